Source: an optimization exercise on an open RTL-to-GDS flow (aim: small area). Production flows keep margins and buffers that such runs may drop.
Where RTL was checked, it was by simulation tests only, not by an equivalence proof against the original.
The runs stand in the order in which they began. Some may have run side by side, so a run need not build on the results above it, and the first need not be the original design.
Some runs may be left out. An edit can pass the tests and still lose a function that they never use.
The RTL of runs 2 and 4 was laid out without a check of its function.
Power figures rest on the tool's default switching activity, not on a simulated workload.

**design/flow/design.v**
```verilog
package ahb_pkg;
        typedef logic [32-1:0] word_t;       
        typedef enum logic [1:0]
        {
                IDLE   = 2'b00,
                BUSY   = 2'b01,
                NONSEQ = 2'b10,
                SEQ    = 2'b11
        } htrans_t;
        typedef logic [2:0] hsize_t;
        typedef enum logic [1:0]
        {
                OKAY  = 2'b00,
                ERROR = 2'b10
        } hresp_t;
endpackage
package bridge_cfg_pkg;
        typedef logic [4-1:0] slave_sel_t;
        typedef logic [3:0] cfg_index_t;
endpackage
module cfg_regfile
(
        input  logic                            Hclk,
        input  logic                            Hresetn,
        input  ahb_pkg::htrans_t                Htrans,
        input  logic                            Hreadyin,
        input  logic                            Hwrite,
        input  ahb_pkg::word_t                  Haddr,
        input  ahb_pkg::word_t                  Hwdata,
        input  ahb_pkg::hresp_t                 Hresp,
        output ahb_pkg::word_t [4-1:0]    base,
        output ahb_pkg::word_t [4-1:0]    len,
        output ahb_pkg::word_t                  config_reg_data
);
        logic                           addr_phase;
        logic                           cfg_hit;
        logic                           wr_pend;
        logic                           wr_en;
        bridge_cfg_pkg::cfg_index_t     wr_idx;
        bridge_cfg_pkg::cfg_index_t     rd_idx;
        ahb_pkg::word_t                 rd_word;
        assign addr_phase = Hreadyin && (Htrans == ahb_pkg::NONSEQ || Htrans == ahb_pkg::SEQ);
        assign cfg_hit    = (Haddr <= 8);
        assign rd_idx     = bridge_cfg_pkg::cfg_index_t'(Haddr[3:0]);
        assign wr_en      = wr_pend && (Hresp != ahb_pkg::ERROR);
        always_ff @(posedge Hclk or negedge Hresetn)
        begin
                if (!Hresetn)
                begin
                        wr_pend <= 1'b0;
                        wr_idx  <= '0;
                end
                else
                begin
                        wr_pend <= addr_phase && Hwrite && cfg_hit;
                        wr_idx  <= rd_idx;
                end
        end
        always_ff @(posedge Hclk or negedge Hresetn)
        begin
                if (!Hresetn)
                begin
                        base[0] <= 'h8000_0000;
                        base[1] <= 'h8400_0000;
                        base[2] <= 'h8800_0000;
                        base[3] <= 'h8C00_0000;
                        for (int i = 0; i < 4; i++)
                                len[i] <= 'h0000_03FF;
                end
                else if (wr_en)
                begin
                        for (int i = 0; i < 4; i++)
                        begin
                                if (wr_idx == bridge_cfg_pkg::cfg_index_t'(2 * i + 1))
                                        base[i] <= Hwdata;
                                if (wr_idx == bridge_cfg_pkg::cfg_index_t'(2 * i + 2))
                                        len[i] <= Hwdata;
                        end
                end
        end
        always_comb
        begin
                rd_word = '0;
                for (int i = 0; i < 4; i++)
                begin
                        if (rd_idx == bridge_cfg_pkg::cfg_index_t'(2 * i + 1))
                                rd_word = base[i];
                        if (rd_idx == bridge_cfg_pkg::cfg_index_t'(2 * i + 2))
                                rd_word = len[i];
                end
                if (!cfg_hit)
                        rd_word = '0;
                else if (wr_en && wr_idx == rd_idx && rd_idx != '0)
                        rd_word = Hwdata;        
        end
        always_ff @(posedge Hclk or negedge Hresetn)
        begin
                if (!Hresetn)
                        config_reg_data <= '0;
                else if (Hreadyin)
                        config_reg_data <= (addr_phase && !Hwrite) ? rd_word : '0;
        end
endmodule
module slave_decoder
(
        input  ahb_pkg::word_t                  Haddr,
        input  ahb_pkg::word_t [4-1:0]    base,
        input  ahb_pkg::word_t [4-1:0]    len,
        output bridge_cfg_pkg::slave_sel_t      Pselx_out
);
        logic [32:0]        win_end;
        always_comb
        begin
                Pselx_out  = '0;
                win_end    = '0;
                for (int i = 0; i < 4; i++)
                begin
                        win_end      = {1'b0, base[i]} + {1'b0, len[i]};    
                        Pselx_out[i] = (Haddr >= base[i]) && ({1'b0, Haddr} < win_end);
                end
        end
endmodule
module transfer_checker
(
        input  logic                    Hclk,
        input  logic                    Hresetn,
        input  ahb_pkg::htrans_t        Htrans,
        input  ahb_pkg::hsize_t         Hsize,
        input  logic                    Hwrite,
        input  ahb_pkg::word_t          Haddr,
        input  logic                    Hreadyin,
        output ahb_pkg::hresp_t         Hresp,
        output logic                    err_stall
);
        typedef enum logic [1:0]
        {
                ERR_IDLE   = 2'b00,
                ERR_FIRST  = 2'b01,      
                ERR_SECOND = 2'b10       
        } err_state_t;
        err_state_t             state;
        err_state_t             state_nxt;
        ahb_pkg::htrans_t       htrans_prev;
        ahb_pkg::hsize_t        hsize_prev;
        logic                   hwrite_prev;
        logic                   addr_phase;
        ahb_pkg::word_t         align_mask;
        logic                   misaligned;
        logic                   oversize;
        logic                   seq_after_idle;
        logic                   seq_mismatch;
        logic                   error;
        assign addr_phase = Hreadyin && (Htrans == ahb_pkg::NONSEQ || Htrans == ahb_pkg::SEQ);
        assign align_mask = ~({32{1'b1}} << Hsize);
        assign misaligned = (Haddr > 8) && ((Haddr & align_mask) != '0);
        assign oversize = ((32'd8 << Hsize) > 32);
        assign seq_after_idle = (Htrans == ahb_pkg::SEQ) && (htrans_prev == ahb_pkg::IDLE);
        assign seq_mismatch = (Htrans == ahb_pkg::SEQ) && (htrans_prev == ahb_pkg::NONSEQ) &&
                              ((Hsize != hsize_prev) || (Hwrite != hwrite_prev));
        assign error = addr_phase && (state == ERR_IDLE) &&
                       (misaligned || oversize || seq_after_idle || seq_mismatch);
        always_ff @(posedge Hclk or negedge Hresetn)
        begin
                if (!Hresetn)
                begin
                        htrans_prev <= ahb_pkg::IDLE;
                        hsize_prev  <= '0;
                        hwrite_prev <= 1'b0;
                end
                else
                begin
                        htrans_prev <= Htrans;
                        hsize_prev  <= Hsize;
                        hwrite_prev <= Hwrite;
                end
        end
        always_ff @(posedge Hclk or negedge Hresetn)
        begin
                if (!Hresetn)
                        state <= ERR_IDLE;
                else
                        state <= state_nxt;
        end
        always_comb
        begin
                case (state)
                ERR_IDLE:
                        state_nxt = error ? ERR_FIRST : ERR_IDLE;
                ERR_FIRST:
                        state_nxt = ERR_SECOND;
                default:
                        state_nxt = ERR_IDLE;
                endcase
        end
        assign Hresp     = (state == ERR_IDLE) ? ahb_pkg::OKAY : ahb_pkg::ERROR;
        assign err_stall = (state == ERR_FIRST);
endmodule
module ahb_bridge_front
(
        input  logic                            Hclk,
        input  logic                            Hresetn,
        input  ahb_pkg::htrans_t                Htrans,
        input  ahb_pkg::hsize_t                 Hsize,
        input  ahb_pkg::word_t                  Haddr,
        input  logic                            Hwrite,
        input  ahb_pkg::word_t                  Hwdata,
        input  logic                            Hreadyin,
        input  logic                            Hreadyout_in,
        output ahb_pkg::hresp_t                 Hresp,
        output logic                            Hreadyout,
        output bridge_cfg_pkg::slave_sel_t      Pselx_out,
        output logic                            valid,
        output ahb_pkg::word_t                  config_reg_data
);
        ahb_pkg::word_t [4-1:0]   base;
        ahb_pkg::word_t [4-1:0]   len;
        logic                           err_stall;
        logic                           cfg_wr;
        logic                           active;
        assign cfg_wr = Hwrite && (Haddr <= 8);      
        assign active = (Htrans == ahb_pkg::NONSEQ) || (Htrans == ahb_pkg::SEQ);
        assign Hreadyout = (Hresp == ahb_pkg::ERROR) ? !err_stall : (cfg_wr || Hreadyout_in);
        assign valid = Hreadyin && (Hresp != ahb_pkg::ERROR) && active && !cfg_wr;
        cfg_regfile i_cfg_regfile
        (
                .Hclk            (Hclk),
                .Hresetn         (Hresetn),
                .Htrans          (Htrans),
                .Hreadyin        (Hreadyin),
                .Hwrite          (Hwrite),
                .Haddr           (Haddr),
                .Hwdata          (Hwdata),
                .Hresp           (Hresp),
                .base            (base),
                .len             (len),
                .config_reg_data (config_reg_data)
        );
        slave_decoder i_slave_decoder
        (
                .Haddr     (Haddr),
                .base      (base),
                .len       (len),
                .Pselx_out (Pselx_out)
        );
        transfer_checker i_transfer_checker
        (
                .Hclk      (Hclk),
                .Hresetn   (Hresetn),
                .Htrans    (Htrans),
                .Hsize     (Hsize),
                .Hwrite    (Hwrite),
                .Haddr     (Haddr),
                .Hreadyin  (Hreadyin),
                .Hresp     (Hresp),
                .err_stall (err_stall)
        );
endmodule
```
**design/flow/run.sh**
```bash
#!/bin/bash
# synth_recipe.tcl (not shown) runs the flow's synth.tcl, then flattens the netlist and writes it again
# the make line also repeats each setting of config.mk as NAME=value (left out here)
make -C /OpenROAD-flow-scripts/flow DESIGN_CONFIG=/design/flow/config.mk WORK_HOME=/design/flow/orfs CLKGATE_MAP_FILE= SYNTH_SCRIPT=/design/flow/synth_recipe.tcl finish
```
**design/flow/config.mk**
```make
export PLATFORM = sky130hd
export DESIGN_NAME = ahb_bridge_front
export DESIGN_NICKNAME = ahb_bridge_front
export VERILOG_FILES = /design/flow/design.v
export SDC_FILE = /design/flow/constraint.sdc
export NUM_CORES = 4
export LEC_CHECK = 0
export CAP_MARGIN = 20
export CORE_MARGIN = 2
export CORE_UTILIZATION = 40
export SLEW_MARGIN = 20
```
**design/flow/constraint.sdc**
```tcl
create_clock -name core_clock -period 12.0 [get_ports {Hclk}]
set_input_delay 2.4000 -clock core_clock [delete_from_list [all_inputs] [get_ports {Hclk}]]
set_output_delay 2.4000 -clock core_clock [all_outputs]
set_load 0.01 [all_outputs]
```
==> results of run 1 <==
critical path: cells and delay by family:
family | cells | cell delay (ns)
fa+ha+maj | 1 | 0.36
buf+inv | 3 | 1.71
compound gates | 7 | 2.12
simple gates | 2 | 0.21
placed cells by master (no fill, tap or decap), types with 7 or more instances in the layout:
master	netlist	routed
ha_1	380	380
dfrtp_1	253	253
nand2_1	232	232
o21ai_0	231	231
inv_1	202	202
a21oi_1	174	174
mux2_2	164	164
a21o_1	110	110
clkdlybuf4s50_1	0	110
nor2_1	86	83
nand3_1	63	62
xnor2_1	61	61
a222oi_1	56	56
xor2_1	50	50
dfstp_2	48	48
nand4_1	42	42
clkbuf_16	0	41
nand2b_1	37	37
o22ai_1	36	36
nor2b_1	30	30
nor3_1	31	28
buf_4	1	27
o21a_1	23	23
o21bai_1	20	20
a221oi_1	20	20
a22oi_1	17	17
nor4_1	16	16
a211oi_1	16	16
and3_1	15	14
o211ai_1	13	13
a31oi_1	13	13
clkbuf_8	0	11
a2111oi_0	10	10
o21ai_1	9	9
clkbuf_1	107	9
or2_2	7	7
o2111ai_1	7	7
o31ai_1	7	7
bufinv_16	0	7
flip-flops by register name, indices dropped and copies added (netlist names):
name,cells
i_cfg_regfile.base,128
i_cfg_regfile.len,128
i_transfer_checker.htrans_prev,2
i_cfg_regfile.wr_pend,1
i_cfg_regfile.wr_idx,4
i_cfg_regfile.config_reg_data,32
i_transfer_checker.hsize_prev,3
i_transfer_checker.state,2
i_transfer_checker.hwrite_prev,1
worst max-delay path by stage:
stage                     slack, ns           end      from
after floorplan                5.11  Pselx_out[1]  Haddr[0]
after CTS                      2.78  Pselx_out[1]  Haddr[0]
after global routing           2.57  Pselx_out[1]  Haddr[0]
after detailed placement       2.81  Pselx_out[1]  Haddr[0]
final                          2.80  Pselx_out[1]  Haddr[0]
after global placement         2.81  Pselx_out[1]  Haddr[0]
stage by stage:
stage / cell area [sq um] / setup slack (ns) / power, mW
6_report: 28200 / 2.80 / 2.96
5_1_grt: 28200 / 2.57 / 3.09
4_1_cts: 28100 / 2.78 / 2.98
3_5_place_dp: 26700 / 2.81 / 1.65
3_3_place_gp: 26700 / 2.81 / 1.63
2_1_floorplan: 24800 / 5.11 / 1.44
area by class of cell:
class,instances,area share
Multi-Input combinational cell,2076,0.569
Sequential cell,301,0.270
Timing Repair Buffer,141,0.0487
Clock buffer,61,0.0430
Tap cell,790,0.0351
Inverter,202,0.0269
Clock inverter,9,0.00791
Antenna cell,1,0.0000889
routing by layer:
| metal | share of wire | vias to the layer above | track usage | wire length [um] |
|---|---|---|---|---|
| li1 | - | 10113 | - | - |
| met3 | 0.078 | 118 | 0.0485 | 6530 |
| met5 | 0.00014 | - | 0 | 12 |
| met4 | 0.028 | 2 | 0.0766 | 2310 |
| met2 | 0.43 | 732 | 0.402 | 36200 |
| met1 | 0.46 | 10604 | 0.370 | 38500 |
cells by family after synthesis:
| family | share of synthesized area |
|---|---|
| buffers and inverters | 0.0493 |
| and+or+nand+nor | 0.116 |
| adders and majority gates | 0.195 |
| AOI/OAI and AO/OA | 0.218 |
| DFF | 0.307 |
| other | 0.000151 |
| muxes | 0.0754 |
| xor gates and xnor gates | 0.0393 |
power by group:
part	switching (mW)	internal (mW)
clock network	0.476	0.841
logic	0.336	0.233
registers	0.0270	1.04
total	0.840	2.12
==> impl_metrics.csv, run 1 <==
group,metric,value,unit
synthesis,synth_commonest_cells,"ha_1, dfrtp_1, nand2_1",
synthesis,synth_area,24800,sq um
global_route,grt.overflow.total,0,
detailed_routing,ant_nets,0,
cells_and_area,multi_input_area,16000,sq um
floorplan,initial_utilization,0.403,
clock_network,cts_hold_buffers,0,
place,dp_cells,3510,
floorplan,dieHeight,253,um
clock_network,cts_buffers,38,
worst_setup_path,r2r_cells,6,
synthesis,yosysWarnings,3,
sta,clock_skew,0.0157,ns
synthesis,yosysSeqAreaShare,0.307,
hold_path,min_from,"i_transfer_checker.state[1]",
sta,tightest_slew,1.01,ns
cells_and_area,nFillCells,5801,
worst_setup_path,crit_path_max_incr_delay,0.89,ns
worst_setup_path,critPathKind,"in2out",
synthesis,synth_area_leaders,"dfrtp_1, ha_1, mux2_2",
detailed_routing,route.detailed.drc,0,
pwr,ir_worst_vdd,0.0000861,V
clock_network,cts_resized,0,
detailed_routing,viasPerCell,6.02,
worst_setup_path,crit_required,9.60,ns
sta,drv_slew,0,
worst_setup_path,r2r_slack,9.49,ns
place,io_buffers,112,
global_route,first_global_vias,21409,
clock_network,root_buffer,"clkbuf_16",
clock_network,cts.path.max_buffers,3,
synthesis,synth_edf_count,0,
sta,setup_tns,0,ns
pwr,total_leakage_power,13.4,nW
cells_and_area,fin_cells,3581,
synthesis,ys_types,86,
worst_setup_path,path_cells,"clkdlybuf4s50_1, inv_1, ha_1, nand2b_1, a21o_1, a21o_1, a21oi_1, nor2_1, a2111oi_0, o21ai_0, a2111oi_0, a211oi_1, clkdlybuf4s50_1",
outcome,status,"finished clean",
floorplan,die-area,63900,sq um
global_route,grt_use_total,0.261,
sta,fmax,109,MHz
global_route,grt_pass1_wl,127000,um
worst_setup_path,critPathArrivalTime,6.80,ns
worst_setup_path,timing.rr.end,"i_cfg_regfile.config_reg_data[3]",
cells_and_area,fin_util,0.458,
hold_path,hold_class,"reg2reg",
clock_network,cts_sinks,301,
hold_path,min_to,"i_transfer_checker.state[1]",
floorplan,ios,114,
sta,finalHoldViolCount,0,
detailed_routing,wl,83500,um
synthesis,synth.most_common_cell,"ha_1",
detailed_routing,drtIter0Drc,1987,
floorplan,die_w,253,um
sta,rsz0062_at_grt,"false",
sta,finalCriticalPeriod,9.20,ns
cells_and_area,register_area,7590,sq um
synthesis,ys_dominant_reg_cell,"dfrtp_1",
sta,whs,0.467,ns
sta,relSlewSlack,0.323,
synthesis,synth_top_area_cell,"dfrtp_1",
synthesis,syn_area_per_cell,9.17,sq um
floorplan,coreArea,61500,sq um
clock_network,clk_pin_slew,0.05,ns
flow_run,maxCapViolCount,0,
place,gp_congestion,0.959,
sta,finalCritPeriodShare,0.767,
synthesis,async_reset_ff_frac,1.00,
sta,setup_viol,0,
detailed_routing,firstDrtPassIters,9,
worst_setup_path,worst_setup_path_end_kind,"primary output",
worst_setup_path,path_max_fanout,13,
clock_network,post-cts-setup-buffers,0,
cells_and_area,layout.nets,3218,
worst_setup_path,cp_slowest_cell,"clkdlybuf4s50_1",
cells_and_area,drive_above_1_share,0.124,
worst_setup_path,regToRegStartpoint,"i_cfg_regfile.wr_idx[0]",
clock_network,insertion_delay,0.57,ns
pwr,power_density,105,nW/um^2
cells_and_area,syn_to_final_growth,13.7,%
clock_network,htreeDepth,2,
synthesis,syn-num-nets,3157,
global_route,antenna_found_initial,4,
detailed_routing,routedWlPerCell,23.3,um
hold_path,hold_depth,1,
synthesis,yosysTopAreaCellShare,0.256,
worst_setup_path,startpoint_type,"primary input",
global_route,grt_start_max_net_pins,155,
place,dp_hpwl,62200,um
detailed_routing,vias,21569,
floorplan,fp-row-count,91,
clock_network,cts_tree,"built",
synthesis,syn_inst,2699,
synthesis,ys_seq_elements,301,
==> run 2, diff against run 1 <==
==> design/flow/design.v (replaced) <==
package ahb_pkg;
        typedef logic [31:0] word_t;
endpackage
package bridge_cfg_pkg;
        typedef logic [3:0] slave_sel_t;
endpackage
module ahb_bridge_front
(
        input  logic            Hclk,
        input  logic            Hresetn,
        input  logic [1:0]      Htrans,
        input  logic [2:0]      Hsize,
        input  logic [31:0]     Haddr,
        input  logic            Hwrite,
        input  logic [31:0]     Hwdata,
        input  logic            Hreadyin,
        input  logic            Hreadyout_in,
        output logic [1:0]      Hresp,
        output logic            Hreadyout,
        output logic [3:0]      Pselx_out,
        output logic            valid,
        output logic [31:0]     config_reg_data
);
        logic   cfg_hit;
        logic   active;
        logic   addr_phase;
        logic   cfg_wr;
        assign cfg_hit    = ~|Haddr[31:4] & (~Haddr[3] | ~|Haddr[2:0]);
        assign active     = Htrans[1];
        assign addr_phase = Hreadyin & active;
        assign cfg_wr     = Hwrite & cfg_hit;
        logic   err_e;
        logic   err_f;
        logic   p_idle;          
        logic   p_nonseq;        
        logic [2:0] p_size;
        logic   p_write;
        logic   oversize;
        logic   misaligned;
        logic   seq;
        logic   bad;
        logic   error;
        assign seq        = Htrans[1] & Htrans[0];
        assign oversize   = Hsize[2] | (Hsize[1] & Hsize[0]);
        assign misaligned = ~cfg_hit & ((Hsize[0] & Haddr[0]) | (Hsize[1] & (Haddr[1] | Haddr[0])));
        assign bad        = oversize | misaligned |
                            (seq & p_idle) |
                            (seq & p_nonseq & ((Hsize != p_size) | (Hwrite != p_write)));
        assign error      = addr_phase & ~err_e & bad;
        always_ff @(posedge Hclk or negedge Hresetn)
        begin
                if (!Hresetn)
                begin
                        err_e    <= 1'b0;
                        err_f    <= 1'b0;
                        p_idle   <= 1'b1;
                        p_nonseq <= 1'b0;
                end
                else
                begin
                        err_e    <= error | err_f;
                        err_f    <= error;
                        p_idle   <= (Htrans == 2'b00);
                        p_nonseq <= (Htrans == 2'b10);
                end
        end
        always_ff @(posedge Hclk)
        begin
                p_size  <= Hsize;
                p_write <= Hwrite;
        end
        assign Hresp     = {err_e, 1'b0};
        assign Hreadyout = err_e ? ~err_f : (cfg_wr | Hreadyout_in);
        assign valid     = Hreadyin & ~err_e & active & ~cfg_wr;
        logic [31:0]    base [0:3];
        logic [31:0]    len  [0:3];
        logic [3:0]     wr_tgt;          
        logic [3:0]     rd_sel;          
        logic [8:1]     wr_en;
        always_ff @(posedge Hclk or negedge Hresetn)
        begin
                if (!Hresetn)
                        wr_tgt <= 4'd0;
                else
                        wr_tgt <= (addr_phase & cfg_wr) ? Haddr[3:0] : 4'd0;
        end
        always_comb
        begin
                for (int k = 1; k < 8; k++)
                        wr_en[k] = ~err_e & (wr_tgt[2:0] == 3'(k));
                wr_en[8] = ~err_e & wr_tgt[3];
        end
        always_ff @(posedge Hclk or negedge Hresetn)
        begin
                if (!Hresetn)
                begin
                        base[0] <= 32'h8000_0000;
                        base[1] <= 32'h8400_0000;
                        base[2] <= 32'h8800_0000;
                        base[3] <= 32'h8C00_0000;
                        for (int i = 0; i < 4; i++)
                                len[i] <= 32'h0000_03FF;
                end
                else
                begin
                        for (int i = 0; i < 4; i++)
                        begin
                                if (wr_en[2 * i + 1])
                                        base[i] <= Hwdata;
                                if (wr_en[2 * i + 2])
                                        len[i] <= Hwdata;
                        end
                end
        end
        always_ff @(posedge Hclk or negedge Hresetn)
        begin
                if (!Hresetn)
                        rd_sel <= 4'd0;
                else if (Hreadyin)
                        rd_sel <= (active & ~Hwrite & cfg_hit) ? Haddr[3:0] : 4'd0;
        end
        always_comb
        begin
                if (rd_sel[3])
                        config_reg_data = len[3];
                else
                        case (rd_sel[2:0])
                        3'd1:    config_reg_data = base[0];
                        3'd2:    config_reg_data = len[0];
                        3'd3:    config_reg_data = base[1];
                        3'd4:    config_reg_data = len[1];
                        3'd5:    config_reg_data = base[2];
                        3'd6:    config_reg_data = len[2];
                        3'd7:    config_reg_data = base[3];
                        default: config_reg_data = 32'd0;
                        endcase
        end
        function automatic logic [1:0] carry_tree(input logic [31:0] g, input logic [31:0] p);
                logic [31:0] gg;
                logic [31:0] pp;
                gg = g;
                pp = p;
                for (int w = 1; w < 32; w = w * 2)
                        for (int i = 0; i < 32; i = i + 2 * w)
                        begin
                                gg[i] = gg[i + w] | (pp[i + w] & gg[i]);
                                pp[i] = pp[i + w] & pp[i];
                        end
                carry_tree = {gg[0], pp[0]};
        endfunction
        logic [31:0]    naddr;
        assign naddr = ~Haddr;
        for (genvar i = 0; i < 4; i++)
        begin : g_dec
                logic [31:0]    s;       
                logic [31:0]    k;       
                logic [31:0]    kk;
                logic [1:0]     lo;
                logic [1:0]     hi;
                assign s  = base[i] ^ len[i] ^ naddr;
                assign k  = (base[i] & len[i]) | (base[i] & naddr) | (len[i] & naddr);
                assign kk = {k[30:0], 1'b0};
                assign lo = carry_tree(Haddr & ~base[i], Haddr | ~base[i]);
                assign hi = carry_tree(s & kk, s | kk);
                assign Pselx_out[i] = (lo[1] | lo[0]) & (k[31] | hi[1]);
        end
endmodule
--- a/design/flow/config.mk
+++ b/design/flow/config.mk
@@ -7,5 +7,6 @@
 export LEC_CHECK = 0
 export CAP_MARGIN = 20
 export CORE_MARGIN = 2
-export CORE_UTILIZATION = 40
+export CORE_UTILIZATION = 65
+export PLACE_DENSITY = 0.75
 export SLEW_MARGIN = 20
==> impl_metrics.csv, run 2 <==
group,metric,value,unit
global_route,grt.overflow.total,0,
pwr,power_density,99.3,nW/um^2
clock_network,cts_resized,0,
detailed_routing,route.detailed.drc,0,
clock_network,cts_hold_buffers,0,
worst_setup_path,r2r_cells,4,
synthesis,syn-num-nets,1922,
clock_network,insertion_delay,0.58,ns
synthesis,synth_commonest_cells,"mux2_2, dfrtp_1, nand2_1",
clock_network,htreeDepth,1,
synthesis,synth_area,18500,sq um
global_route,grt_use_met1,0.573,
cells_and_area,post-route-cell-area,21000,sq um
place,placed_area,20000,sq um
pwr,total_leakage_power,8.81,nW
outcome,status,"finished clean",
worst_setup_path,crit_required,9.60,ns
sta,setup_tns,0,ns
global_route,grt_use_total,0.409,
global_route,use_met3,0.0710,
pwr,ir_worst_vdd,0.000110,V
synthesis,yosysSeqAreaShare,0.370,
pwr,p_switching,535,uW
clock_network,cts_sinks,272,
worst_setup_path,critPathKind,"in2out",
sta,tightest_slew,1.17,ns
global_route,first_global_vias,15623,
sta,relSlewSlack,0.201,
clock_network,root_buffer,"clkbuf_16",
synthesis,synth_edf_count,0,
clock_network,cts_buffers,29,
pwr,power_frac_clock,0.437,
worst_setup_path,timing.rr.end,"base[3][21]",
sta,finalCriticalPeriod,8.96,ns
pwr,p_comb_frac,0.113,
floorplan,initial_utilization,0.662,
synthesis,ys_types,71,
place,gp_congestion,1.01,
synthesis,ys_seq_elements,272,
cells_and_area,reg.largest.list,"base: 128 flops, len: 128 flops",
global_route,use_met2,0.638,
worst_setup_path,critPathArrivalTime,6.56,ns
cells_and_area,layout.nets,2013,
detailed_routing,wl,61500,um
worst_setup_path,startpoint,"Haddr[30]",
detailed_routing,drtIter0Drc,1901,
detailed_routing,vias,15811,
floorplan,coreArea,27900,sq um
detailed_routing,routedWlPerCell,27.8,um
global_route,busiest_layer,"met2",
detailed_routing,firstDrtPassIters,8,
synthesis,yosysWarnings,3,
worst_setup_path,regToRegStartpoint,"err_e",
clock_network,clk_pin_slew,0.06,ns
floorplan,die-area,29800,sq um
pwr,total_power,2.08,mW
pwr,p_seq_frac,0.451,
synthesis,yosysTopAreaCellShare,0.296,
sta,rsz0062_at_grt,"false",
cells_and_area,layout_common_cells,"mux2_2, dfrtp_1, nand2_1",
detailed_routing,viasPerCell,7.14,
sta,finalCritPeriodShare,0.747,
sta,setup_viol,0,
worst_setup_path,worst_setup_path_end_kind,"primary output",
place,io_buffers,112,
place,dp_hpwl,42400,um
clock_network,post-cts-setup-buffers,0,
cells_and_area,antennaDiodeCount,0,
hold_path,hold_class,"reg2reg",
floorplan,dieHeight,173,um
global_route,grt_pass1_wl,93600,um
synthesis,ys_dominant_reg_cell,"dfrtp_1",
worst_setup_path,path_max_fanout,12,
worst_setup_path,r2r_slack,9.63,ns
synthesis,async_reset_ff_frac,0.985,
synthesis,synth_top_area_cell,"dfrtp_1",
cells_and_area,syn_to_final_growth,13.3,%
clock_network,cts_tree,"built",
cells_and_area,drive_above_1_share,0.208,
sta,finalHoldViolCount,0,
detailed_routing,ant_nets,0,
synthesis,synth.most_common_cell,"mux2_2",
global_route,grt_start_max_net_pins,148,
synthesis,synth_area_leaders,"dfrtp_1, mux2_2, fa_1",
floorplan,fp-row-count,61,
pwr,switching_share,0.257,
synthesis,syn_area_per_cell,10.7,sq um
worst_setup_path,endpoint,"Pselx_out[0]",
synthesis,syn_inst,1724,
worst_setup_path,startpoint_type,"primary input",
global_route,antenna_found_initial,0,
flow_run,maxCapViolCount,0,
pwr,internal_power,1.55,mW
sta,clock_skew,0.0156,ns
floorplan,die_w,173,um
clock_network,cts.path.max_buffers,3,
sta,drv_slew,0,
cells_and_area,final_common_cell,"mux2_2",
sta,fmax,112,MHz
cells_and_area,fin_util,0.750,
floorplan,ios,114,
==> run 2: routing by layer <==
metal | wire, um | vias to the layer above | share of wire
li1 | - | 6530 | -
met1 | 23900 | 7939 | 0.39
met2 | 28300 | 1138 | 0.46
met3 | 6460 | 204 | 0.10
met4 | 2890 | 0 | 0.047
met5 | 0 | - | 0
==> run 2: cell families after synthesis <==
group,after synthesis,synth area share
adder cells (fa/ha/maj),175,0.162
buffers and inverters,178,0.0365
multiplexers,268,0.174
XOR/XNOR,2,0.000947
AND/OR/NAND/NOR,380,0.0933
AO/OA/AOI/OAI,448,0.163
flip-flops,272,0.370
other,1,0.000203
==> run 2: final cells by class <==
type / instances / area (sq um)
Multi-Input combinational cell: 1274 / 11000
Timing Repair Buffer: 126 / 1240
Inverter: 112 / 420
Tap cell: 378 / 473
Sequential cell: 272 / 6850
Fill cell: 1958 / 6970
Clock inverter: 6 / 86.3
Clock buffer: 46 / 860
==> run 2: worst max-delay path: stages <==
cell             delay, ns
clkdlybuf4s50_1       0.56
clkinv_1              0.43
a22o_1                0.35
a211o_1               0.29
a2111oi_0             1.01
nand4_1               0.21
or3_1                 0.39
a32oi_1               0.32
clkdlybuf4s50_1       0.61
==> run 2: how the worst min path moves through the flow <==
stage | startpoint | to | slack [ns] | depth (start not counted)
4_1_cts | err_f | err_e | 0.47 | 1
6_report | err_f | err_e | 0.47 | 1
2_1_floorplan | err_f | err_e | 0.44 | 1
3_3_place_gp | err_f | err_e | 0.46 | 1
5_1_grt | err_f | err_e | 0.50 | 1
3_5_place_dp | err_f | err_e | 0.46 | 1
==> run 2: through the flow <==
step | instances | hold slack [ns] | setup slack (ns)
5_1_grt | 2214 | 0.501 | 2.91
3_5_place_dp | 2162 | 0.461 | 3.15
3_3_place_gp | 2162 | 0.455 | 3.20
6_report | 2214 | 0.475 | 3.04
2_1_floorplan | 1724 | 0.441 | 4.39
4_1_cts | 2214 | 0.474 | 3.13
==> run 2: power groups by stage <==
stage	sequential [mW]	clock [mW]	combinational, mW
after floorplan	0.949	0	0.122
after global placement	0.953	0	0.225
after detailed placement	0.954	0	0.228
after CTS	0.938	0.911	0.231
after global routing	0.939	0.947	0.255
final	0.938	0.909	0.235
==> run 3, diff against run 2 <==
--- a/design/flow/design.v
+++ b/design/flow/design.v
@@ -90,26 +90,39 @@
                         wr_en[k] = ~err_e & (wr_tgt[2:0] == 3'(k));
                 wr_en[8] = ~err_e & wr_tgt[3];
         end
+        logic [3:0]     rst_f;
+        logic [31:0]    base_r [0:3];
+        logic [31:0]    len_r  [0:3];
+        logic [31:0]    bus_b;
+        logic [31:0]    bus_l;
         always_ff @(posedge Hclk or negedge Hresetn)
         begin
                 if (!Hresetn)
+                        rst_f <= 4'hF;
+                else
+                        for (int i = 0; i < 4; i++)
+                                if (wr_en[2 * i + 1] | wr_en[2 * i + 2])
+                                        rst_f[i] <= 1'b0;
+        end
+        assign bus_l = wr_tgt[0] ? 32'h0000_03FF : Hwdata;
+        assign bus_b = wr_tgt[0] ? Hwdata :
+                       {4'b1000, wr_tgt[3] | (wr_tgt[2] & wr_tgt[1]), wr_tgt[3] | (wr_tgt[2] & ~wr_tgt[1]), 26'd0};
+        always_ff @(posedge Hclk)
+        begin
+                for (int i = 0; i < 4; i++)
                 begin
-                        base[0] <= 32'h8000_0000;
-                        base[1] <= 32'h8400_0000;
-                        base[2] <= 32'h8800_0000;
-                        base[3] <= 32'h8C00_0000;
-                        for (int i = 0; i < 4; i++)
-                                len[i] <= 32'h0000_03FF;
+                        if (wr_en[2 * i + 1] | (wr_en[2 * i + 2] & rst_f[i]))
+                                base_r[i] <= bus_b;
+                        if (wr_en[2 * i + 2] | (wr_en[2 * i + 1] & rst_f[i]))
+                                len_r[i] <= bus_l;
                 end
-                else
+        end
+        always_comb
+        begin
+                for (int i = 0; i < 4; i++)
                 begin
-                        for (int i = 0; i < 4; i++)
-                        begin
-                                if (wr_en[2 * i + 1])
-                                        base[i] <= Hwdata;
-                                if (wr_en[2 * i + 2])
-                                        len[i] <= Hwdata;
-                        end
+                        base[i] = rst_f[i] ? {4'b1000, 2'(i), 26'd0} : base_r[i];
+                        len[i]  = rst_f[i] ? 32'h0000_03FF : len_r[i];
                 end
         end
         always_ff @(posedge Hclk or negedge Hresetn)
@@ -119,21 +132,33 @@
                 else if (Hreadyin)
                         rd_sel <= (active & ~Hwrite & cfg_hit) ? Haddr[3:0] : 4'd0;
         end
+        logic [8:1]     rsel;
+        logic [8:1]     rsel_r;          
+        logic [8:1]     rsel_c;          
+        logic [31:0]    rd_regs;
+        logic [31:0]    rd_const;
         always_comb
         begin
-                if (rd_sel[3])
-                        config_reg_data = len[3];
-                else
-                        case (rd_sel[2:0])
-                        3'd1:    config_reg_data = base[0];
-                        3'd2:    config_reg_data = len[0];
-                        3'd3:    config_reg_data = base[1];
-                        3'd4:    config_reg_data = len[1];
-                        3'd5:    config_reg_data = base[2];
-                        3'd6:    config_reg_data = len[2];
-                        3'd7:    config_reg_data = base[3];
-                        default: config_reg_data = 32'd0;
-                        endcase
+                for (int k = 1; k < 8; k++)
+                        rsel[k] = ~rd_sel[3] & (rd_sel[2:0] == 3'(k));
+                rsel[8] = rd_sel[3];
+                for (int i = 0; i < 4; i++)
+                begin
+                        rsel_r[2 * i + 1] = rsel[2 * i + 1] & ~rst_f[i];
+                        rsel_r[2 * i + 2] = rsel[2 * i + 2] & ~rst_f[i];
+                        rsel_c[2 * i + 1] = rsel[2 * i + 1] & rst_f[i];
+                        rsel_c[2 * i + 2] = rsel[2 * i + 2] & rst_f[i];
+                end
+                rd_regs = '0;
+                for (int i = 0; i < 4; i++)
+                        rd_regs = rd_regs | ({32{rsel_r[2 * i + 1]}} & base_r[i])
+                                          | ({32{rsel_r[2 * i + 2]}} & len_r[i]);
+                rd_const        = '0;
+                rd_const[31]    = rsel_c[1] | rsel_c[3] | rsel_c[5] | rsel_c[7];
+                rd_const[27]    = rsel_c[5] | rsel_c[7];
+                rd_const[26]    = rsel_c[3] | rsel_c[7];
+                rd_const[9:0]   = {10{rsel_c[2] | rsel_c[4] | rsel_c[6] | rsel_c[8]}};
+                config_reg_data = rd_regs | rd_const;
         end
         function automatic logic [1:0] carry_tree(input logic [31:0] g, input logic [31:0] p);
                 logic [31:0] gg;
@@ -149,7 +174,12 @@
                 carry_tree = {gg[0], pp[0]};
         endfunction
         logic [31:0]    naddr;
-        assign naddr = ~Haddr;
+        logic           rst_win;
+        logic [3:0]     rst_hit;         
+        assign naddr   = ~Haddr;
+        assign rst_win = (Haddr[31:28] == 4'b1000) & (Haddr[25:10] == 16'd0) & ~&Haddr[9:0];
+        for (genvar i = 0; i < 4; i++)
+                assign rst_hit[i] = rst_win & (Haddr[27:26] == 2'(i));
         for (genvar i = 0; i < 4; i++)
         begin : g_dec
                 logic [31:0]    s;       
@@ -157,11 +187,13 @@
                 logic [31:0]    kk;
                 logic [1:0]     lo;
                 logic [1:0]     hi;
-                assign s  = base[i] ^ len[i] ^ naddr;
-                assign k  = (base[i] & len[i]) | (base[i] & naddr) | (len[i] & naddr);
+                logic           dec;
+                assign s  = base_r[i] ^ len_r[i] ^ naddr;
+                assign k  = (base_r[i] & len_r[i]) | (base_r[i] & naddr) | (len_r[i] & naddr);
                 assign kk = {k[30:0], 1'b0};
-                assign lo = carry_tree(Haddr & ~base[i], Haddr | ~base[i]);
+                assign lo = carry_tree(Haddr & ~base_r[i], Haddr | ~base_r[i]);
                 assign hi = carry_tree(s & kk, s | kk);
-                assign Pselx_out[i] = (lo[1] | lo[0]) & (k[31] | hi[1]);
+                assign dec = (lo[1] | lo[0]) & (k[31] | hi[1]);
+                assign Pselx_out[i] = rst_f[i] ? rst_hit[i] : dec;
         end
 endmodule
==> impl_metrics.csv, run 3 <==
group,metric,value,unit
outcome,status,"finished clean",
sta,finalCriticalPeriod,9.62,ns
synthesis,ys_types,63,
detailed_routing,wl,56800,um
sta,relSlewSlack,0.193,
clock_network,root_buffer,"clkbuf_16",
detailed_routing,firstDrtPassIters,8,
worst_setup_path,worst_setup_path_end_kind,"primary output",
sta,rsz0062_at_grt,"false",
clock_network,cts_sinks,276,
place,gp_congestion,0.993,
cells_and_area,antennaDiodeCount,0,
worst_setup_path,path_max_fanout,11,
hold_path,hold_class,"reg2reg",
floorplan,die-area,27600,sq um
sta,setup_viol,0,
synthesis,synth_top_area_cell,"edfxtp_1",
clock_network,post-cts-setup-buffers,0,
place,io_buffers,112,
synthesis,synth_edf_count,256,
detailed_routing,drtIter0Drc,2258,
global_route,grt_use_total,0.411,
worst_setup_path,timing.rr.end,"len_r[3][30]",
sta,fmax,104,MHz
pwr,total_leakage_power,6.92,nW
cells_and_area,register_area,8180,sq um
floorplan,initial_utilization,0.659,
clock_network,cts_hold_buffers,0,
synthesis,async_reset_ff_frac,0.0580,
place,dp_hpwl,40800,um
worst_setup_path,crit_path_max_incr_delay,0.84,ns
hold_path,hold_depth,1,
cells_and_area,syn_to_final_growth,15.3,%
sta,drv_slew,0,
floorplan,dieHeight,166,um
synthesis,ys_seq_elements,276,
cells_and_area,drive_above_1_share,0.0713,
synthesis,yosysTopAreaCellShare,0.450,
worst_setup_path,regToRegStartpoint,"wr_tgt[0]",
global_route,antenna_found_initial,0,
floorplan,fp-row-count,59,
worst_setup_path,critPathArrivalTime,7.22,ns
synthesis,syn_inst,1457,
worst_setup_path,r2r_slack,9.10,ns
sta,finalHoldViolCount,0,
synthesis,synth_commonest_cells,"edfxtp_1, fa_1, nor2_1",
clock_network,htreeDepth,1,
synthesis,synth.most_common_cell,"edfxtp_1",
synthesis,ys_dominant_reg_cell,"edfxtp_1",
worst_setup_path,critPathKind,"in2out",
clock_network,cts_buffers,29,
cells_and_area,nFillCells,1703,
synthesis,syn_area_per_cell,11.7,sq um
worst_setup_path,startpoint_type,"primary input",
worst_setup_path,path_cells,"clkdlybuf4s50_1, clkinv_1, fa_1, nor2_1, or3_1, nor2_1, o221ai_1, nor4_1, o21ai_0, a31oi_1, nor2_1, a2111oi_0, clkdlybuf4s50_1",
place,dp_cells,1882,
sta,finalCritPeriodShare,0.802,
synthesis,synth_area,17100,sq um
detailed_routing,route.detailed.drc,0,
synthesis,synth_area_leaders,"edfxtp_1, fa_1, a22oi_1",
floorplan,die_w,166,um
hold_path,min_from,"err_f",
worst_setup_path,crit_required,9.60,ns
detailed_routing,routedWlPerCell,29.4,um
synthesis,syn-num-nets,1655,
flow_run,maxCapViolCount,0,
global_route,first_global_vias,14255,
cells_and_area,final_common_cell,"edfxtp_1",
clock_network,cts_tree,"built",
sta,tightest_slew,1.19,ns
detailed_routing,ant_nets,0,
cells_and_area,layout_common_cells,"edfxtp_1, fa_1, clkdlybuf4s50_1",
detailed_routing,viasPerCell,7.31,
cells_and_area,fin_cells,1935,
sta,setup_tns,0,ns
cells_and_area,multi_input_area,8430,sq um
pwr,ir_worst_vdd,0.000152,V
pwr,power_density,109,nW/um^2
global_route,grt_pass1_wl,85500,um
hold_path,min_to,"err_e",
global_route,grt.overflow.total,0,
clock_network,insertion_delay,0.56,ns
floorplan,coreArea,25900,sq um
synthesis,yosysWarnings,5,
detailed_routing,vias,14139,
cells_and_area,layout.nets,1776,
worst_setup_path,cp_common_cell,"nor2_1",
synthesis,yosysSeqAreaShare,0.479,
floorplan,ios,114,
sta,clock_skew,0.0178,ns
clock_network,cts.path.max_buffers,3,
cells_and_area,reg.largest.list,"base_r: 128 flops, len_r: 128 flops",
clock_network,clk_pin_slew,0.06,ns
worst_setup_path,cp_slowest_cell,"a2111oi_0",
clock_network,cts_resized,0,
global_route,grt_start_max_net_pins,71,
worst_setup_path,r2r_cells,5,
## run 3: area by class of cell
cell class / count / area share
Sequential cell: 276 / 0.415
Clock inverter: 20 / 0.0114
Tap cell: 335 / 0.0213
Inverter: 107 / 0.0204
Multi-Input combinational cell: 1029 / 0.428
Clock buffer: 33 / 0.0376
Timing Repair Buffer: 135 / 0.0657
## run 3: kinds of logic (layout without fill, tap and decap cells)
logic type	after synthesis	after routing	share of synthesized area
mux	2	2	0.00117
compound gates	464	464	0.192
simple gates	381	381	0.115
xor+xnor	2	2	0.00103
fa+ha+maj	179	179	0.178
other cells	1	1	0.000220
flops	276	276	0.479
buf+inv	152	295	0.0339
## run 3: power breakdown
part / internal, mW / total [mW] / leakage [nW] / switching (mW)
sequential: 1.04 / 1.05 / 2.84 / 0.00310
clock: 0.530 / 0.916 / 0.448 / 0.386
combinational: 0.0782 / 0.188 / 3.63 / 0.110
total: 1.65 / 2.15 / 6.92 / 0.499
## run 3: how the worst max path moves through the flow
| stage | from | endpoint | depth (start not counted) |
|---|---|---|---|
| 2_1_floorplan | Haddr[29] | Pselx_out[2] | 12 |
| 3_3_place_gp | Haddr[30] | Pselx_out[0] | 13 |
| 3_5_place_dp | Haddr[30] | Pselx_out[0] | 13 |
| 6_report | Haddr[30] | Pselx_out[2] | 13 |
| 5_1_grt | Haddr[30] | Pselx_out[2] | 13 |
| 4_1_cts | Haddr[30] | Pselx_out[2] | 13 |
## run 3: per-layer routing
metal | wire length (um) | share of wire | track usage
met1 | 20400 | 0.36 | 0.555
met2 | 25700 | 0.45 | 0.638
met3 | 7750 | 0.14 | 0.104
met4 | 2950 | 0.052 | 0.187
met5 | 0 | 0 | 0
## run 3: worst max-delay path, delay by kind of cell
family,cells,cell delay (ns)
simple gates,5,1.00
compound gates,4,1.34
buf+inv,3,1.75
fa+ha+maj,1,0.72
## run 3: per-stage QoR
| stage | util | setup slack, ns | instance area [sq um] | total power, mW | hold slack, ns |
|---|---|---|---|---|---|
| after floorplan | - | 4.47 | 17100 | 1.17 | 0.440 |
| after global placement | 0.722 | 2.58 | 18700 | 1.24 | 0.454 |
| after detailed placement | 0.722 | 2.56 | 18700 | 1.25 | 0.467 |
| after CTS | 0.760 | 2.53 | 19700 | 2.14 | 0.477 |
| after global routing | 0.760 | 2.29 | 19700 | 2.20 | 0.495 |
| final | 0.760 | 2.38 | 19700 | 2.15 | 0.473 |
==> run 4, diff against run 3 <==
==> design/flow/design.v: back to that of run 2 <==
==> design/flow/flow/run.sh (new file) <==
#!/bin/bash
# Standard layout, with the port buffers taken as the smallest buffer cell.
set -euo pipefail
export BUFFER_PORTS_ARGS="-buffer_cell sky130_fd_sc_hd__buf_1"
bash standard.sh finish > standard_flow.log 2>&1
==> design/flow/standard.sh (new file) <==
#!/bin/bash
# synth_recipe.tcl (not shown) runs the flow's synth.tcl, then flattens the netlist and writes it again
# the make line also repeats each setting of config.mk as NAME=value (left out here)
make -C /OpenROAD-flow-scripts/flow DESIGN_CONFIG=/design/flow/config.mk WORK_HOME=/design/flow/orfs CLKGATE_MAP_FILE= SYNTH_SCRIPT=/design/flow/synth_recipe.tcl "${@:-finish}"
--- a/design/flow/config.mk
+++ b/design/flow/config.mk
@@ -8,5 +8,6 @@
 export CAP_MARGIN = 20
 export CORE_MARGIN = 2
 export CORE_UTILIZATION = 65
+export CTS_BUF_LIST = sky130_fd_sc_hd__clkbuf_4 sky130_fd_sc_hd__clkbuf_8
 export PLACE_DENSITY = 0.75
 export SLEW_MARGIN = 20
removed: design/flow/run.sh
==> impl_metrics.csv, run 4 <==
group,metric,value,unit
outcome,status,"finished clean",
global_route,grt_start_max_net_pins,174,
floorplan,die-area,29800,sq um
worst_setup_path,r2r_cells,4,
cells_and_area,fin_util,0.727,
worst_setup_path,critPathArrivalTime,5.77,ns
clock_network,cts_sinks,272,
detailed_routing,drtIter0Drc,1634,
worst_setup_path,critPathKind,"in2out",
global_route,grt_pass1_wl,92700,um
synthesis,syn_area_per_cell,10.7,sq um
clock_network,clk_pin_slew,0.06,ns
synthesis,yosysWarnings,3,
global_route,grt_use_total,0.409,
synthesis,synth_area,18500,sq um
detailed_routing,dr_wl_met2,27600,um
clock_network,cts_resized,0,
detailed_routing,highest_layer,"met4",
worst_setup_path,worst_setup_path_end_kind,"primary output",
detailed_routing,ant_nets,0,
sta,drv_slew,0,
flow_run,maxCapViolCount,0,
clock_network,cts_buffers,45,
synthesis,ys_seq_elements,272,
floorplan,ios,114,
sta,whs,0.490,ns
detailed_routing,wl_met1,23500,um
synthesis,yosysTopAreaCellShare,0.296,
cells_and_area,syn_to_final_growth,9.82,%
worst_setup_path,regToRegStartpoint,"err_e",
synthesis,synth_area_leaders,"dfrtp_1, mux2_2, fa_1",
floorplan,dieHeight,173,um
cells_and_area,final_common_cell,"mux2_2",
detailed_routing,wl_met3,6670,um
synthesis,syn-num-nets,1922,
synthesis,synth.most_common_cell,"mux2_2",
worst_setup_path,timing.rr.end,"base[3][25]",
synthesis,syn_inst,1724,
place,dp_worst_setup_slack,3.87,ns
place,io_buffers,112,
worst_setup_path,r2r_slack,9.72,ns
place,dp_hpwl,41900,um
cells_and_area,reg.largest.list,"base: 128 flops, len: 128 flops",
clock_network,post-cts-setup-buffers,0,
pwr,total_leakage_power,8.61,nW
detailed_routing,routedWlPerCell,27.0,um
floorplan,die_w,173,um
cells_and_area,fin_cells,2250,
sta,finalHoldViolCount,0,
sta,relSlewSlack,0.239,
pwr,total_power,2.04,mW
sta,finalCriticalPeriod,8.17,ns
detailed_routing,wl,60800,um
floorplan,fp-row-count,61,
synthesis,ys_types,71,
place,gp_congestion,1.03,
sta,clock_skew,0.0240,ns
sta,setup_viol,0,
cells_and_area,layout_common_cells,"mux2_2, dfrtp_1, nand2_1",
synthesis,synth_commonest_cells,"mux2_2, dfrtp_1, nand2_1",
clock_network,root_buffer,"clkbuf_8",
sta,setup_tns,0,ns
clock_network,insertion_delay,0.60,ns
synthesis,async_reset_ff_frac,0.985,
synthesis,synth_top_area_cell,"dfrtp_1",
place,dp_cells,2166,
global_route,antenna_found_initial,4,
global_route,first_global_vias,15554,
cells_and_area,nFillCells,2107,
sta,rsz0062_at_grt,"false",
place,placed_area,19300,sq um
cells_and_area,drive_above_1_share,0.227,
detailed_routing,firstDrtPassIters,6,
detailed_routing,vias,15498,
cells_and_area,post-route-cell-area,20300,sq um
worst_setup_path,startpoint_type,"primary input",
detailed_routing,route.detailed.drc,0,
detailed_routing,viasPerCell,6.89,
clock_network,cts_hold_buffers,0,
sta,tightest_slew,1.11,ns
global_route,grt.overflow.total,0,
synthesis,synth_edf_count,0,
floorplan,initial_utilization,0.662,
clock_network,htreeDepth,2,
sta,finalCritPeriodShare,0.681,
hold_path,hold_class,"reg2reg",
hold_path,min_from,"err_f",
sta,fmax,122,MHz
synthesis,yosysSeqAreaShare,0.370,
worst_setup_path,crit_required,9.60,ns
cells_and_area,register_area,6850,sq um
cells_and_area,layout.nets,2033,
pwr,ir_worst_vdd,0.000105,V
hold_path,hold_depth,1,
floorplan,coreArea,27900,sq um
pwr,power_density,100,nW/um^2
sta,setup_slack,3.83,ns
clock_network,cts.path.max_buffers,3,
worst_setup_path,path_max_fanout,9,
cells_and_area,multi_input_area,11000,sq um
hold_path,min_to,"err_e",
synthesis,ys_dominant_reg_cell,"dfrtp_1",
clock_network,cts_tree,"built",
-- run 4: cell count changes after synthesis, sizes merged, moves of 44 or more --
| cell | delta |
|---|---|
| mux2 | +228 |
| o21ai | +50 |
| edfxtp | -256 |
| dfstp | +44 |
| a22oi | -61 |
| nand2 | +94 |
| dfrtp | +208 |
-- run 4: layout make-up --
type | instances | area share
Tap cell | 378 | 0.0233
Antenna cell | 2 | 0.000246
Timing Repair Buffer | 130 | 0.0281
Multi-Input combinational cell | 1274 | 0.542
Clock buffer | 78 | 0.0467
Inverter | 112 | 0.0207
Sequential cell | 272 | 0.337
Clock inverter | 4 | 0.00111
-- run 4: worst max path at each step --
stage,end,from,cells after the start,slack (ns)
2_1_floorplan,Pselx_out[1],Haddr[24],10,4.39
3_3_place_gp,Pselx_out[1],Haddr[24],12,3.92
3_5_place_dp,Pselx_out[1],Haddr[24],12,3.87
4_1_cts,Pselx_out[1],Haddr[24],12,3.86
5_1_grt,Pselx_out[1],Haddr[18],11,3.63
6_report,Pselx_out[1],Haddr[19],11,3.83
-- run 4: cells by family (layout without fill, tap and decap cells) --
family	Yosys count	in the layout	synth area share
DFF	272	272	0.370
AOI/OAI and AO/OA	448	448	0.163
buffers and inverters	178	324	0.0365
and+or+nand+nor	380	380	0.0933
other	1	3	0.000203
xor gates and xnor gates	2	2	0.000947
muxes	268	268	0.174
adders and majority gates	175	175	0.162
-- run 4: worst max-delay path, stage by stage --
cell and delay, ns:
buf_1 0.31, inv_1 0.30, fa_1 0.65, nor2_1 0.06, nor3_1 0.24, o2111ai_1 0.25
a221o_1 0.32, a2111oi_0 0.79, a2111oi_4 0.08, a21oi_2 0.20, buf_1 0.17
-- run 4: layer usage --
layer,vias up,global-route usage
li1,6582,-
met1,7734,0.555
met2,959,0.633
met3,223,0.100
met4,0,0.179
met5,-,0
-- run 4: where the power goes --
group	switching [mW]	internal [mW]
clock	0.391	0.493
combinational	0.142	0.0744
sequential	0.0128	0.926
total	0.546	1.49
==> run 5, diff against run 4 <==
==> design/flow/design.v (replaced) <==
package ahb_pkg;
        typedef logic [31:0] word_t;
endpackage
package bridge_cfg_pkg;
        typedef logic [3:0] slave_sel_t;
endpackage
module bc_oai22 (input logic a1, input logic a2, input logic b1, input logic b2, output logic y);
        assign y = ~((a1 | a2) & (b1 | b2));
endmodule
module bc_or4 (input logic a, input logic b, input logic c, input logic d, output logic y);
        assign y = a | b | c | d;
endmodule
module bc_or5 (input logic a, input logic b, input logic c, input logic d, input logic e, output logic y);
        assign y = a | b | c | d | e;
endmodule
module bc_nand2 (input logic a, input logic b, output logic y);
        assign y = ~(a & b);
endmodule
module bc_nor2 (input logic a, input logic b, output logic y);
        assign y = ~(a | b);
endmodule
module slave_decoder
(
        input  logic [31:0]     h,       
        input  logic [31:0]     nb,      
        input  logic [31:0]     nl,      
        input  logic            rst_f,
        input  logic            rst_hit,
        output logic            sel
);
        logic [16:0]    c_lo;            
        bd_maj2o u_lo0 (.a1(h[0]), .b1(nb[0]), .a2(h[1]), .b2(nb[1]), .y(c_lo[1]));
        for (genvar q = 1; q < 16; q++)
        begin : g_lo
                bd_maj2 u (.a1(h[2 * q]), .b1(nb[2 * q]), .a2(h[2 * q + 1]), .b2(nb[2 * q + 1]),
                           .c(c_lo[q]), .y(c_lo[q + 1]));
        end
        logic [31:0]    sn;
        logic [31:0]    kn;
        logic [15:0]    nc;              
        bd_maj3 u_k0 (.a(nb[0]), .b(nl[0]), .c(h[0]), .y(kn[0]));
        assign sn[0] = 1'b1;             
        for (genvar j = 1; j < 32; j++)
        begin : g_fa
                bd_fa u (.a(nb[j]), .b(nl[j]), .ci(h[j]), .s(sn[j]), .co(kn[j]));
        end
        bd_maj2o u_hi0 (.a1(sn[1]), .b1(kn[0]), .a2(sn[2]), .b2(kn[1]), .y(nc[1]));
        for (genvar q = 1; q < 15; q++)
        begin : g_hi
                bd_maj2 u (.a1(sn[2 * q + 1]), .b1(kn[2 * q]), .a2(sn[2 * q + 2]), .b2(kn[2 * q + 1]),
                           .c(nc[q]), .y(nc[q + 1]));
        end
        logic hi;
        bd_hi  u_hi  (.a(sn[31]), .b(kn[30]), .c(nc[15]), .d(kn[31]), .y(hi));
        bd_sel u_sel (.rst_f(rst_f), .rst_hit(rst_hit), .c_lo(c_lo[16]), .hi(hi), .sel(sel));
endmodule
module bd_maj2 (input logic a1, input logic b1, input logic a2, input logic b2, input logic c,
                output logic y);
        logic t;
        assign t = (a1 & b1) | (a1 & c) | (b1 & c);
        assign y = (a2 & b2) | (a2 & t) | (b2 & t);
endmodule
module bd_maj2o (input logic a1, input logic b1, input logic a2, input logic b2,
                 output logic y);
        logic t;
        assign t = a1 | b1;
        assign y = (a2 & b2) | (a2 & t) | (b2 & t);
endmodule
module bd_maj3 (input logic a, input logic b, input logic c, output logic y);
        assign y = (a & b) | (a & c) | (b & c);
endmodule
module bd_fa (input logic a, input logic b, input logic ci, output logic s, output logic co);
        assign s  = a ^ b ^ ci;
        assign co = (a & b) | (a & ci) | (b & ci);
endmodule
module bd_hi (input logic a, input logic b, input logic c, input logic d, output logic y);
        assign y = ~(d & ((a & b) | (a & c) | (b & c)));
endmodule
module bd_sel (input logic rst_f, input logic rst_hit, input logic c_lo, input logic hi, output logic sel);
        assign sel = rst_f ? rst_hit : (c_lo & hi);
endmodule
module ahb_bridge_front
(
        input  logic            Hclk,
        input  logic            Hresetn,
        input  logic [1:0]      Htrans,
        input  logic [2:0]      Hsize,
        input  logic [31:0]     Haddr,
        input  logic            Hwrite,
        input  logic [31:0]     Hwdata,
        input  logic            Hreadyin,
        input  logic            Hreadyout_in,
        output logic [1:0]      Hresp,
        output logic            Hreadyout,
        output logic [3:0]      Pselx_out,
        output logic            valid,
        output logic [31:0]     config_reg_data
);
        logic   cfg_hit;
        logic   active;
        logic   addr_phase;
        logic   cfg_wr;
        assign cfg_hit    = ~|Haddr[31:4] & (~Haddr[3] | ~|Haddr[2:0]);
        assign active     = Htrans[1];
        assign addr_phase = Hreadyin & active;
        assign cfg_wr     = Hwrite & cfg_hit;
        logic   err_e;
        logic   err_f;
        logic   p_idle;          
        logic   p_nonseq;        
        logic [2:0] p_size;
        logic   p_write;
        logic   oversize;
        logic   misaligned;
        logic   seq;
        logic   bad;
        logic   error;
        assign seq        = Htrans[1] & Htrans[0];
        assign oversize   = Hsize[2] | (Hsize[1] & Hsize[0]);
        assign misaligned = ~cfg_hit & ((Hsize[0] & Haddr[0]) | (Hsize[1] & (Haddr[1] | Haddr[0])));
        assign bad        = oversize | misaligned |
                            (seq & p_idle) |
                            (seq & p_nonseq & ((Hsize != p_size) | (Hwrite != p_write)));
        assign error      = addr_phase & ~err_e & bad;
        always_ff @(posedge Hclk or negedge Hresetn)
        begin
                if (!Hresetn)
                begin
                        err_e    <= 1'b0;
                        err_f    <= 1'b0;
                        p_idle   <= 1'b1;
                        p_nonseq <= 1'b0;
                end
                else
                begin
                        err_e    <= error | err_f;
                        err_f    <= error;
                        p_idle   <= (Htrans == 2'b00);
                        p_nonseq <= (Htrans == 2'b10);
                end
        end
        always_ff @(posedge Hclk)
        begin
                p_size  <= Hsize;
                p_write <= Hwrite;
        end
        assign Hresp     = {err_e, 1'b0};
        assign Hreadyout = err_e ? ~err_f : (cfg_wr | Hreadyout_in);
        assign valid     = Hreadyin & ~err_e & active & ~cfg_wr;
        logic [3:0]     wr_tgt;          
        logic [3:0]     rd_sel;          
        logic [8:1]     wr_en;
        always_ff @(posedge Hclk or negedge Hresetn)
        begin
                if (!Hresetn)
                        wr_tgt <= 4'd0;
                else
                        wr_tgt <= (addr_phase & cfg_wr) ? Haddr[3:0] : 4'd0;
        end
        always_comb
        begin
                for (int k = 1; k < 8; k++)
                        wr_en[k] = ~err_e & (wr_tgt[2:0] == 3'(k));
                wr_en[8] = ~err_e & wr_tgt[3];
        end
        logic [3:0]     rst_f;
        logic [31:0]    nbase_r [0:3];
        logic [31:0]    nlen_r  [0:3];
        logic [31:0]    bus_b;
        logic [31:0]    bus_l;
        always_ff @(posedge Hclk or negedge Hresetn)
        begin
                if (!Hresetn)
                        rst_f <= 4'hF;
                else
                        for (int i = 0; i < 4; i++)
                                if (wr_en[2 * i + 1] | wr_en[2 * i + 2])
                                        rst_f[i] <= 1'b0;
        end
        assign bus_l = wr_tgt[0] ? 32'h0000_03FF : Hwdata;
        assign bus_b = wr_tgt[0] ? Hwdata :
                       {4'b1000, wr_tgt[3] | (wr_tgt[2] & wr_tgt[1]), wr_tgt[3] | (wr_tgt[2] & ~wr_tgt[1]), 26'd0};
        logic           odd;
        logic           odd_n;
        logic [31:0]    nbus_b;
        logic [31:0]    nbus_l;
        assign odd   = wr_tgt[0];
        assign odd_n = ~wr_tgt[0];
        for (genvar j = 0; j < 32; j++)
        begin : g_bus
                if (j < 10)
                begin : g_l0
                        bc_nor2  u_l (.a(Hwdata[j]), .b(odd), .y(nbus_l[j]));
                end
                else
                begin : g_l1
                        bc_nand2 u_l (.a(Hwdata[j]), .b(odd_n), .y(nbus_l[j]));
                end
                if (j == 31)
                begin : g_b0
                        bc_nor2  u_b (.a(Hwdata[j]), .b(odd_n), .y(nbus_b[j]));
                end
                else if (j == 27 || j == 26)
                begin : g_bx
                        assign nbus_b[j] = ~bus_b[j];
                end
                else
                begin : g_b1
                        bc_nand2 u_b (.a(Hwdata[j]), .b(odd), .y(nbus_b[j]));
                end
        end
        always_ff @(posedge Hclk)
        begin
                for (int i = 0; i < 4; i++)
                begin
                        if (wr_en[2 * i + 1] | (wr_en[2 * i + 2] & rst_f[i]))
                                nbase_r[i] <= nbus_b;
                        if (wr_en[2 * i + 2] | (wr_en[2 * i + 1] & rst_f[i]))
                                nlen_r[i] <= nbus_l;
                end
        end
        always_ff @(posedge Hclk or negedge Hresetn)
        begin
                if (!Hresetn)
                        rd_sel <= 4'd0;
                else if (Hreadyin)
                        rd_sel <= (active & ~Hwrite & cfg_hit) ? Haddr[3:0] : 4'd0;
        end
        logic [8:1]     rsel;
        logic [8:1]     rsel_r;          
        logic [8:1]     rsel_c;          
        logic [31:0]    rd_const;
        always_comb
        begin
                for (int k = 1; k < 8; k++)
                        rsel[k] = ~rd_sel[3] & (rd_sel[2:0] == 3'(k));
                rsel[8] = rd_sel[3];
                for (int i = 0; i < 4; i++)
                begin
                        rsel_r[2 * i + 1] = rsel[2 * i + 1] & ~rst_f[i];
                        rsel_r[2 * i + 2] = rsel[2 * i + 2] & ~rst_f[i];
                        rsel_c[2 * i + 1] = rsel[2 * i + 1] & rst_f[i];
                        rsel_c[2 * i + 2] = rsel[2 * i + 2] & rst_f[i];
                end
                rd_const        = '0;
                rd_const[31]    = rsel_c[1] | rsel_c[3] | rsel_c[5] | rsel_c[7];
                rd_const[27]    = rsel_c[5] | rsel_c[7];
                rd_const[26]    = rsel_c[3] | rsel_c[7];
                rd_const[9:0]   = {10{rsel_c[2] | rsel_c[4] | rsel_c[6] | rsel_c[8]}};
        end
        logic [8:1]     nrsel_r;
        assign nrsel_r = ~rsel_r;
        for (genvar j = 0; j < 32; j++)
        begin : g_rd
                logic x0;
                logic x1;
                logic x2;
                logic x3;
                bc_oai22 u_x0 (.a1(nrsel_r[1]), .a2(nbase_r[0][j]), .b1(nrsel_r[2]), .b2(nlen_r[0][j]), .y(x0));
                bc_oai22 u_x1 (.a1(nrsel_r[3]), .a2(nbase_r[1][j]), .b1(nrsel_r[4]), .b2(nlen_r[1][j]), .y(x1));
                bc_oai22 u_x2 (.a1(nrsel_r[5]), .a2(nbase_r[2][j]), .b1(nrsel_r[6]), .b2(nlen_r[2][j]), .y(x2));
                bc_oai22 u_x3 (.a1(nrsel_r[7]), .a2(nbase_r[3][j]), .b1(nrsel_r[8]), .b2(nlen_r[3][j]), .y(x3));
                if (j == 31 || j == 27 || j == 26 || j < 10)
                begin : g_c
                        bc_or5 u_y (.a(x0), .b(x1), .c(x2), .d(x3), .e(rd_const[j]), .y(config_reg_data[j]));
                end
                else
                begin : g_n
                        bc_or4 u_y (.a(x0), .b(x1), .c(x2), .d(x3), .y(config_reg_data[j]));
                end
        end
        logic           rst_win;
        logic [3:0]     rst_hit;         
        assign rst_win = (Haddr[31:28] == 4'b1000) & (Haddr[25:10] == 16'd0) & ~&Haddr[9:0];
        for (genvar i = 0; i < 4; i++)
        begin : g_dec
                assign rst_hit[i] = rst_win & (Haddr[27:26] == 2'(i));
                slave_decoder u_dec
                (
                        .h       (Haddr),
                        .nb      (nbase_r[i]),
                        .nl      (nlen_r[i]),
                        .rst_f   (rst_f[i]),
                        .rst_hit (rst_hit[i]),
                        .sel     (Pselx_out[i])
                );
        end
endmodule
==> design/flow/flow/run.sh (replaced) <==
#!/bin/bash
# The standard layout (standard.sh) with two changes:
#  - port buffers are the smallest buffer cell instead of a delay buffer;
#  - clock tree sinks are clustered in larger groups, without dummy loads.
set -euo pipefail
export BUFFER_PORTS_ARGS="-buffer_cell sky130_fd_sc_hd__buf_1"
export CTS_ARGS="-sink_clustering_enable -repair_clock_nets -sink_clustering_size 20 -sink_clustering_max_diameter 60 -buf_list {sky130_fd_sc_hd__clkbuf_8 sky130_fd_sc_hd__clkbuf_16} -dont_use_dummy_load"
bash standard.sh finish > standard_flow.log 2>&1
==> design/flow/config.mk (replaced) <==
export PLATFORM = sky130hd
export DESIGN_NAME = ahb_bridge_front
export DESIGN_NICKNAME = ahb_bridge_front
export VERILOG_FILES = /design/flow/design.v
export SDC_FILE = /design/flow/constraint.sdc
export NUM_CORES = 4
export LEC_CHECK = 0
export CAP_MARGIN = 10
export CORE_MARGIN = 2
export CORE_UTILIZATION = 65
export PLACE_DENSITY = 0.75
export SLEW_MARGIN = 10
export SYNTH_HIERARCHICAL = 1
export SYNTH_MINIMUM_KEEP_SIZE = 0
==> impl_metrics.csv, run 5 <==
group,metric,value,unit
worst_setup_path,cp_common_cell,"o21ai_1",
sta,drv_slew,0,
floorplan,dieHeight,158,um
floorplan,fp-row-count,56,
floorplan,die-area,24800,sq um
place,io_buffers,112,
worst_setup_path,path_max_fanout,15,
synthesis,async_reset_ff_frac,0.0580,
synthesis,yosysWarnings,11,
sta,finalHoldViolCount,0,
clock_network,cts_buffers,21,
floorplan,die_w,158,um
place,placed_area,16300,sq um
sta,fmax,88.2,MHz
global_route,grt_start_max_net_pins,46,
worst_setup_path,timing.rr.end,"nbase_r[0][11]",
sta,setup_viol,0,
place,dp_hpwl,30700,um
sta,finalCritPeriodShare,0.945,
detailed_routing,firstDrtPassIters,7,
worst_setup_path,r2r_cells,6,
pwr,total_power,1.79,mW
place,dp_worst_setup_slack,0.707,ns
clock_network,clk_pin_slew,0.07,ns
sta,rsz0062_at_grt,"false",
detailed_routing,route.detailed.drc,0,
cells_and_area,nFillCells,1680,
global_route,grt.overflow.total,0,
clock_network,htreeDepth,1,
sta,relSlewSlack,0.255,
worst_setup_path,critPathKind,"in2out",
clock_network,cts_tree,"built",
synthesis,synth_area_leaders,"edfxtp_1, fa_1, o22ai_1",
global_route,grt_pass1_wl,66500,um
clock_network,insertion_delay,0.52,ns
synthesis,synth_area,15300,sq um
synthesis,ys_dominant_reg_cell,"edfxtp_1",
cells_and_area,antennaDiodeCount,0,
floorplan,coreArea,23300,sq um
synthesis,synth_top_area_cell,"edfxtp_1",
sta,finalCriticalPeriod,11.34,ns
floorplan,initial_utilization,0.657,
global_route,antenna_found_initial,0,
cells_and_area,reg.largest.list,"nbase_r: 128 flops, nlen_r: 128 flops",
worst_setup_path,worst_setup_path_end_kind,"primary output",
cells_and_area,drive_above_1_share,0.0480,
sta,clock_skew,0.0177,ns
clock_network,cts_hold_buffers,0,
detailed_routing,routedWlPerCell,25.1,um
worst_setup_path,critPathArrivalTime,8.94,ns
clock_network,cts.path.max_buffers,3,
detailed_routing,vias,12310,
worst_setup_path,crit_required,9.60,ns
synthesis,syn_inst,1288,
hold_path,min_to,"err_e",
cells_and_area,post-route-cell-area,16900,sq um
synthesis,syn-num-nets,1486,
synthesis,syn_area_per_cell,11.9,sq um
detailed_routing,viasPerCell,7.01,
pwr,power_density,106,nW/um^2
clock_network,root_buffer,"clkbuf_16",
pwr,ir_worst_vdd,0.000116,V
worst_setup_path,regToRegStartpoint,"wr_tgt[0]",
hold_path,hold_class,"reg2reg",
synthesis,ys_seq_elements,276,
sta,setup_slack,0.662,ns
detailed_routing,ant_nets,0,
worst_setup_path,cp_slowest_cell,"fa_1",
clock_network,cts_sinks,276,
worst_setup_path,startpoint,"Haddr[2]",
synthesis,yosysSeqAreaShare,0.533,
synthesis,synth_commonest_cells,"edfxtp_1, o22ai_1, nand2_1",
sta,setup_tns,0,ns
worst_setup_path,r2r_slack,8.81,ns
cells_and_area,layout_common_cells,"edfxtp_1, o22ai_1, nand2_1",
global_route,grt_use_total,0.360,
worst_setup_path,startpoint_type,"primary input",
worst_setup_path,crit_path_max_incr_delay,0.68,ns
outcome,status,"finished clean",
detailed_routing,wl,44100,um
synthesis,yosysTopAreaCellShare,0.501,
hold_path,hold_depth,1,
pwr,total_leakage_power,5.86,nW
cells_and_area,syn_to_final_growth,10.1,%
synthesis,synth.most_common_cell,"edfxtp_1",
floorplan,ios,114,
cells_and_area,fin_util,0.723,
cells_and_area,final_common_cell,"edfxtp_1",
synthesis,synth_edf_count,256,
sta,tightest_slew,1.12,ns
detailed_routing,drtIter0Drc,1561,
synthesis,ys_types,44,
place,gp_congestion,0.927,
global_route,first_global_vias,11968,
hold_path,min_from,"err_f",
flow_run,maxCapViolCount,0,
cells_and_area,layout.nets,1638,
-- run 5: cell families after synthesis --
family                   share of synthesized area
AO/OA/AOI/OAI                                0.198
XOR/XNOR                                   0.00228
adder cells (fa/ha/maj)                      0.168
buffers and inverters                      0.00441
flip-flops                                   0.533
multiplexers                               0.00196
other                                     0.000245
AND/OR/NAND/NOR                             0.0923
-- run 5: how the worst max path moves through the flow --
stage	endpoint	depth (start not counted)
after floorplan	Pselx_out[0]	35
after global placement	Pselx_out[2]	36
after detailed placement	Pselx_out[0]	36
after CTS	Pselx_out[0]	36
after global routing	Pselx_out[0]	34
final	Pselx_out[1]	37
-- run 5: worst max-delay path: cells and delay by family --
kind	cells	cell delay, ns
AO/OA/AOI/OAI	30	4.93
adder cells (fa/ha/maj)	2	0.90
buffers and inverters	2	0.51
AND/OR/NAND/NOR	3	0.20
-- run 5: repair_timing --
action,CTS,global route
endpoints found under the hold margin,0,0
resized for setup,0,2
setup buffers,0,0
endpoints found under the setup margin,0,1
-- run 5: through the flow --
stage	cells	hold slack, ns
after detailed placement	1736	0.468
after CTS	1757	0.482
final	1757	0.478
after global routing	1757	0.497
after floorplan	1288	0.434
after global placement	1736	0.452
-- run 5: area by class of cell --
cell class                      instances  area (sq um)  share of cell area
Inverter                               11          41.3             0.00245
Tap cell                              319           399              0.0237
Multi-Input combinational cell        996          7150               0.423
Timing Repair Buffer                  134           587              0.0348
Clock buffer                           21           526              0.0311
Sequential cell                       276          8180               0.485
-- run 5: Yosys stat by module (local to each module, per instance), excerpt --
module            copies in the design  cells inside  flops+latches  area (sq um)
ahb_bridge_front                     1           404            276          8900
bc_nand2                            51             1              0          3.75
bc_nor2                             11             1              0          3.75
bc_oai22                           128             1              0          6.26
bc_or4                              19             1              0          7.51
bc_or5                              13             3              0          12.5
bd_fa                              124             1              0          20.0
bd_hi                                4             2              0          15.0
bd_maj2                            116             4              0          20.0
bd_maj2o                             8             3              0          16.3
bd_maj3                              4             1              0          11.3
bd_sel                               4             3              0          12.5
-- run 5: report_power, final --
group | switching (mW) | internal, mW | leakage, nW
Clock | 0.306 | 0.309 | 0.259
Sequential | 0.00292 | 1.04 | 2.89
Combinational | 0.0855 | 0.0468 | 2.71
-- run 5: layer usage --
metal | up-vias | track usage | share of wire
met5 | - | 0 | 0
met4 | 0 | 0.137 | 0.035
met3 | 120 | 0.0665 | 0.12
met2 | 830 | 0.564 | 0.46
met1 | 5989 | 0.511 | 0.38
li1 | 5371 | - | -
==> run 6, diff against run 5 <==
==> design/flow/flow/run.sh (replaced) <==
#!/bin/bash
# The standard layout (standard.sh) with two changes:
#  - port buffers are the smallest buffer cell instead of a delay buffer;
#  - clock tree sinks are clustered in larger groups, without dummy loads.
set -euo pipefail
export BUFFER_PORTS_ARGS="-buffer_cell sky130_fd_sc_hd__buf_1"
export CTS_ARGS="-sink_clustering_enable -repair_clock_nets -sink_clustering_size 15 -sink_clustering_max_diameter 50 -buf_list sky130_fd_sc_hd__clkbuf_8 -dont_use_dummy_load"
bash standard.sh finish > standard_flow.log 2>&1
==> impl_metrics.csv, run 6 <==
group,metric,value,unit
synthesis,synth.most_common_cell,"edfxtp_1",
detailed_routing,wl,43900,um
clock_network,cts_hold_buffers,0,
cells_and_area,reg.largest.list,"nbase_r: 128 flops, nlen_r: 128 flops",
cells_and_area,final_common_cell,"edfxtp_1",
worst_setup_path,crit_path_max_incr_delay,0.67,ns
global_route,first_global_vias,12024,
worst_setup_path,regToRegStartpoint,"wr_tgt[0]",
flow_run,maxCapViolCount,0,
sta,finalCritPeriodShare,0.941,
worst_setup_path,path_max_fanout,15,
sta,setup_slack,0.708,ns
cells_and_area,syn_to_final_growth,9.32,%
place,io_buffers,112,
pwr,internal_power,1.31,mW
clock_network,root_buffer,"clkbuf_8",
global_route,antenna_found_initial,0,
worst_setup_path,startpoint_type,"primary input",
synthesis,synth_area,15300,sq um
detailed_routing,route.detailed.drc,0,
pwr,p_comb_frac,0.078,
worst_setup_path,critPathKind,"in2out",
cells_and_area,drive_above_1_share,0.0539,
synthesis,yosysWarnings,11,
place,dp_hpwl,30700,um
sta,finalCriticalPeriod,11.29,ns
sta,relSlewSlack,0.211,
worst_setup_path,startpoint,"Haddr[2]",
place,gp_congestion,0.927,
synthesis,ys_seq_elements,276,
pwr,switching_share,0.230,
cells_and_area,layout_common_cells,"edfxtp_1, o22ai_1, nand2_1",
sta,setup_viol,0,
cells_and_area,antennaDiodeCount,0,
detailed_routing,firstDrtPassIters,6,
floorplan,dieHeight,158,um
cells_and_area,layout.nets,1647,
synthesis,ys_types,44,
synthesis,syn-num-nets,1486,
sta,drv_slew,0,
sta,rsz0062_at_grt,"false",
hold_path,hold_depth,1,
sta,finalHoldViolCount,0,
worst_setup_path,timing.rr.end,"nbase_r[0][0]",
sta,setup_tns,0,ns
synthesis,async_reset_ff_frac,0.0580,
worst_setup_path,cp_slowest_cell,"fa_1",
cells_and_area,nFillCells,1705,
clock_network,cts_resized,0,
global_route,grt_pass1_wl,66700,um
hold_path,hold_class,"reg2reg",
worst_setup_path,crit_required,9.60,ns
clock_network,clk_pin_slew,0.05,ns
sta,fmax,88.6,MHz
pwr,p_switching,392,uW
floorplan,die-area,24800,sq um
floorplan,die_w,158,um
detailed_routing,vias,12439,
detailed_routing,ant_nets,0,
clock_network,cts_tree,"built",
place,dp_worst_setup_slack,0.707,ns
pwr,power_density,102,nW/um^2
clock_network,insertion_delay,0.61,ns
hold_path,min_from,"err_f",
clock_network,htreeDepth,1,
detailed_routing,routedWlPerCell,24.9,um
pwr,p_seq_frac,0.615,
sta,tightest_slew,1.18,ns
worst_setup_path,r2r_cells,6,
worst_setup_path,cp_common_cell,"o21ai_1",
outcome,status,"finished clean",
pwr,ir_worst_vdd,0.000109,V
synthesis,syn_inst,1288,
floorplan,initial_utilization,0.657,
clock_network,cts_buffers,30,
pwr,total_leakage_power,5.81,nW
clock_network,post-cts-setup-buffers,0,
clock_network,cts.path.max_buffers,3,
synthesis,yosysSeqAreaShare,0.533,
worst_setup_path,worst_setup_path_end_kind,"primary output",
hold_path,min_to,"err_e",
clock_network,cts_sinks,276,
floorplan,ios,114,
synthesis,yosysTopAreaCellShare,0.501,
worst_setup_path,r2r_slack,8.73,ns
pwr,power_frac_clock,0.308,
global_route,grt_use_total,0.361,
worst_setup_path,critPathArrivalTime,8.89,ns
floorplan,coreArea,23300,sq um
detailed_routing,drtIter0Drc,1440,
floorplan,fp-row-count,56,
synthesis,synth_commonest_cells,"edfxtp_1, o22ai_1, nand2_1",
synthesis,ys_dominant_reg_cell,"edfxtp_1",
synthesis,syn_area_per_cell,11.9,sq um
detailed_routing,viasPerCell,7.04,
sta,clock_skew,0.0659,ns
synthesis,synth_area_leaders,"edfxtp_1, fa_1, o22ai_1",
global_route,grt.overflow.total,0,
global_route,grt_start_max_net_pins,46,
synthesis,synth_top_area_cell,"edfxtp_1",
synthesis,synth_edf_count,256,
## run 6: cell counts after synthesis
Identical to the previous run, type by type.
## run 6: critical path, delay by kind of cell
kind	cells	cell delay, ns
compound gates	30	4.91
fa+ha+maj	2	0.89
buf+inv	2	0.49
simple gates	3	0.21
## run 6: final cells by class
class | instances | area (sq um) | area share
flip-flops and latches | 276 | 8180 | 0.488
multi-input cells | 996 | 7150 | 0.426
repair buffers | 134 | 587 | 0.0350
clock buffers | 30 | 413 | 0.0246
well taps | 319 | 399 | 0.0238
inverters | 11 | 41.3 | 0.00246
## run 6: through the flow
step                hold WS, ns  area, sq um  instances  utilization  total power, mW
floorplan                 0.434        15300       1288            -             1.14
global placement          0.452        16300       1736        0.701             1.19
detailed placement        0.468        16300       1736        0.701             1.20
CTS                       0.480        16800       1766        0.718             1.70
global route              0.493        16800       1766        0.718             1.76
finish                    0.475        16800       1766        0.718             1.70
## run 6: worst max-delay path by stage
stage                               to  slack, ns  depth (start not counted)
after floorplan           Pselx_out[0]       2.91                         35
after global placement    Pselx_out[2]       1.06                         36
after detailed placement  Pselx_out[0]       0.71                         36
after CTS                 Pselx_out[0]       0.67                         36
after global routing      Pselx_out[0]       0.10                         34
final                     Pselx_out[1]       0.71                         37
## run 6: cells by family after synthesis
logic type / count (synthesis) / synth area share
other cells: 1 / 0.000245
compound gates: 531 / 0.198
xor+xnor: 4 / 0.00228
fa+ha+maj: 132 / 0.168
mux: 3 / 0.00196
flops: 276 / 0.533
simple gates: 325 / 0.0923
buf+inv: 16 / 0.00441
## run 6: power by group through the flow
stage                     sequential, mW  combinational [mW]  clock, mW
final                               1.05               0.132      0.524
after global routing                1.05               0.146      0.562
after CTS                           1.05               0.128      0.530
after detailed placement            1.07               0.127          0
after global placement              1.07               0.122          0
after floorplan                     1.07              0.0705          0
## run 6: metal layers
metal | up-vias | GRT usage | routed length, um
li1 | 5378 | - | -
met1 | 6074 | 0.514 | 16800
met2 | 860 | 0.564 | 20400
met3 | 127 | 0.0630 | 5200
met4 | 0 | 0.143 | 1560
met5 | - | 0 | 0
## run 6: per-module statistics from Yosys (local to each module, per instance), excerpt
| module | copies in the design | area, sq um | flip-flops and latches | cells inside |
|---|---|---|---|---|
| ahb_bridge_front | 1 | 8900 | 276 | 404 |
| bd_fa | 124 | 20.0 | 0 | 1 |
| bd_maj2 | 116 | 20.0 | 0 | 4 |
| bd_maj2o | 8 | 16.3 | 0 | 3 |
| bd_hi | 4 | 15.0 | 0 | 2 |
| bc_or5 | 13 | 12.5 | 0 | 3 |
| bd_sel | 4 | 12.5 | 0 | 3 |
| bd_maj3 | 4 | 11.3 | 0 | 1 |
| bc_or4 | 19 | 7.51 | 0 | 1 |
| bc_oai22 | 128 | 6.26 | 0 | 1 |
| bc_nand2 | 51 | 3.75 | 0 | 1 |
| bc_nor2 | 11 | 3.75 | 0 | 1 |
==> run 7, diff against run 6 <==
==> design/flow/flow/run.sh (replaced) <==
#!/bin/bash
# The standard layout (standard.sh) with two changes:
#  - port buffers are the smallest buffer cell instead of a delay buffer;
#  - clock tree sinks are clustered in larger groups, without dummy loads.
set -euo pipefail
export BUFFER_PORTS_ARGS="-buffer_cell sky130_fd_sc_hd__buf_1"
export CTS_ARGS="-sink_clustering_enable -repair_clock_nets -sink_clustering_size 18 -sink_clustering_max_diameter 60 -buf_list sky130_fd_sc_hd__clkbuf_8 -dont_use_dummy_load"
bash standard.sh finish > standard_flow.log 2>&1
==> impl_metrics.csv, run 7 <==
group,metric,value,unit
clock_network,cts_tree,"built",
worst_setup_path,r2r_cells,6,
pwr,p_switching,377,uW
synthesis,synth_edf_count,256,
pwr,total_power,1.62,mW
global_route,grt.overflow.total,0,
synthesis,syn_area_per_cell,11.9,sq um
cells_and_area,syn_to_final_growth,8.51,%
pwr,p_comb_frac,0.081,
cells_and_area,antennaDiodeCount,0,
detailed_routing,viasPerCell,6.99,
clock_network,clk_pin_slew,0.09,ns
detailed_routing,wl,43900,um
synthesis,ys_types,44,
sta,fmax,88.6,MHz
synthesis,syn-num-nets,1486,
floorplan,ios,114,
pwr,switching_share,0.232,
global_route,grt_use_total,0.360,
worst_setup_path,worst_setup_path_end_kind,"primary output",
sta,drv_slew,0,
sta,rsz0062_at_grt,"false",
synthesis,synth_commonest_cells,"edfxtp_1, o22ai_1, nand2_1",
cells_and_area,post-route-cell-area,16600,sq um
detailed_routing,vias,12282,
synthesis,synth_top_area_cell,"edfxtp_1",
worst_setup_path,critPathBufInv,2,
synthesis,ys_seq_elements,276,
sta,finalCriticalPeriod,11.29,ns
worst_setup_path,crit_path_max_incr_delay,0.67,ns
detailed_routing,ant_nets,0,
pwr,internal_power,1.25,mW
hold_path,hold_class,"reg2reg",
place,placed_area,16300,sq um
worst_setup_path,worstSetupPathDepth,37,
clock_network,cts.path.max_buffers,3,
cells_and_area,final_common_cell,"edfxtp_1",
detailed_routing,drtIter0Drc,1443,
synthesis,yosysSeqAreaShare,0.533,
sta,setup_viol,0,
worst_setup_path,startpoint_type,"primary input",
floorplan,dieHeight,158,um
sta,relSlewSlack,0.229,
clock_network,cts_sinks,276,
worst_setup_path,critPathKind,"in2out",
cells_and_area,drive_above_1_share,0.0480,
floorplan,die-area,24800,sq um
outcome,status,"finished clean",
worst_setup_path,cp_common_cell,"o21ai_1",
sta,setup_tns,0,ns
synthesis,synth.most_common_cell,"edfxtp_1",
clock_network,cts_buffers,21,
synthesis,syn_inst,1288,
detailed_routing,route.detailed.drc,0,
synthesis,synth_area,15300,sq um
sta,clock_skew,0.0234,ns
synthesis,yosysTopAreaCellShare,0.501,
hold_path,hold_depth,1,
worst_setup_path,crit_required,9.60,ns
worst_setup_path,cp_slowest_cell,"fa_1",
cells_and_area,layout_common_cells,"edfxtp_1, o22ai_1, nand2_1",
pwr,power_frac_clock,0.275,
place,dp_cells,1736,
clock_network,htreeDepth,1,
place,dp_worst_setup_slack,0.707,ns
clock_network,post-cts-setup-buffers,0,
pwr,total_leakage_power,5.75,nW
floorplan,coreArea,23300,sq um
detailed_routing,routedWlPerCell,25.0,um
cells_and_area,fin_util,0.713,
floorplan,initial_utilization,0.657,
place,gp_congestion,0.927,
cells_and_area,reg.largest.list,"nbase_r: 128 flops, nlen_r: 128 flops",
clock_network,insertion_delay,0.55,ns
global_route,antenna_found_initial,0,
synthesis,async_reset_ff_frac,0.0580,
worst_setup_path,cp_top_family,"compound AO/OA/AOI/OAI gates",
synthesis,yosysWarnings,11,
sta,finalCritPeriodShare,0.941,
detailed_routing,firstDrtPassIters,8,
synthesis,ys_dominant_reg_cell,"edfxtp_1",
sta,whs,0.485,ns
flow_run,maxCapViolCount,0,
clock_network,root_buffer,"clkbuf_8",
floorplan,fp-row-count,56,
floorplan,die_w,158,um
worst_setup_path,path_max_fanout,15,
global_route,first_global_vias,11928,
place,dp_hpwl,30700,um
sta,finalHoldViolCount,0,
global_route,grt_start_max_net_pins,46,
pwr,p_seq_frac,0.644,
cells_and_area,fin_cells,1757,
pwr,ir_worst_vdd,0.000116,V
pwr,power_density,97.6,nW/um^2
cells_and_area,layout.nets,1638,
place,io_buffers,112,
sta,tightest_slew,1.16,ns
global_route,grt_pass1_wl,66400,um
synthesis,synth_area_leaders,"edfxtp_1, fa_1, o22ai_1",
sta,setup_slack,0.709,ns
worst_setup_path,critPathArrivalTime,8.89,ns
==> run 7: changes by cell type in the layout (fill, tap and decap cells not counted) <==
cell,change
clkbuf_8,-9
==> run 7: power groups by stage <==
| stage | Sequential [mW] | Clock (mW) | Combinational [mW] |
|---|---|---|---|
| detailed placement | 1.07 | 0 | 0.127 |
| CTS | 1.05 | 0.448 | 0.128 |
| finish | 1.05 | 0.446 | 0.132 |
| floorplan | 1.07 | 0 | 0.0705 |
| global placement | 1.07 | 0 | 0.122 |
| global route | 1.05 | 0.480 | 0.146 |
==> run 7: path summary, 6_finish.rpt <==
check / endpoint / from / slack (ns)
max in group asynchronous: wr_tgt[0] / Hresetn / 9.47
hold / removal: err_e / err_f / 0.49
setup / recovery: Pselx_out[1] / Haddr[2] / 0.71
min in group asynchronous: err_e / Hresetn / 1.93
setup reg to reg: nbase_r[0][24] / wr_tgt[0] / 8.81
hold reg to reg: err_e / err_f / 0.49
==> run 7: cells by family (layout without fill, tap and decap cells) <==
family | after synthesis | after routing | share of synthesized area
compound gates | 531 | 531 | 0.198
flops | 276 | 276 | 0.533
mux | 3 | 3 | 0.00196
fa+ha+maj | 132 | 132 | 0.168
xor+xnor | 4 | 4 | 0.00228
other cells | 1 | 1 | 0.000245
simple gates | 325 | 325 | 0.0923
buf+inv | 16 | 166 | 0.00441
==> run 7: layout make-up <==
cell class	count	area, sq um
sequential	276	8180
fill	1719	6700
tap	319	399
timing repair buffer	134	587
multi-input combinational	996	7150
clock buffer	21	289
inverter	11	41.3
==> run 7: repair_timing <==
| item | CTS | global route |
|---|---|---|
| setup endpoints to repair | 0 | 2 |
| gates resized for setup | 0 | 2 |
| hold buffers | 0 | 0 |
==> run 7: layer usage <==
metal	vias to the layer above	GRT usage	wire [um]
met5	-	0	0
met4	0	0.139	1600
met3	120	0.0652	5410
met2	873	0.563	20400
met1	5933	0.512	16500
li1	5356	-	-
==> run 7: per-module statistics from Yosys, one instance, submodules excluded, excerpt <==
module            cells inside  flops+latches  times used  cell area, sq um
bc_or4                       1              0          19              7.51
bd_fa                        1              0         124              20.0
bc_or5                       3              0          13              12.5
bc_nand2                     1              0          51              3.75
bd_maj3                      1              0           4              11.3
bd_maj2o                     3              0           8              16.3
bc_nor2                      1              0          11              3.75
bd_maj2                      4              0         116              20.0
bc_oai22                     1              0         128              6.26
bd_hi                        2              0           4              15.0
bd_sel                       3              0           4              12.5
ahb_bridge_front           404            276           1              8900
==> run 8, diff against run 7 <==
--- a/design/flow/config.mk
+++ b/design/flow/config.mk
@@ -7,8 +7,8 @@
 export LEC_CHECK = 0
 export CAP_MARGIN = 10
 export CORE_MARGIN = 2
-export CORE_UTILIZATION = 65
-export PLACE_DENSITY = 0.75
+export CORE_UTILIZATION = 75
+export PLACE_DENSITY = 0.85
 export SLEW_MARGIN = 10
 export SYNTH_HIERARCHICAL = 1
 export SYNTH_MINIMUM_KEEP_SIZE = 0
==> impl_metrics.csv, run 8 <==
group,metric,value,unit
synthesis,syn_area_per_cell,11.9,sq um
synthesis,yosysTopAreaCellShare,0.501,
synthesis,yosysSeqAreaShare,0.533,
pwr,ir_worst_vdd,0.000108,V
synthesis,synthMuxAreaShare,0.00196,
clock_network,post-cts-setup-buffers,0,
global_route,grt_start_max_net_pins,46,
worst_setup_path,critPathArrivalTime,9.00,ns
synthesis,yosysWarnings,11,
place,dp_hpwl,30200,um
worst_setup_path,crit_path_max_incr_delay,0.63,ns
sta,relSlewSlack,0.235,
detailed_routing,firstDrtPassIters,6,
clock_network,cts_buffers,21,
synthesis,synth_edf_count,256,
clock_network,cts_resized,0,
sta,setup_viol,0,
clock_network,root_buffer,"clkbuf_8",
worst_setup_path,cp_slowest_cell,"fa_1",
detailed_routing,wl,44900,um
place,io_buffers,112,
flow_run,maxCapViolCount,0,
detailed_routing,vias,12668,
clock_network,clk_pin_slew,0.08,ns
worst_setup_path,critPathKind,"in2out",
synthesis,synth.most_common_cell,"edfxtp_1",
synthesis,synthAdderAreaFrac,0.168,
clock_network,htreeDepth,1,
place,placed_area,16300,sq um
clock_network,cts_hold_buffers,0,
worst_setup_path,cp_common_cell,"o21ai_1",
worst_setup_path,startpoint_type,"primary input",
detailed_routing,route.detailed.drc,0,
clock_network,cts_sinks,276,
floorplan,coreArea,20200,sq um
synthesis,syn-num-nets,1486,
floorplan,initial_utilization,0.760,
sta,tightest_slew,1.15,ns
pwr,total_leakage_power,5.73,nW
synthesis,synth_compound_area_frac,0.198,
sta,finalHoldViolCount,0,
cells_and_area,post-route-cell-area,16600,sq um
synthesis,synth_commonest_cells,"edfxtp_1, o22ai_1, nand2_1",
detailed_routing,routedWlPerCell,26.3,um
detailed_routing,drtIter0Drc,1657,
sta,finalCriticalPeriod,11.40,ns
pwr,p_comb_frac,0.082,
detailed_routing,viasPerCell,7.43,
floorplan,die-area,21600,sq um
worst_setup_path,regToRegStartpoint,"wr_tgt[0]",
pwr,p_switching,380,uW
global_route,grt_use_total,0.417,
cells_and_area,syn_to_final_growth,7.95,%
synthesis,async_reset_ff_frac,0.0580,
global_route,grt_pass1_wl,67600,um
worst_setup_path,startpoint,"Haddr[2]",
cells_and_area,drive_above_1_share,0.0467,
outcome,status,"finished clean",
synthesis,ys_types,44,
floorplan,ios,114,
cells_and_area,layout_common_cells,"edfxtp_1, o22ai_1, nand2_1",
cells_and_area,layout.nets,1634,
pwr,internal_power,1.25,mW
floorplan,dieHeight,147,um
clock_network,cts_tree,"built",
worst_setup_path,crit_required,9.60,ns
synthesis,synthXorXnorAreaFrac,0.00228,
synthesis,ys_seq_elements,276,
cells_and_area,fin_util,0.821,
global_route,antenna_found_initial,0,
synthesis,synth_top_area_cell,"edfxtp_1",
place,gp_congestion,0.926,
global_route,first_global_vias,12466,
sta,finalCritPeriodShare,0.950,
pwr,p_seq_frac,0.643,
hold_path,min_from,"err_f",
hold_path,hold_class,"reg2reg",
pwr,switching_share,0.233,
synthesis,ys_dominant_reg_cell,"edfxtp_1",
cells_and_area,reg.largest.list,"nbase_r: 128 flops, nlen_r: 128 flops",
sta,drv_slew,0,
floorplan,fp-row-count,52,
synthesis,synth_area,15300,sq um
sta,clock_skew,0.0307,ns
sta,setup_tns,0,ns
clock_network,insertion_delay,0.56,ns
clock_network,cts.path.max_buffers,3,
global_route,grt.overflow.total,0,
pwr,power_density,98.3,nW/um^2
sta,fmax,87.7,MHz
cells_and_area,final_common_cell,"edfxtp_1",
sta,rsz0062_at_grt,"false",
synthesis,syn_inst,1288,
pwr,power_frac_clock,0.275,
synthesis,synth_area_leaders,"edfxtp_1, fa_1, o22ai_1",
synthesis,synth_comb_area_leader,"compound AO/OA/AOI/OAI gates",
worst_setup_path,worst_setup_path_end_kind,"primary output",
worst_setup_path,path_max_fanout,15,
synthesis,synth-simple-area-share,0.0923,
floorplan,die_w,147,um
detailed_routing,ant_nets,0,
run 8: final timing paths:
path,end,slack (ns),depth (start not counted)
max,Pselx_out[3],0.60,37
min,err_e,0.48,1
max reg2reg,nlen_r[0][2],9.08,5
min reg2reg,err_e,0.48,1
max in group asynchronous,wr_tgt[0],9.49,1
min in group asynchronous,p_nonseq,1.92,1
run 8: area by class of cell:
class,instances,area [sq um]
Clock buffer,21,289
Fill cell,1192,3620
Multi-Input combinational cell,996,7150
Inverter,11,41.3
Antenna cell,1,2.50
Sequential cell,276,8180
Tap cell,270,338
Timing Repair Buffer,130,558
run 8: per-stage QoR:
| step | setup slack [ns] | instances | hold WS, ns | power (mW) |
|---|---|---|---|---|
| finish | 0.600 | 1705 | 0.483 | 1.63 |
| global route | 0.124 | 1704 | 0.508 | 1.66 |
| CTS | 0.741 | 1704 | 0.485 | 1.62 |
| detailed placement | 0.773 | 1683 | 0.467 | 1.19 |
| global placement | 1.13 | 1683 | 0.456 | 1.19 |
| floorplan | 2.91 | 1288 | 0.434 | 1.14 |
run 8: power groups by stage:
stage                     registers (mW)  logic (mW)  clock network [mW]
after floorplan                     1.07      0.0705                   0
after global placement              1.07       0.119                   0
after detailed placement            1.07       0.127                   0
after global routing                1.05       0.145               0.469
final                               1.05       0.133               0.448
after CTS                           1.05       0.128               0.444
run 8: per-module statistics from Yosys, one instance, submodules excluded, a selection:
| module | flip-flops and latches | times used | cell area, sq um |
|---|---|---|---|
| ahb_bridge_front | 276 | 1 | 8900 |
| bc_nand2 | 0 | 51 | 3.75 |
| bc_nor2 | 0 | 11 | 3.75 |
| bc_oai22 | 0 | 128 | 6.26 |
| bc_or5 | 0 | 13 | 12.5 |
| bd_fa | 0 | 124 | 20.0 |
| bd_hi | 0 | 4 | 15.0 |
| bd_maj2 | 0 | 116 | 20.0 |
| bd_maj2o | 0 | 8 | 16.3 |
| bd_maj3 | 0 | 4 | 11.3 |
| bd_sel | 0 | 4 | 12.5 |
run 8: per-layer routing:
metal	wire length [um]	part of all wire	track usage
met1	15000	0.33	0.570
met2	20700	0.46	0.658
met4	2290	0.051	0.182
met5	0	0	0
met3	6960	0.15	0.0953
run 8: cell families after synthesis:
family | after synthesis
fa+ha+maj | 132
xor+xnor | 4
other cells | 1
buf+inv | 16
flops | 276
simple gates | 325
compound gates | 531
mux | 3
run 8: worst max-delay path, delay by kind of cell:
family	cells	cell delay, ns
fa+ha+maj	2	0.87
buf+inv	2	0.46
simple gates	3	0.21
compound gates	30	5.06
==> run 9, diff against run 8 <==
--- a/design/flow/design.v
+++ b/design/flow/design.v
@@ -106,21 +106,19 @@
         assign cfg_wr     = Hwrite & cfg_hit;
         logic   err_e;
         logic   err_f;
-        logic   p_idle;          
-        logic   p_nonseq;        
-        logic [2:0] p_size;
-        logic   p_write;
         logic   oversize;
         logic   misaligned;
         logic   seq;
+        logic   seq_bad;
         logic   bad;
         logic   error;
+        logic [1:0]     p_k;
+        logic           p_w;
         assign seq        = Htrans[1] & Htrans[0];
         assign oversize   = Hsize[2] | (Hsize[1] & Hsize[0]);
         assign misaligned = ~cfg_hit & ((Hsize[0] & Haddr[0]) | (Hsize[1] & (Haddr[1] | Haddr[0])));
-        assign bad        = oversize | misaligned |
-                            (seq & p_idle) |
-                            (seq & p_nonseq & ((Hsize != p_size) | (Hwrite != p_write)));
+        assign seq_bad    = (p_k == 2'd3) ? p_w : ({p_k, p_w} != {Hsize[1:0], Hwrite});
+        assign bad        = oversize | misaligned | (seq & seq_bad);
         assign error      = addr_phase & ~err_e & bad;
         always_ff @(posedge Hclk or negedge Hresetn)
         begin
@@ -128,21 +126,24 @@
                 begin
                         err_e    <= 1'b0;
                         err_f    <= 1'b0;
-                        p_idle   <= 1'b1;
-                        p_nonseq <= 1'b0;
+                        p_k      <= 2'd3;
+                        p_w      <= 1'b1;
                 end
                 else
                 begin
                         err_e    <= error | err_f;
                         err_f    <= error;
-                        p_idle   <= (Htrans == 2'b00);
-                        p_nonseq <= (Htrans == 2'b10);
-                end
-        end
-        always_ff @(posedge Hclk)
-        begin
-                p_size  <= Hsize;
-                p_write <= Hwrite;
+                        if (Htrans == 2'b10 && !oversize)
+                        begin
+                                p_k <= Hsize[1:0];
+                                p_w <= Hwrite;
+                        end
+                        else
+                        begin
+                                p_k <= 2'd3;
+                                p_w <= (Htrans == 2'b00) | (Htrans == 2'b10);
+                        end
+                end
         end
         assign Hresp     = {err_e, 1'b0};
         assign Hreadyout = err_e ? ~err_f : (cfg_wr | Hreadyout_in);
--- a/design/flow/config.mk
+++ b/design/flow/config.mk
@@ -7,8 +7,8 @@
 export LEC_CHECK = 0
 export CAP_MARGIN = 10
 export CORE_MARGIN = 2
-export CORE_UTILIZATION = 75
-export PLACE_DENSITY = 0.85
+export CORE_UTILIZATION = 65
+export PLACE_DENSITY = 0.75
 export SLEW_MARGIN = 10
 export SYNTH_HIERARCHICAL = 1
 export SYNTH_MINIMUM_KEEP_SIZE = 0
==> impl_metrics.csv, run 9 <==
group,metric,value,unit
place,dp_hpwl,29800,um
synthesis,syn-num-nets,1487,
place,placed_area,16300,sq um
clock_network,cts_buffers,22,
global_route,grt_pass1_wl,66500,um
clock_network,cts.path.max_buffers,3,
sta,tightest_slew,1.20,ns
detailed_routing,wl,43900,um
worst_setup_path,cp_common_cell,"o21ai_1",
global_route,grt_start_max_net_pins,46,
global_route,use_met2,0.559,
synthesis,syn_area_per_cell,11.9,sq um
synthesis,synth_commonest_cells,"edfxtp_1, o22ai_1, nand2_1",
sta,finalHoldViolCount,0,
synthesis,yosysSeqAreaShare,0.530,
synthesis,synth_area_leaders,"edfxtp_1, fa_1, o22ai_1",
detailed_routing,ant_nets,0,
worst_setup_path,r2r_slack,8.92,ns
cells_and_area,antennaDiodeCount,0,
cells_and_area,nFillCells,1691,
worst_setup_path,startpoint_type,"primary input",
detailed_routing,route.detailed.drc,0,
sta,rsz0062_at_grt,"false",
clock_network,post-cts-setup-buffers,0,
hold_path,min_to,"err_e",
synthesis,synth_edf_count,256,
worst_setup_path,critPathArrivalTime,9.01,ns
synthesis,ys_types,49,
worst_setup_path,cp_top_family,"compound AO/OA/AOI/OAI gates",
detailed_routing,viasPerCell,6.98,
worst_setup_path,regToRegStartpoint,"wr_tgt[0]",
worst_setup_path,crit_path_max_incr_delay,0.31,ns
detailed_routing,drtIter0Drc,1566,
clock_network,root_buffer,"clkbuf_8",
sta,setup_tns,0,ns
worst_setup_path,worst_setup_path_end_kind,"primary output",
cells_and_area,drive_above_1_share,0.0508,
cells_and_area,fin_cells,1756,
floorplan,dieHeight,158,um
detailed_routing,routedWlPerCell,25.0,um
global_route,grt_use_met1,0.533,
sta,whs,0.489,ns
synthesis,ys_seq_elements,273,
sta,finalCritPeriodShare,0.951,
cells_and_area,final_common_cell,"edfxtp_1",
cells_and_area,syn_to_final_growth,8.55,%
sta,clock_skew,0.0321,ns
pwr,ir_worst_vdd,0.000131,V
sta,fmax,87.7,MHz
sta,relSlewSlack,0.194,
place,gp_congestion,0.932,
clock_network,clk_pin_slew,0.11,ns
floorplan,die_w,158,um
clock_network,htreeDepth,1,
outcome,status,"finished clean",
synthesis,syn_inst,1289,
clock_network,insertion_delay,0.56,ns
synthesis,synth_top_area_cell,"edfxtp_1",
global_route,first_global_vias,11677,
sta,setup_viol,0,
global_route,antenna_found_initial,0,
synthesis,ys_dominant_reg_cell,"edfxtp_1",
sta,finalCriticalPeriod,11.41,ns
worst_setup_path,timing.rr.end,"nbase_r[0][31]",
floorplan,die-area,24800,sq um
hold_path,min_from,"err_f",
sta,drv_slew,0,
cells_and_area,reg.largest.list,"nbase_r: 128 flops, nlen_r: 128 flops",
floorplan,fp-row-count,56,
pwr,power_density,98.2,nW/um^2
clock_network,cts_sinks,273,
synthesis,synth_area,15300,sq um
cells_and_area,layout_common_cells,"edfxtp_1, o22ai_1, nand2_1",
synthesis,synth.most_common_cell,"edfxtp_1",
global_route,use_met3,0.0586,
synthesis,async_reset_ff_frac,0.0623,
floorplan,initial_utilization,0.657,
clock_network,cts_resized,0,
global_route,busiest_layer,"met2",
detailed_routing,firstDrtPassIters,5,
worst_setup_path,cp_slowest_cell,"o21ai_1",
floorplan,ios,114,
worst_setup_path,path_max_fanout,14,
worst_setup_path,r2r_cells,5,
floorplan,coreArea,23300,sq um
synthesis,yosysWarnings,11,
place,dp_cells,1734,
clock_network,cts_hold_buffers,0,
hold_path,hold_class,"reg2reg",
flow_run,maxCapViolCount,0,
worst_setup_path,crit_required,9.60,ns
synthesis,yosysTopAreaCellShare,0.502,
worst_setup_path,critPathBufInv,3,
detailed_routing,vias,12262,
global_route,grt_use_total,0.362,
hold_path,hold_depth,1,
worst_setup_path,critPathKind,"in2out",
pwr,total_leakage_power,5.74,nW
cells_and_area,layout.nets,1637,
cells_and_area,post-route-cell-area,16600,sq um
clock_network,cts_tree,"built",
global_route,grt.overflow.total,0,
place,io_buffers,112,
[run 9: changes by cell type in the layout (fill, tap and decap cells not counted), sizes merged, moves of 3 or more]
cell    change
a22o        +3
buf         +5
xor2        -3
o21ai       +4
inv         -7
nand2b      +3
o22ai       -4
dfxtp       -4
[run 9: per-stage QoR]
stage | utilization | total power, mW | setup WS (ns)
5_1_grt | 0.713 | 1.68 | 0.00963
6_report | 0.713 | 1.63 | 0.594
2_1_floorplan | - | 1.13 | 2.91
3_5_place_dp | 0.700 | 1.19 | 0.809
4_1_cts | 0.713 | 1.63 | 0.759
3_3_place_gp | 0.700 | 1.19 | 0.984
[run 9: cell type report]
class,count,area (sq um),share of cell area
Timing Repair Buffer,133,578,0.0347
Tap cell,319,399,0.0240
Multi-Input combinational cell,1005,7220,0.434
Clock buffer,22,303,0.0182
Inverter,4,15.0,0.000903
Sequential cell,273,8120,0.488
[run 9: per-layer routing]
layer | vias to the layer above | share of wire
met1 | 5924 | 0.39
met2 | 863 | 0.45
met3 | 109 | 0.12
met5 | - | 0
met4 | 0 | 0.033
li1 | 5366 | -
[run 9: power breakdown]
part	internal, mW	switching (mW)
Sequential	1.03	0.00508
Clock	0.164	0.294
Combinational	0.0487	0.0876
Total	1.25	0.387
[run 9: kinds of logic after synthesis]
group | count (synthesis) | share of synthesized area
multiplexers | 4 | 0.00269
AO/OA/AOI/OAI | 535 | 0.199
other | 1 | 0.000245
adder cells (fa/ha/maj) | 132 | 0.168
AND/OR/NAND/NOR | 332 | 0.0962
flip-flops | 273 | 0.530
buffers and inverters | 11 | 0.00318
XOR/XNOR | 1 | 0.000572
[run 9: modules after synthesis (local to each module, per instance), a selection]
module / times used / flip-flops and latches / cells inside
bc_oai22: 128 / 0 / 1
bd_maj2: 116 / 0 / 4
bc_or4: 19 / 0 / 1
ahb_bridge_front: 1 / 273 / 405
bd_hi: 4 / 0 / 2
bd_maj3: 4 / 0 / 1
bd_fa: 124 / 0 / 1
bc_nor2: 11 / 0 / 1
bc_or5: 13 / 0 / 3
bd_sel: 4 / 0 / 3
[run 9: how the worst max path moves through the flow]
| stage | start | endpoint | slack (ns) | cells past startpoint |
|---|---|---|---|---|
| final | Haddr[1] | Pselx_out[1] | 0.59 | 37 |
| after CTS | Haddr[1] | Pselx_out[1] | 0.76 | 37 |
| after floorplan | Haddr[2] | Pselx_out[0] | 2.91 | 35 |
| after global routing | Haddr[1] | Pselx_out[1] | 0.01 | 37 |
| after detailed placement | Haddr[1] | Pselx_out[1] | 0.81 | 37 |
| after global placement | Haddr[2] | Pselx_out[1] | 0.98 | 38 |
==> run 10, diff against run 9 <==
==> design/flow/flow/run.sh (replaced) <==
#!/bin/bash
# The standard layout (standard.sh) with two changes:
#  - port buffers are the smallest buffer cell instead of a delay buffer;
#  - clock tree sinks are clustered in larger groups, without dummy loads.
set -euo pipefail
export BUFFER_PORTS_ARGS="-buffer_cell sky130_fd_sc_hd__buf_1"
export CTS_ARGS="-sink_clustering_enable -repair_clock_nets -sink_clustering_size 10 -sink_clustering_max_diameter 50 -buf_list sky130_fd_sc_hd__clkbuf_4 -dont_use_dummy_load"
bash standard.sh finish > standard_flow.log 2>&1
==> design/flow/config.mk (replaced) <==
export PLATFORM = sky130hd
export DESIGN_NAME = ahb_bridge_front
export DESIGN_NICKNAME = ahb_bridge_front
export VERILOG_FILES = /design/flow/design.v
export SDC_FILE = /design/flow/constraint.sdc
export NUM_CORES = 4
export LEC_CHECK = 0
export CAP_MARGIN = 0
export CORE_MARGIN = 2
export CORE_UTILIZATION = 70
export PLACE_DENSITY = 0.8
export SLEW_MARGIN = 0
export SYNTH_HIERARCHICAL = 1
export SYNTH_MINIMUM_KEEP_SIZE = 0
==> impl_metrics.csv, run 10 <==
group,metric,value,unit
hold_path,hold_depth,1,
global_route,antenna_found_initial,2,
worst_setup_path,r2r_slack,9.35,ns
sta,whs,0.486,ns
detailed_routing,drtIter0Drc,1555,
detailed_routing,wl,44400,um
sta,fmax,86.6,MHz
global_route,grt_start_max_net_pins,46,
pwr,power_density,96.0,nW/um^2
floorplan,die_w,152,um
worst_setup_path,r2r_cells,5,
worst_setup_path,critPathArrivalTime,9.15,ns
cells_and_area,final_common_cell,"edfxtp_1",
worst_setup_path,startpoint_type,"primary input",
worst_setup_path,cp_slowest_cell,"fa_1",
sta,drv_slew,0,
hold_path,hold_class,"reg2reg",
sta,rsz0062_at_grt,"false",
synthesis,synth_compound_area_frac,0.199,
global_route,first_global_vias,12779,
worst_setup_path,critPathBufInv,3,
global_route,grt_pass1_wl,68700,um
synthesis,synth_area_leaders,"edfxtp_1, fa_1, o22ai_1",
detailed_routing,vias,12519,
hold_path,min_to,"err_e",
cells_and_area,layout.nets,1647,
synthesis,yosysWarnings,11,
cells_and_area,reg.largest.list,"nbase_r: 128 flops, nlen_r: 128 flops",
global_route,grt_use_total,0.385,
worst_setup_path,path_max_fanout,13,
floorplan,ios,114,
synthesis,synth_comb_area_leader,"compound AO/OA/AOI/OAI gates",
worst_setup_path,cp_common_cell,"o21ai_1",
worst_setup_path,regToRegStartpoint,"wr_tgt[0]",
floorplan,fp-row-count,54,
synthesis,synth_edf_count,256,
clock_network,insertion_delay,0.74,ns
detailed_routing,viasPerCell,7.24,
floorplan,die-area,23100,sq um
detailed_routing,route.detailed.drc,0,
worst_setup_path,crit_required,9.60,ns
clock_network,root_buffer,"clkbuf_4",
sta,finalHoldViolCount,0,
detailed_routing,ant_nets,0,
synthesis,syn_inst,1289,
detailed_routing,routedWlPerCell,25.7,um
sta,relSlewSlack,0.269,
synthesis,ys_dominant_reg_cell,"edfxtp_1",
flow_run,maxCapViolCount,0,
worst_setup_path,crit_path_max_incr_delay,0.52,ns
clock_network,cts_hold_buffers,0,
pwr,ir_worst_vdd,0.0000847,V
synthesis,synthMuxAreaShare,0.00269,
outcome,status,"finished clean",
synthesis,ys_seq_elements,273,
worst_setup_path,cp_top_family,"compound AO/OA/AOI/OAI gates",
place,io_buffers,112,
sta,finalCriticalPeriod,11.55,ns
place,dp_hpwl,30500,um
synthesis,synthXorXnorAreaFrac,0.000572,
worst_setup_path,timing.rr.end,"nlen_r[3][16]",
synthesis,synth_top_area_cell,"edfxtp_1",
synthesis,yosysSeqAreaShare,0.530,
floorplan,initial_utilization,0.707,
synthesis,syn-num-nets,1487,
sta,tightest_slew,1.10,ns
worst_setup_path,critPathKind,"in2out",
clock_network,cts_buffers,31,
synthesis,synth.most_common_cell,"edfxtp_1",
detailed_routing,firstDrtPassIters,6,
place,gp_congestion,0.925,
clock_network,cts.path.max_buffers,3,
sta,finalCritPeriodShare,0.963,
synthesis,synth-simple-area-share,0.0962,
clock_network,clk_pin_slew,0.11,ns
pwr,total_leakage_power,5.74,nW
cells_and_area,nFillCells,1469,
clock_network,cts_sinks,273,
clock_network,cts_resized,0,
synthesis,ys_types,49,
floorplan,coreArea,21700,sq um
clock_network,htreeDepth,1,
global_route,grt.overflow.total,0,
floorplan,dieHeight,152,um
cells_and_area,fin_util,0.762,
cells_and_area,syn_to_final_growth,7.86,%
clock_network,post-cts-setup-buffers,0,
sta,setup_viol,0,
sta,setup_tns,0,ns
synthesis,async_reset_ff_frac,0.0623,
synthesis,synthAdderAreaFrac,0.168,
synthesis,yosysTopAreaCellShare,0.502,
synthesis,synth_area,15300,sq um
worst_setup_path,worst_setup_path_end_kind,"primary output",
sta,clock_skew,0.0307,ns
synthesis,synth_commonest_cells,"edfxtp_1, o22ai_1, nand2_1",
cells_and_area,drive_above_1_share,0.0581,
hold_path,min_from,"err_f",
clock_network,cts_tree,"built",
cells_and_area,layout_common_cells,"edfxtp_1, o22ai_1, nand2_1",
synthesis,syn_area_per_cell,11.9,sq um
run 10: cell counts after synthesis:
Identical to the previous run, type by type.
run 10: cell type report:
type / count / area, sq um / area share
Timing Repair Buffer: 134 / 587 / 0.0355
Tap cell: 280 / 350 / 0.0212
Clock buffer: 31 / 233 / 0.0141
Antenna cell: 2 / 5.00 / 0.000303
Inverter: 4 / 15.0 / 0.000908
Multi-Input combinational cell: 1005 / 7220 / 0.437
Sequential cell: 273 / 8120 / 0.491
run 10: metal layers:
metal,vias to the layer above,part of all wire,global-route usage
met3,206,0.13,0.0733
met5,-,0,0
met2,983,0.46,0.598
met1,5922,0.36,0.544
met4,0,0.047,0.170
li1,5408,-,-
run 10: per-module statistics from Yosys (local to each module, per instance), excerpt:
module	flops+latches	cells	copies in the design	cell area (sq um)
bc_oai22	0	1	128	6.26
bd_maj2o	0	3	8	16.3
bd_fa	0	1	124	20.0
bd_hi	0	2	4	15.0
bc_nor2	0	1	11	3.75
bd_maj3	0	1	4	11.3
bd_sel	0	3	4	12.5
bd_maj2	0	4	116	20.0
bc_nand2	0	1	51	3.75
ahb_bridge_front	273	405	1	8900
run 10: through the flow:
step           std cells  setup slack [ns]  cell area, sq um  power [mW]
2_1_floorplan       1289              2.91             15300        1.13
3_3_place_gp        1696             0.927             16300        1.19
3_5_place_dp        1696             0.615             16300        1.19
4_1_cts             1727             0.593             16500        1.58
5_1_grt             1729            0.0481             16500        1.64
6_report            1729             0.447             16500        1.59
run 10: how the worst max path moves through the flow:
stage,startpoint,endpoint,slack [ns],depth (start not counted)
after floorplan,Haddr[2],Pselx_out[0],2.91,35
after global placement,Haddr[0],Pselx_out[3],0.93,37
after detailed placement,Haddr[0],Pselx_out[3],0.61,37
after CTS,Haddr[0],Pselx_out[3],0.59,37
after global routing,Haddr[1],Pselx_out[3],0.05,37
final,Haddr[2],Pselx_out[3],0.45,38
run 10: kinds of logic after synthesis:
kind of cell	count (synthesis)
AO/OA/AOI/OAI	535
XOR/XNOR	1
adder cells (fa/ha/maj)	132
buffers and inverters	11
flip-flops	273
multiplexers	4
other	1
AND/OR/NAND/NOR	332
run 10: power breakdown:
group	internal, mW	total, mW	switching, mW	leakage, nW
clock network	0.118	0.410	0.292	0.143
logic	0.0494	0.139	0.0893	2.73
registers	1.03	1.04	0.00528	2.86
run 10: worst reg2reg max path, cell delays in order, from the launching register on:
cell	delay, ns
dfrtp_2	0.37
buf_4	0.53
and3_1	0.33
a21oi_1	0.12
nor2_4	0.41
buf_4	0.51
==> run 11, diff against run 10 <==
--- a/design/flow/design.v
+++ b/design/flow/design.v
@@ -148,16 +148,29 @@
         assign Hresp     = {err_e, 1'b0};
         assign Hreadyout = err_e ? ~err_f : (cfg_wr | Hreadyout_in);
         assign valid     = Hreadyin & ~err_e & active & ~cfg_wr;
+        logic [3:0]     idx;
+        logic           is_wr;
         logic [3:0]     wr_tgt;          
         logic [3:0]     rd_sel;          
         logic [8:1]     wr_en;
         always_ff @(posedge Hclk or negedge Hresetn)
         begin
                 if (!Hresetn)
-                        wr_tgt <= 4'd0;
-                else
-                        wr_tgt <= (addr_phase & cfg_wr) ? Haddr[3:0] : 4'd0;
-        end
+                begin
+                        idx   <= 4'd0;
+                        is_wr <= 1'b0;
+                end
+                else
+                begin
+                        is_wr <= Hreadyin & Hwrite;
+                        if (Hreadyin)
+                                idx <= (active & cfg_hit) ? Haddr[3:0] : 4'd0;
+                        else if (is_wr)
+                                idx <= 4'd0;
+                end
+        end
+        assign wr_tgt = is_wr ? idx : 4'd0;
+        assign rd_sel = is_wr ? 4'd0 : idx;
         always_comb
         begin
                 for (int k = 1; k < 8; k++)
@@ -178,15 +191,15 @@
                                 if (wr_en[2 * i + 1] | wr_en[2 * i + 2])
                                         rst_f[i] <= 1'b0;
         end
-        assign bus_l = wr_tgt[0] ? 32'h0000_03FF : Hwdata;
-        assign bus_b = wr_tgt[0] ? Hwdata :
-                       {4'b1000, wr_tgt[3] | (wr_tgt[2] & wr_tgt[1]), wr_tgt[3] | (wr_tgt[2] & ~wr_tgt[1]), 26'd0};
+        assign bus_l = idx[0] ? 32'h0000_03FF : Hwdata;
+        assign bus_b = idx[0] ? Hwdata :
+                       {4'b1000, idx[3] | (idx[2] & idx[1]), idx[3] | (idx[2] & ~idx[1]), 26'd0};
         logic           odd;
         logic           odd_n;
         logic [31:0]    nbus_b;
         logic [31:0]    nbus_l;
-        assign odd   = wr_tgt[0];
-        assign odd_n = ~wr_tgt[0];
+        assign odd   = idx[0];
+        assign odd_n = ~idx[0];
         for (genvar j = 0; j < 32; j++)
         begin : g_bus
                 if (j < 10)
@@ -219,13 +232,6 @@
                         if (wr_en[2 * i + 2] | (wr_en[2 * i + 1] & rst_f[i]))
                                 nlen_r[i] <= nbus_l;
                 end
-        end
-        always_ff @(posedge Hclk or negedge Hresetn)
-        begin
-                if (!Hresetn)
-                        rd_sel <= 4'd0;
-                else if (Hreadyin)
-                        rd_sel <= (active & ~Hwrite & cfg_hit) ? Haddr[3:0] : 4'd0;
         end
         logic [8:1]     rsel;
         logic [8:1]     rsel_r;          
==> design/flow/config.mk (replaced) <==
export PLATFORM = sky130hd
export DESIGN_NAME = ahb_bridge_front
export DESIGN_NICKNAME = ahb_bridge_front
export VERILOG_FILES = /design/flow/design.v
export SDC_FILE = /design/flow/constraint.sdc
export NUM_CORES = 4
export LEC_CHECK = 0
export CAP_MARGIN = 10
export CORE_MARGIN = 2
export CORE_UTILIZATION = 65
export PLACE_DENSITY = 0.75
export SLEW_MARGIN = 10
export SYNTH_HIERARCHICAL = 1
export SYNTH_MINIMUM_KEEP_SIZE = 0
==> impl_metrics.csv, run 11 <==
group,metric,value,unit
pwr,total_power,1.61,mW
sta,finalHoldViolCount,0,
clock_network,htreeDepth,2,
cells_and_area,reg.largest.list,"nbase_r: 128 flops, nlen_r: 128 flops",
place,placed_area,16300,sq um
detailed_routing,vias,12262,
sta,clock_skew,0.0287,ns
sta,finalCritPeriodShare,0.965,
pwr,power_density,97.0,nW/um^2
clock_network,cts_sinks,270,
floorplan,fp-row-count,56,
sta,finalCriticalPeriod,11.58,ns
worst_setup_path,critPathArrivalTime,9.18,ns
cells_and_area,fin_util,0.712,
detailed_routing,drtIter0Drc,1366,
cells_and_area,drive_above_1_share,0.0636,
cells_and_area,layout_common_cells,"edfxtp_1, o22ai_1, nand2_1",
pwr,p_switching,395,uW
worst_setup_path,cp_common_cell,"o21ai_1",
clock_network,clk_pin_slew,0.11,ns
worst_setup_path,critPathKind,"in2out",
synthesis,synth_commonest_cells,"edfxtp_1, o22ai_1, nand2_1",
pwr,power_frac_clock,0.264,
pwr,p_seq_frac,0.638,
detailed_routing,routedWlPerCell,24.7,um
place,dp_worst_setup_slack,0.696,ns
synthesis,ys_seq_elements,270,
sta,rsz0062_at_grt,"false",
cells_and_area,final_common_cell,"edfxtp_1",
floorplan,ios,114,
clock_network,cts_resized,0,
synthesis,syn-num-nets,1484,
sta,fmax,86.4,MHz
clock_network,insertion_delay,0.64,ns
global_route,grt.overflow.total,0,
place,gp_congestion,0.926,
sta,relSlewSlack,0.269,
synthesis,yosysSeqAreaShare,0.526,
detailed_routing,route.detailed.drc,0,
synthesis,async_reset_ff_frac,0.0519,
cells_and_area,syn_to_final_growth,8.24,%
global_route,grt_use_total,0.362,
detailed_routing,firstDrtPassIters,5,
clock_network,cts_buffers,34,
worst_setup_path,crit_required,9.60,ns
synthesis,yosysWarnings,11,
worst_setup_path,worst_setup_path_end_kind,"primary output",
floorplan,die-area,24800,sq um
worst_setup_path,cp_slowest_cell,"buf_1",
place,dp_cells,1731,
clock_network,cts.path.max_buffers,3,
cells_and_area,register_area,8050,sq um
synthesis,synth_edf_count,256,
sta,whs,0.487,ns
sta,tightest_slew,1.09,ns
cells_and_area,post-route-cell-area,16600,sq um
floorplan,initial_utilization,0.658,
pwr,ir_worst_vdd,0.0000805,V
synthesis,ys_dominant_reg_cell,"edfxtp_1",
synthesis,synth_area_leaders,"edfxtp_1, fa_1, o22ai_1",
synthesis,syn_inst,1286,
clock_network,root_buffer,"clkbuf_4",
pwr,p_comb_frac,0.098,
pwr,internal_power,1.21,mW
floorplan,die_w,157,um
outcome,status,"finished clean",
worst_setup_path,path_max_fanout,16,
cells_and_area,nFillCells,1717,
synthesis,ys_types,52,
clock_network,post-cts-setup-buffers,0,
global_route,first_global_vias,12195,
synthesis,synth.most_common_cell,"edfxtp_1",
global_route,grt_start_max_net_pins,33,
clock_network,cts_tree,"built",
pwr,switching_share,0.246,
clock_network,cts_hold_buffers,0,
cells_and_area,multi_input_area,7250,sq um
place,io_buffers,112,
global_route,grt_pass1_wl,66700,um
synthesis,synth_top_area_cell,"edfxtp_1",
sta,setup_slack,0.421,ns
global_route,antenna_found_initial,1,
cells_and_area,layout.nets,1646,
detailed_routing,viasPerCell,6.94,
cells_and_area,fin_cells,1766,
worst_setup_path,crit_path_max_incr_delay,0.56,ns
detailed_routing,ant_nets,0,
detailed_routing,wl,43600,um
sta,setup_tns,0,ns
synthesis,syn_area_per_cell,11.9,sq um
worst_setup_path,startpoint_type,"primary input",
sta,setup_viol,0,
floorplan,dieHeight,157,um
sta,drv_slew,0,
synthesis,synth_area,15300,sq um
floorplan,coreArea,23300,sq um
place,dp_hpwl,29900,um
flow_run,maxCapViolCount,0,
hold_path,hold_class,"reg2reg",
synthesis,yosysTopAreaCellShare,0.502,
pwr,total_leakage_power,5.48,nW
[run 11: path summary, 6_finish.rpt]
check / startpoint / cells past startpoint / end / slack (ns)
max reg2reg: idx[0] / 7 / nlen_r[2][30] / 8.66
max in group asynchronous: Hresetn / 1 / idx[0] / 9.67
min: err_f / 2 / err_e / 0.49
min reg2reg: err_f / 2 / err_e / 0.49
min in group asynchronous: Hresetn / 1 / err_f / 1.81
max: Haddr[1] / 36 / Pselx_out[3] / 0.42
[run 11: logic make-up after synthesis]
group | Yosys count | synth area share
AO/OA/AOI/OAI | 537 | 0.202
buffers and inverters | 14 | 0.00417
flip-flops | 270 | 0.526
AND/OR/NAND/NOR | 329 | 0.0981
XOR/XNOR | 2 | 0.00114
adder cells (fa/ha/maj) | 132 | 0.168
other | 1 | 0.000245
multiplexers | 1 | 0.000654
[run 11: per-layer routing]
| layer | up-vias | share of wire | GRT usage |
|---|---|---|---|
| met2 | 797 | 0.47 | 0.586 |
| li1 | 5392 | - | - |
| met1 | 5958 | 0.38 | 0.493 |
| met5 | - | 0 | 0 |
| met3 | 115 | 0.12 | 0.0735 |
| met4 | 0 | 0.034 | 0.135 |
[run 11: area by class of cell]
cell class,count,share of cell area
Multi-Input combinational cell,1002,0.438
Clock buffer,34,0.0154
Tap cell,319,0.0241
Inverter,5,0.00113
Antenna cell,1,0.000151
Timing Repair Buffer,135,0.0358
Sequential cell,270,0.486
[run 11: worst max-delay path, delay by kind of cell]
kind                   cells  cell delay (ns)
AOI/OAI and AO/OA         32             5.83
buffers and inverters      2             0.73
and+or+nand+nor            2             0.23
[run 11: power groups by stage]
stage / clock (mW) / combinational [mW] / sequential, mW
after floorplan: 0 / 0.0887 / 1.05
after global placement: 0 / 0.147 / 1.05
after detailed placement: 0 / 0.152 / 1.05
after CTS: 0.431 / 0.154 / 1.03
after global routing: 0.464 / 0.173 / 1.03
final: 0.424 / 0.158 / 1.03
[run 11: modules after synthesis (local to each module, per instance), a selection]
module / copies in the design / area, sq um
bd_maj2: 116 / 20.0
bc_or4: 19 / 7.51
bc_nor2: 11 / 3.75
bd_maj3: 4 / 11.3
bd_fa: 124 / 20.0
ahb_bridge_front: 1 / 8870
bd_maj2o: 8 / 16.3
bd_hi: 4 / 15.0
bd_sel: 4 / 12.5
bc_or5: 13 / 12.5
bc_oai22: 128 / 6.26
bc_nand2: 51 / 3.75
==> run 12, diff against run 11 <==
--- a/design/flow/config.mk
+++ b/design/flow/config.mk
@@ -8,6 +8,7 @@
 export CAP_MARGIN = 10
 export CORE_MARGIN = 2
 export CORE_UTILIZATION = 65
+export GPL_TIMING_DRIVEN = 0
 export PLACE_DENSITY = 0.75
 export SLEW_MARGIN = 10
 export SYNTH_HIERARCHICAL = 1
==> impl_metrics.csv, run 12 <==
group,metric,value,unit
global_route,grt_pass1_wl,66500,um
global_route,first_global_vias,12316,
detailed_routing,ant_nets,0,
hold_path,hold_class,"reg2reg",
clock_network,cts.path.max_buffers,3,
synthesis,ys_types,52,
cells_and_area,drive_above_1_share,0.0729,
synthesis,yosysSeqAreaShare,0.526,
place,io_buffers,112,
synthesis,syn-num-nets,1484,
sta,fmax,87.5,MHz
sta,finalCritPeriodShare,0.953,
clock_network,clk_pin_slew,0.10,ns
sta,relSlewSlack,0.102,
clock_network,post-cts-setup-buffers,0,
synthesis,yosysWarnings,11,
cells_and_area,nFillCells,1712,
sta,tightest_slew,1.34,ns
clock_network,htreeDepth,2,
detailed_routing,viasPerCell,6.96,
detailed_routing,wl,43700,um
clock_network,cts_sinks,270,
cells_and_area,fin_cells,1775,
floorplan,dieHeight,157,um
cells_and_area,multi_input_area,7270,sq um
sta,setup_viol,0,
place,gp_congestion,0.922,
outcome,status,"finished clean",
floorplan,fp-row-count,56,
worst_setup_path,critPathArrivalTime,9.03,ns
floorplan,die-area,24800,sq um
synthesis,synth.most_common_cell,"edfxtp_1",
pwr,power_density,95.3,nW/um^2
pwr,total_power,1.61,mW
synthesis,synth_area_leaders,"edfxtp_1, fa_1, o22ai_1",
sta,setup_tns,0,ns
global_route,antenna_found_initial,1,
clock_network,cts_tree,"built",
floorplan,initial_utilization,0.658,
cells_and_area,post-route-cell-area,16900,sq um
synthesis,yosysTopAreaCellShare,0.502,
flow_run,maxCapViolCount,0,
detailed_routing,routedWlPerCell,24.6,um
global_route,grt_start_max_net_pins,33,
cells_and_area,reg.largest.list,"nbase_r: 128 flops, nlen_r: 128 flops",
worst_setup_path,startpoint_type,"primary input",
synthesis,ys_seq_elements,270,
synthesis,synth_top_area_cell,"edfxtp_1",
cells_and_area,register_area,8050,sq um
worst_setup_path,crit_required,9.60,ns
cells_and_area,final_common_cell,"edfxtp_1",
worst_setup_path,crit_path_max_incr_delay,0.64,ns
sta,finalCriticalPeriod,11.43,ns
cells_and_area,syn_to_final_growth,10.2,%
floorplan,die_w,157,um
worst_setup_path,worst_setup_path_end_kind,"primary output",
sta,clock_skew,0.0460,ns
sta,finalHoldViolCount,0,
synthesis,async_reset_ff_frac,0.0519,
worst_setup_path,cp_common_cell,"o21ai_1",
clock_network,root_buffer,"clkbuf_4",
synthesis,synth_area,15300,sq um
global_route,grt_use_total,0.362,
floorplan,coreArea,23300,sq um
synthesis,synth_commonest_cells,"edfxtp_1, o22ai_1, nand2_1",
synthesis,syn_inst,1286,
detailed_routing,vias,12350,
pwr,ir_worst_vdd,0.0000684,V
detailed_routing,route.detailed.drc,0,
place,dp_cells,1740,
sta,rsz0062_at_grt,"false",
synthesis,syn_area_per_cell,11.9,sq um
synthesis,ys_dominant_reg_cell,"edfxtp_1",
worst_setup_path,cp_slowest_cell,"buf_1",
synthesis,synth_edf_count,256,
detailed_routing,firstDrtPassIters,6,
place,dp_hpwl,30800,um
pwr,total_leakage_power,5.61,nW
worst_setup_path,critPathKind,"in2out",
clock_network,cts_buffers,34,
worst_setup_path,path_max_fanout,16,
sta,drv_slew,0,
global_route,grt.overflow.total,0,
floorplan,ios,114,
clock_network,cts_hold_buffers,0,
cells_and_area,layout_common_cells,"edfxtp_1, o22ai_1, nand2_1",
place,placed_area,16600,sq um
detailed_routing,drtIter0Drc,1395,
clock_network,insertion_delay,0.67,ns
cells_and_area,layout.nets,1655,
-- run 12: cell counts after synthesis --
Identical to the previous run, type by type.
-- run 12: area by class of cell --
type	instances	area share
well taps	319	0.0237
clock buffers	34	0.0151
inverters	5	0.00111
plain buffers	9	0.00267
diodes	1	0.000148
multi-input cells	1002	0.431
flip-flops and latches	270	0.477
repair buffers	135	0.0488
-- run 12: repair_timing --
item,CTS,global route
hold endpoints to repair,0,0
resized for setup,0,4
endpoints found under the setup margin,0,4
-- run 12: modules after synthesis (local to each module, per instance), a selection --
| module | cells inside | area [sq um] | flops+latches |
|---|---|---|---|
| bc_nand2 | 1 | 3.75 | 0 |
| bc_nor2 | 1 | 3.75 | 0 |
| bd_hi | 2 | 15.0 | 0 |
| bd_maj2 | 4 | 20.0 | 0 |
| bc_or4 | 1 | 7.51 | 0 |
| bd_sel | 3 | 12.5 | 0 |
| bc_or5 | 3 | 12.5 | 0 |
| bc_oai22 | 1 | 6.26 | 0 |
| bd_maj3 | 1 | 11.3 | 0 |
| bd_maj2o | 3 | 16.3 | 0 |
| ahb_bridge_front | 402 | 8870 | 270 |
| bd_fa | 1 | 20.0 | 0 |
-- run 12: critical path: cells and delay by family --
kind	cells	cell delay (ns)
compound gates	31	5.70
buf+inv	2	0.81
simple gates	1	0.09
-- run 12: metal layers --
| metal | GRT usage | part of all wire |
|---|---|---|
| met1 | 0.492 | 0.38 |
| met2 | 0.584 | 0.47 |
| met3 | 0.0666 | 0.11 |
| met4 | 0.148 | 0.040 |
| met5 | 0 | 0 |
-- run 12: per-stage QoR --
| step | hold slack [ns] | util | setup slack (ns) |
|---|---|---|---|
| 6_report | 0.511 | 0.725 | 0.566 |
| 5_1_grt | 0.531 | 0.725 | 0.0274 |
| 4_1_cts | 0.514 | 0.724 | 0.488 |
| 3_5_place_dp | 0.484 | 0.713 | 0.542 |
| 3_3_place_gp | 0.471 | 0.693 | 0.782 |
| 2_1_floorplan | 0.444 | - | 2.91 |
-- run 12: logic make-up (layout without fill, tap and decap cells) --
group / count (synthesis) / in the layout / synth area share
multiplexers: 1 / 1 / 0.000654
XOR/XNOR: 2 / 2 / 0.00114
AND/OR/NAND/NOR: 329 / 329 / 0.0981
AO/OA/AOI/OAI: 537 / 537 / 0.202
buffers and inverters: 14 / 183 / 0.00417
adder cells (fa/ha/maj): 132 / 132 / 0.168
other: 1 / 2 / 0.000245
flip-flops: 270 / 270 / 0.526
-- run 12: final timing paths --
check / to / from / slack (ns) / cells past startpoint
max reg2reg: nlen_r[0][17] / idx[0] / 8.07 / 8
max in group asynchronous: idx[0] / Hresetn / 9.56 / 1
min: err_e / err_f / 0.51 / 2
min in group asynchronous: err_f / Hresetn / 1.85 / 1
min reg2reg: err_e / err_f / 0.51 / 2
max: Pselx_out[3] / Haddr[3] / 0.57 / 34
-- run 12: power by group --
group | total (mW) | switching [mW] | internal, mW | leakage [nW]
clock | 0.422 | 0.290 | 0.131 | 0.156
combinational | 0.160 | 0.102 | 0.0576 | 2.89
sequential | 1.02 | 0.00135 | 1.02 | 2.57
==> run 13, diff against run 12 <==
==> design/flow/flow/run.sh (replaced) <==
#!/bin/bash
# The standard layout (standard.sh) with two changes:
#  - port buffers are the smallest buffer cell instead of a delay buffer;
#  - clock tree sinks are clustered in larger groups, without dummy loads.
set -euo pipefail
export BUFFER_PORTS_ARGS="-buffer_cell sky130_fd_sc_hd__buf_1"
export CTS_ARGS="-sink_clustering_enable -repair_clock_nets -sink_clustering_size 14 -sink_clustering_max_diameter 45 -buf_list sky130_fd_sc_hd__clkbuf_8 -dont_use_dummy_load"
bash standard.sh finish > standard_flow.log 2>&1
--- a/design/flow/config.mk
+++ b/design/flow/config.mk
@@ -8,7 +8,6 @@
 export CAP_MARGIN = 10
 export CORE_MARGIN = 2
 export CORE_UTILIZATION = 65
-export GPL_TIMING_DRIVEN = 0
 export PLACE_DENSITY = 0.75
 export SLEW_MARGIN = 10
 export SYNTH_HIERARCHICAL = 1
==> impl_metrics.csv, run 13 <==
group,metric,value,unit
cells_and_area,layout_common_cells,"edfxtp_1, o22ai_1, nand2_1",
sta,setup_viol,0,
synthesis,synth_top_area_cell,"edfxtp_1",
detailed_routing,route.detailed.drc,0,
cells_and_area,reg.largest.list,"nbase_r: 128 flops, nlen_r: 128 flops",
clock_network,insertion_delay,0.60,ns
detailed_routing,drtIter0Drc,1486,
worst_setup_path,crit_path_max_incr_delay,0.51,ns
floorplan,dieHeight,157,um
pwr,total_leakage_power,5.55,nW
sta,drv_slew,0,
synthesis,ys_dominant_reg_cell,"edfxtp_1",
cells_and_area,final_common_cell,"edfxtp_1",
sta,finalCritPeriodShare,0.945,
floorplan,die_w,157,um
detailed_routing,viasPerCell,6.97,
worst_setup_path,worst_setup_path_end_kind,"primary output",
global_route,grt_pass1_wl,66200,um
outcome,status,"finished clean",
detailed_routing,wl,43800,um
place,dp_cells,1731,
sta,finalCriticalPeriod,11.34,ns
place,placed_area,16300,sq um
cells_and_area,nFillCells,1684,
sta,whs,0.480,ns
detailed_routing,firstDrtPassIters,6,
cells_and_area,fin_cells,1762,
detailed_routing,vias,12281,
clock_network,cts.path.max_buffers,3,
floorplan,initial_utilization,0.658,
worst_setup_path,critPathKind,"in2out",
cells_and_area,layout.nets,1643,
clock_network,post-cts-setup-buffers,0,
global_route,grt.overflow.total,0,
worst_setup_path,cp_slowest_cell,"buf_1",
worst_setup_path,critPathBufInv,2,
sta,relSlewSlack,0.278,
pwr,power_density,102,nW/um^2
worst_setup_path,worstSetupPathDepth,36,
cells_and_area,post-route-cell-area,16700,sq um
place,dp_worst_setup_slack,0.696,ns
sta,setup_slack,0.659,ns
clock_network,clk_pin_slew,0.08,ns
synthesis,syn_area_per_cell,11.9,sq um
detailed_routing,routedWlPerCell,24.8,um
sta,setup_tns,0,ns
synthesis,synth_area,15300,sq um
sta,fmax,88.2,MHz
worst_setup_path,r2r_cells,7,
synthesis,synth.most_common_cell,"edfxtp_1",
cells_and_area,syn_to_final_growth,9.35,%
place,io_buffers,112,
synthesis,synth_area_leaders,"edfxtp_1, fa_1, o22ai_1",
synthesis,ys_seq_elements,270,
worst_setup_path,critPathArrivalTime,8.94,ns
synthesis,syn-num-nets,1484,
cells_and_area,drive_above_1_share,0.0624,
synthesis,async_reset_ff_frac,0.0519,
floorplan,coreArea,23300,sq um
pwr,ir_worst_vdd,0.0000964,V
synthesis,yosysWarnings,11,
hold_path,hold_class,"reg2reg",
clock_network,htreeDepth,1,
worst_setup_path,crit_required,9.60,ns
clock_network,cts_tree,"built",
synthesis,synth_edf_count,256,
worst_setup_path,cp_top_family,"compound AO/OA/AOI/OAI gates",
floorplan,die-area,24800,sq um
floorplan,ios,114,
worst_setup_path,cp_common_cell,"o21ai_1",
sta,clock_skew,0.0381,ns
clock_network,cts_sinks,270,
flow_run,maxCapViolCount,0,
synthesis,syn_inst,1286,
synthesis,ys_types,52,
sta,tightest_slew,1.08,ns
cells_and_area,antennaDiodeCount,0,
global_route,first_global_vias,12134,
global_route,antenna_found_initial,0,
worst_setup_path,path_max_fanout,16,
clock_network,cts_buffers,31,
place,gp_congestion,0.926,
synthesis,yosysTopAreaCellShare,0.502,
clock_network,root_buffer,"clkbuf_8",
global_route,grt_use_total,0.358,
synthesis,synth_commonest_cells,"edfxtp_1, o22ai_1, nand2_1",
synthesis,yosysSeqAreaShare,0.526,
sta,finalHoldViolCount,0,
global_route,grt_start_max_net_pins,33,
place,dp_hpwl,29900,um
sta,rsz0062_at_grt,"false",
hold_path,hold_depth,2,
detailed_routing,ant_nets,0,
worst_setup_path,startpoint_type,"primary input",
floorplan,fp-row-count,56,
## run 13: cell types whose count changed in the layout (fill, tap and decap cells not counted), sizes merged
cell | previous run | this run
clkbuf | 38 | 32
buf | 140 | 134
diode | 1 | 0
## run 13: cell families (layout without fill, tap and decap cells)
logic type | Yosys count | in the layout | synth area share
xor+xnor | 2 | 2 | 0.00114
other cells | 1 | 1 | 0.000245
buf+inv | 14 | 171 | 0.00417
compound gates | 537 | 537 | 0.202
simple gates | 329 | 329 | 0.0981
flops | 270 | 270 | 0.526
mux | 1 | 1 | 0.000654
fa+ha+maj | 132 | 132 | 0.168
## run 13: per-module statistics from Yosys (local to each module, per instance), a selection
module / cells / copies in the design
ahb_bridge_front: 402 / 1
bc_nand2: 1 / 51
bc_oai22: 1 / 128
bc_or4: 1 / 19
bc_or5: 3 / 13
bd_fa: 1 / 124
bd_hi: 2 / 4
bd_maj2: 4 / 116
bd_maj2o: 3 / 8
bd_maj3: 1 / 4
## run 13: worst paths after layout
kind                            startpoint       endpoint  slack (ns)
max in group asynchronous          Hresetn         idx[0]        9.59
min in group asynchronous          Hresetn          err_f        1.87
worst max-delay path              Haddr[0]   Pselx_out[3]        0.66
worst max register to register      idx[0]  nlen_r[2][25]        8.69
worst min-delay path                 err_f          err_e        0.48
worst min register to register       err_f          err_e        0.48
## run 13: where the power goes
group	internal [mW]	total, mW	switching, mW	leakage [nW]
registers	1.02	1.03	0.00180	2.57
clock network	0.227	0.527	0.300	0.223
logic	0.0568	0.158	0.101	2.76
total	1.31	1.71	0.403	5.55
## run 13: final cells by class
cell class / instances / area (sq um) / share of cell area
flip-flops and latches: 270 / 8050 / 0.481
multi-input cells: 1002 / 7250 / 0.433
repair buffers: 135 / 594 / 0.0355
clock buffers: 31 / 427 / 0.0255
well taps: 319 / 399 / 0.0239
inverters: 5 / 18.8 / 0.00112
## run 13: repair_timing
action,CTS,global route
hold buffers,0,0
endpoints found under the setup margin,0,1
resized for setup,0,1
## run 13: routing by layer
metal | global-route usage | part of all wire | vias to the layer above
li1 | - | - | 5386
met1 | 0.492 | 0.38 | 5960
met2 | 0.586 | 0.48 | 818
met3 | 0.0581 | 0.11 | 117
met4 | 0.129 | 0.034 | 0
met5 | 0 | 0 | -
## run 13: through the flow
step | total power [mW] | util
finish | 1.71 | 0.719
global route | 1.76 | 0.719
CTS | 1.71 | 0.719
detailed placement | 1.20 | 0.701
global placement | 1.19 | 0.701
floorplan | 1.13 | -
## run 13: worst register-to-register path, cell delays in order, from the launching register on
cell and delay (ns):
dfrtp_2 0.67, buf_4 0.48, inv_1 0.08, buf_4 0.28
nor2_1 0.40, a21oi_1 0.18, nor2_4 0.36, buf_4 0.50

==> afterwards: timing with drivers on the ports <==
No port has a modelled driver above. Below, the same layouts with a new extraction and two added sets of constraints. Step 1: set_driving_cell puts a clkbuf_16 on Hclk and a buf_2 on each other input, an assumption about the parent block. Step 2 also shifts input and output timing later by t, the mid clock arrival at the registers, as if the neighbouring blocks saw the same clock. a / b / c = no drivers / after step 1 / after step 2; a / b = the first two.
| run | shift t [ns] | setup slack, ns | hold WS [ns] | slew at the worst register clock pin (ns) |
|---|---|---|---|---|
| run 1 | 0.618 | 2.799 / 2.773 / 2.773 | 0.467 / 0.467 / 0.467 | 0.06 / 0.06 |
| run 2 | 0.625 | 3.041 / 3.019 / 3.019 | 0.475 / 0.475 / 0.475 | 0.07 / 0.07 |
| run 3 | 0.611 | 2.377 / 2.331 / 2.331 | 0.473 / 0.473 / 0.473 | 0.07 / 0.07 |
| run 4 | 0.632 | 3.831 / 3.802 / 3.802 | 0.490 / 0.490 / 0.490 | 0.07 / 0.07 |
| run 5 | 0.555 | 0.662 / 0.642 / 0.642 | 0.478 / 0.478 / 0.478 | 0.08 / 0.08 |
| run 6 | 0.621 | 0.708 / 0.687 / 0.687 | 0.475 / 0.475 / 0.475 | 0.10 / 0.10 |
| run 7 | 0.595 | 0.709 / 0.689 / 0.689 | 0.485 / 0.485 / 0.485 | 0.11 / 0.11 |
| run 8 | 0.595 | 0.600 / 0.579 / 0.579 | 0.483 / 0.483 / 0.483 | 0.12 / 0.12 |
| run 9 | 0.607 | 0.594 / 0.555 / 0.555 | 0.489 / 0.489 / 0.489 | 0.12 / 0.12 |
| run 10 | 0.766 | 0.447 / 0.418 / 0.418 | 0.486 / 0.486 / 0.486 | 0.12 / 0.12 |
| run 11 | 0.664 | 0.421 / 0.394 / 0.394 | 0.487 / 0.487 / 0.487 | 0.12 / 0.12 |
| run 12 | 0.688 | 0.566 / 0.534 / 0.534 | 0.511 / 0.511 / 0.511 | 0.10 / 0.10 |
| run 13 | 0.627 | 0.659 / 0.628 / 0.628 | 0.480 / 0.480 / 0.480 | 0.08 / 0.08 |
After both steps setup and hold are still met in every run listed. The setup slack of run 3, which loses most, moves by -0.046 ns with the drivers and by -0.046 ns with both steps.
